What follows belongs to an exercise in optimizing a design on an open flow for small area; a production flow would make more cautious choices. The RTL was checked by simulation tests, not by an equivalence proof against the original design. The runs stand in the order in which they began. Some may have run side by side, so a run need not build on the results above it, and the first need not be the original design. Some runs may be left out. An edit can pass the tests and still lose a function that they never use. Power and IR drop assume default switching activity.

--- design/flow/design.v ---
package drac_pkg;
    typedef logic [31:0] word_t;     
    typedef logic [15:0] addr_t;     
    typedef logic [5:0]  slot_t;     
    typedef logic [23:0] pos_t;      
    localparam int FRAME_WORDS = 64;
    localparam int NUM_ENC     = 7;  
    localparam logic [3:0] ADDR_MAIN           = 4'h4;
    localparam logic [3:0] ADDR_ESPM           = 4'h9;
    localparam logic [3:0] ADDR_BOARD_SPECIFIC = 4'hB;
    localparam logic [3:0] OFF_ENC_LOAD = 4'h4;
    localparam logic [3:0] OFF_ENC_DATA = 4'h5;
    localparam slot_t SLOT_POS_BASE   = 6'd8;    
    localparam slot_t SLOT_ESII       = 6'h21;   
    localparam slot_t SLOT_INST_MODEL = 6'h22;
    localparam slot_t SLOT_INST_ID    = 6'h23;
    localparam pos_t  ENC_MIDRANGE = 24'h800000;
    localparam word_t FILL_WORD    = 32'h0000cccc;   
    localparam word_t BUILD_NUMBER = 32'd2;
endpackage
`timescale 1ns/1ps
module espm_rx_buffer
(
    input  logic  sysclk,
    input  logic  rst,
    input  logic  rx_load,
    input  drac_pkg::slot_t rx_sel,
    input  drac_pkg::word_t rx_data,
    input  logic  rx_crc_good,
    input  drac_pkg::slot_t shadow_raddr,
    output drac_pkg::word_t shadow_rdata,
    output logic [drac_pkg::NUM_ENC*24-1:0] pos_flat,     
    output drac_pkg::word_t esii_status,
    output drac_pkg::word_t inst_model,
    output drac_pkg::word_t inst_id,
    output logic  frame_copied
);
    typedef enum logic {ST_IDLE, ST_COPY} copy_state_t;
    drac_pkg::word_t stage_ram  [0:drac_pkg::FRAME_WORDS-1];
    drac_pkg::word_t shadow_ram [0:drac_pkg::FRAME_WORDS-1];
    drac_pkg::pos_t  pos        [1:drac_pkg::NUM_ENC];
    logic        load_q;
    drac_pkg::slot_t       sel_q;
    drac_pkg::word_t       data_q;
    copy_state_t state;
    drac_pkg::slot_t       copy_slot;
    drac_pkg::word_t       copy_word;
    always_ff @(posedge sysclk) begin
        if (rst) begin
            load_q <= 1'b0;
        end else begin
            load_q <= rx_load;
        end
        sel_q  <= rx_sel;
        data_q <= rx_data;
        if (load_q) begin
            stage_ram[sel_q] <= data_q;
        end
    end
    assign copy_word = stage_ram[copy_slot];
    always_comb begin
        for (int c = 1; c <= drac_pkg::NUM_ENC; c++) begin
            pos_flat[24*c-1 -: 24] = pos[c];
        end
    end
    always_ff @(posedge sysclk) begin
        if (rst) begin
            state        <= ST_IDLE;
            copy_slot    <= '0;
            frame_copied <= 1'b0;
        end else begin
            frame_copied <= 1'b0;
            case (state)
                ST_IDLE: begin
                    copy_slot <= '0;
                    if (rx_crc_good) begin
                        state <= ST_COPY;
                    end
                end
                ST_COPY: begin
                    copy_slot <= copy_slot + 6'd1;
                    if (copy_slot == drac_pkg::slot_t'(drac_pkg::FRAME_WORDS - 1)) begin
                        state        <= ST_IDLE;
                        frame_copied <= 1'b1;    
                    end
                end
                default: state <= ST_IDLE;
            endcase
        end
    end
    always_ff @(posedge sysclk) begin
        if (state == ST_COPY) begin
            shadow_ram[copy_slot] <= copy_word;
        end
    end
    always_ff @(posedge sysclk) begin
        if (rst) begin
            esii_status <= '0;
            inst_model  <= '0;
            inst_id     <= '0;
            for (int c = 1; c <= drac_pkg::NUM_ENC; c++) begin
                pos[c] <= '0;
            end
        end else if (state == ST_COPY) begin
            for (int c = 1; c <= drac_pkg::NUM_ENC; c++) begin
                if (copy_slot == drac_pkg::slot_t'(drac_pkg::SLOT_POS_BASE + c)) begin
                    pos[c] <= copy_word[23:0];
                end
            end
            if (copy_slot == drac_pkg::SLOT_ESII)       esii_status <= copy_word;
            if (copy_slot == drac_pkg::SLOT_INST_MODEL) inst_model  <= copy_word;
            if (copy_slot == drac_pkg::SLOT_INST_ID)    inst_id     <= copy_word;
        end
    end
    assign shadow_rdata = shadow_ram[shadow_raddr];     
endmodule
`timescale 1ns/1ps
module espm_comm_watchdog
#(
    parameter int WDOG_PERIOD = 1024
) (
    input  logic  sysclk,
    input  logic  rst,
    input  logic  rx_eof,
    input  logic  rx_crc_good,
    output drac_pkg::word_t crc_good_count,
    output drac_pkg::word_t crc_err_count,
    output logic  comm_good
);
    localparam int CNT_W = $clog2(WDOG_PERIOD);
    logic [CNT_W-1:0] win_cnt;
    logic             seen_good;     
    logic             win_end;
    assign win_end = (win_cnt == CNT_W'(WDOG_PERIOD - 1));
    always_ff @(posedge sysclk) begin
        if (rst) begin
            crc_good_count <= '0;
            crc_err_count  <= '0;
        end else begin
            if (rx_crc_good) begin
                crc_good_count <= crc_good_count + 32'd1;
            end
            if (rx_eof && !rx_crc_good) begin
                crc_err_count <= crc_err_count + 32'd1;
            end
        end
    end
    always_ff @(posedge sysclk) begin
        if (rst) begin
            win_cnt   <= '0;
            seen_good <= 1'b0;
            comm_good <= 1'b0;
        end else if (win_end) begin
            win_cnt   <= '0;
            comm_good <= seen_good | rx_crc_good;    
            seen_good <= 1'b0;
        end else begin
            win_cnt   <= win_cnt + 1'b1;
            seen_good <= seen_good | rx_crc_good;
        end
    end
endmodule
`timescale 1ns/1ps
module encoder_preload
(
    input  logic       sysclk,
    input  logic       rst,
    input  logic       reg_wen,
    input  drac_pkg::addr_t      reg_waddr,
    input  drac_pkg::word_t      reg_wdata,
    input  logic [drac_pkg::NUM_ENC*24-1:0] pos_flat,     
    input  logic [3:0] enc_sel,
    output drac_pkg::pos_t       enc_preload,
    output drac_pkg::pos_t       enc_position
);
    drac_pkg::pos_t       pos     [1:drac_pkg::NUM_ENC];
    drac_pkg::pos_t       preload [1:drac_pkg::NUM_ENC];
    drac_pkg::pos_t       offset  [1:drac_pkg::NUM_ENC];
    logic       load_wr;
    logic [3:0] wr_ch;
    assign load_wr = reg_wen && (reg_waddr[15:12] == drac_pkg::ADDR_MAIN)
                     && (reg_waddr[3:0] == drac_pkg::OFF_ENC_LOAD);
    assign wr_ch   = reg_waddr[7:4];
    always_comb begin
        for (int c = 1; c <= drac_pkg::NUM_ENC; c++) begin
            pos[c] = pos_flat[24*c-1 -: 24];
        end
    end
    always_ff @(posedge sysclk) begin
        if (rst) begin
            for (int c = 1; c <= drac_pkg::NUM_ENC; c++) begin
                preload[c] <= drac_pkg::ENC_MIDRANGE;
                offset[c]  <= '0;
            end
        end else if (load_wr) begin
            for (int c = 1; c <= drac_pkg::NUM_ENC; c++) begin
                if (wr_ch == 4'(c)) begin
                    preload[c] <= reg_wdata[23:0];
                    offset[c]  <= reg_wdata[23:0] - pos[c];     
                end
            end
        end
    end
    always_comb begin
        enc_preload  = '0;   
        enc_position = '0;
        for (int c = 1; c <= drac_pkg::NUM_ENC; c++) begin
            if (enc_sel == 4'(c)) begin
                enc_preload  = preload[c];
                enc_position = pos[c] + offset[c];
            end
        end
    end
endmodule
`timescale 1ns/1ps
module drac_reg_read
(
    input  logic  sysclk,
    input  logic  rst,
    input  drac_pkg::addr_t reg_raddr,
    input  drac_pkg::word_t shadow_rdata,
    input  drac_pkg::word_t esii_status,
    input  drac_pkg::word_t inst_model,
    input  drac_pkg::word_t inst_id,
    input  drac_pkg::word_t crc_good_count,
    input  drac_pkg::word_t crc_err_count,
    input  drac_pkg::pos_t  enc_preload,
    input  drac_pkg::pos_t  enc_position,
    output drac_pkg::addr_t raddr_q,
    output drac_pkg::word_t reg_rdata
);
    localparam logic [11:0] BS_CRC_ERR    = 12'h000;
    localparam logic [11:0] BS_CRC_GOOD   = 12'h001;
    localparam logic [11:0] BS_ESII       = 12'h010;
    localparam logic [11:0] BS_INST_MODEL = 12'h012;
    localparam logic [11:0] BS_INST_ID    = 12'h013;
    localparam logic [11:0] BS_BUILD      = 12'hfff;
    drac_pkg::word_t main_rdata;
    drac_pkg::word_t board_rdata;
    drac_pkg::word_t mux_rdata;
    always_comb begin
        case (raddr_q[3:0])
            drac_pkg::OFF_ENC_LOAD: main_rdata = {8'h00, enc_preload};
            drac_pkg::OFF_ENC_DATA: main_rdata = {8'h00, enc_position};
            default:      main_rdata = drac_pkg::FILL_WORD;
        endcase
    end
    always_comb begin
        case (raddr_q[11:0])
            BS_CRC_ERR:    board_rdata = crc_err_count;
            BS_CRC_GOOD:   board_rdata = crc_good_count;
            BS_ESII:       board_rdata = esii_status;
            BS_INST_MODEL: board_rdata = inst_model;
            BS_INST_ID:    board_rdata = inst_id;
            BS_BUILD:      board_rdata = drac_pkg::BUILD_NUMBER;
            default:       board_rdata = drac_pkg::FILL_WORD;
        endcase
    end
    always_comb begin
        case (raddr_q[15:12])
            drac_pkg::ADDR_MAIN:           mux_rdata = main_rdata;
            drac_pkg::ADDR_ESPM:           mux_rdata = shadow_rdata;   
            drac_pkg::ADDR_BOARD_SPECIFIC: mux_rdata = board_rdata;
            default:             mux_rdata = '0;
        endcase
    end
    always_ff @(posedge sysclk) begin
        if (rst) begin
            raddr_q   <= '0;
            reg_rdata <= '0;
        end else begin
            raddr_q   <= reg_raddr;
            reg_rdata <= mux_rdata;
        end
    end
endmodule
`timescale 1ns/1ps
module drac_espm_top
#(
    parameter int WDOG_PERIOD = 1024
) (
    input  logic  sysclk,
    input  logic  rst,
    input  logic  rx_load,
    input  drac_pkg::slot_t rx_sel,
    input  drac_pkg::word_t rx_data,
    input  logic  rx_eof,
    input  logic  rx_crc_good,
    input  logic  reg_wen,
    input  drac_pkg::addr_t reg_waddr,
    input  drac_pkg::word_t reg_wdata,
    input  drac_pkg::addr_t reg_raddr,
    output drac_pkg::word_t reg_rdata,
    output logic  comm_good,
    output logic  esii_good,
    output logic  frame_copied
);
    drac_pkg::addr_t raddr_q;
    drac_pkg::word_t shadow_rdata;
    logic [drac_pkg::NUM_ENC*24-1:0] pos_flat;
    drac_pkg::word_t esii_status;
    drac_pkg::word_t inst_model;
    drac_pkg::word_t inst_id;
    drac_pkg::word_t crc_good_count;
    drac_pkg::word_t crc_err_count;
    drac_pkg::pos_t  enc_preload;
    drac_pkg::pos_t  enc_position;
    assign esii_good = esii_status[1];
    espm_rx_buffer espm_rx_buffer_inst (
        .sysclk(sysclk), .rst(rst),
        .rx_load(rx_load), .rx_sel(rx_sel), .rx_data(rx_data), .rx_crc_good(rx_crc_good),
        .shadow_raddr(raddr_q[5:0]), .shadow_rdata(shadow_rdata),
        .pos_flat(pos_flat), .esii_status(esii_status), .inst_model(inst_model), .inst_id(inst_id),
        .frame_copied(frame_copied)
    );
    espm_comm_watchdog #(.WDOG_PERIOD(WDOG_PERIOD)) espm_comm_watchdog_inst (
        .sysclk(sysclk), .rst(rst),
        .rx_eof(rx_eof), .rx_crc_good(rx_crc_good),
        .crc_good_count(crc_good_count), .crc_err_count(crc_err_count),
        .comm_good(comm_good)
    );
    encoder_preload encoder_preload_inst (
        .sysclk(sysclk), .rst(rst),
        .reg_wen(reg_wen), .reg_waddr(reg_waddr), .reg_wdata(reg_wdata),
        .pos_flat(pos_flat), .enc_sel(raddr_q[7:4]),      
        .enc_preload(enc_preload), .enc_position(enc_position)
    );
    drac_reg_read drac_reg_read_inst (
        .sysclk(sysclk), .rst(rst), .reg_raddr(reg_raddr),
        .shadow_rdata(shadow_rdata), .esii_status(esii_status),
        .inst_model(inst_model), .inst_id(inst_id),
        .crc_good_count(crc_good_count), .crc_err_count(crc_err_count),
        .enc_preload(enc_preload), .enc_position(enc_position),
        .raddr_q(raddr_q), .reg_rdata(reg_rdata)
    );
endmodule
--- design/flow/config.mk ---
export PLATFORM = sky130hd
export DESIGN_NAME = drac_espm_top
export DESIGN_NICKNAME = drac_espm_top
export VERILOG_FILES = /design/flow/design.v
export SDC_FILE = /design/flow/constraint.sdc
export NUM_CORES = 4
export LEC_CHECK = 0
export CAP_MARGIN = 20
export CORE_MARGIN = 2
export CORE_UTILIZATION = 45
export PLACE_DENSITY = 0.6
export SLEW_MARGIN = 20
--- design/flow/run.sh ---
#!/bin/bash
# synth_recipe.tcl (not shown) runs the flow's synth.tcl, then flattens the netlist and writes it again
# the make line also repeats each setting of config.mk as NAME=value (left out here)
make -C /OpenROAD-flow-scripts/flow DESIGN_CONFIG=/design/flow/config.mk WORK_HOME=/design/flow/orfs CLKGATE_MAP_FILE= SYNTH_SCRIPT=/design/flow/synth_recipe.tcl finish
--- design/flow/constraint.sdc ---
create_clock -name core_clock -period 6.0 [get_ports {sysclk}]
set_input_delay 1.2000 -clock core_clock [delete_from_list [all_inputs] [get_ports {sysclk}]]
set_output_delay 1.2000 -clock core_clock [all_outputs]
set_load 0.01 [all_outputs]
==> qor.csv, run 1 <==
stage,metric,value,unit
setup_path,Setup Crit Path Kind,register to register,
sta,RSZ-0062 raised after global routing,no,
yosys,"Primary FF master, synth",edfxtp_1,
detailed_routing,total routed wirelength,619,mm
clock_network,CTS resizes,0,
clock_network,Root Buffer,clkbuf_16,
sta,remaining max-slew budget at the tightest pin,0.153,
detailed_routing,count of TritonRoute iterations in the first routing pass,8,
floorplanning,core area,432000,µm²
floorplanning,number of rows in the core area,241,
sta,final setup violating endpoints,0,
global_route,Global Route Usage Sum,0.274,
clock_network,post-CTS setup buffers,0,
final_layout,layout overhead on the synthesized area,14.3,%
global_route,via count of the first global-routing pass,117000,
sta,worst-margin pin slew,1.26,ns
floorplanning,die width,663,µm
floorplanning,die span in y,663,µm
detailed_routing,Initial DRC Count,16600,
clock_network,CTS tree,built,
clock_network,TritonCTS buffer count,521,
floorplanning,full die area,439000,µm²
sta,final sum of negative setup slack,0,ns
clock_network,clock transition at the register clock pins on the worst setup and hold paths after CTS,0.06,ns
flow_run,Max Cap Viol,0,
sta,max-slew violations,0,
floorplanning,number of I/O pins,143,
detailed_routing,average detailed-routed wire length per instance,32.6,µm
yosys,count of synthesis-stage warnings from yosys,8,
yosys,"Cell Area, Synth",195000,µm²
placed_design,count of input and output buffers,130,
placed_design,sum of net half-perimeters after detailed placement,371,mm
global_route,GRT Residual Overflow,0,
clock_network,Skew-Pair Late Insertion Delay,1.07,ns
clock_network,number of hold buffers added after CTS,0,
global_route,largest net degree at the start of global routing,179,
sta,f_max,197,MHz
sta,final setup skew,0.0936,ns
setup_path,r2r setup slk,0.93,ns
final_layout,post-layout net count,13300,
global_route,first-pass GRT wire length,868,mm
power,worst vdd rail ir drop,284,µV
global_route,antenna violations before repair,47,
sta,Final min period,5.07,ns
yosys,mean post-synth cell area,15.7,µm²
outcome,run status,finished clean,
power,Static Leak,70.4,nW
sta,final hold violation count,0,
yosys,net count after synthesis,12900,
detailed_routing,remaining antenna violation count,0,
detailed_routing,via count normalized by instance count,6.37,
setup_path,required time at the endpoint of the critical path,6.71,ns
yosys,fraction of the yosys area taken by sequential cells,0.709,
detailed_routing,vias,121000,
clock_network,number of sinks handled by clock tree synthesis,4867,
yosys,number of enable-type register cells in the synthesized netlist,4096,
placed_design,placer's final routability congestion estimate,0.922,
detailed_routing,Residual DRC,0,
min_path,Tightest Hold Check Type,register to register,
setup_path,CP Max Fanout,43,
power,Power Density,317,nW/µm²
clock_network,Clock H-tree levels,6,
final_layout,share of final-layout standard cells stronger than drive strength 1,0.162,
floorplanning,Initial Utilization,0.453,
placed_design,dpl cell area,207000,µm²
yosys,#FFs+latches synth,4867,
setup_path,startpoint kind of the worst setup timing path,register,
yosys,synthesized netlist cell count,12400,
yosys,"Async S/R FF share, synth",0,
clock_network,buffer levels on the longest clock path,4,
setup_path,data arrival time of the critical path,5.78,ns
sta,final worst path period share,0.845,
yosys,distinct cell type count of the synthesized netlist,83,
setup_path,Crit. End Element,register,
final_layout,fin area,223000,µm²
-- report_power, final --
group	switching [mW]	internal, mW	total, mW
Sequential	0.254	36.7	37.0
Clock	13.3	17.7	31.0
Combinational	1.89	1.01	2.90
Total	15.4	55.5	70.9
-- cell type report --
cell class	count	area [µm²]
diodes	13	32.5
clock buffers	712	14400
clock inverters	205	1860
fillers	34500	208000
inverters	236	887
multi-input cells	6616	54700
flip-flops and latches	4867	139000
well taps	5710	7140
repair buffers	611	5740
-- cells in the final DEF (no fill, tap or decap), drive strengths merged, types with 77 or more instances in the layout --
cell and instances:
nand4 110, buf 487, a211oi 228, inv 265, a41oi 137, xnor2 185
clkdlybuf4s50 124, nor3 177, a22oi 1007, o21ai 201, nand3 136, clkinv 149
mux4 672, nand2 796, a221oi 77, nor2 814, dfxtp 771, edfxtp 4096
a31oi 87, clkbuf 712, a21oi 645, a21o 90, xor2 135, ha 329
-- critical path, stage by stage (launching register included) --
cell	delay (ns)
dfxtp_1	0.53
inv_1	0.22
and3_4	0.44
buf_4	0.45
a22oi_1	0.28
a41oi_1	0.21
a2111oi_0	0.91
nand3_4	0.99
buf_12	0.52
-- layer usage --
metal	up-vias	routed length, µm	GRT usage
met5	-	164	0.00163
met4	14	27800	0.107
met3	1252	71300	0.0658
li1	50400	-	-
met2	6991	276000	0.418
met1	62200	244000	0.381
-- per-stage QoR --
step	hold slack [ns]	utilization	worst slack [ns]	cells	power, mW
finish	0.454	0.518	0.929	19000	70.9
global route	0.465	0.518	0.789	19000	72.6
CTS	0.454	0.517	1.05	19000	71.2
detailed placement	0.446	0.479	0.388	18000	40.6
global placement	0.440	0.479	0.335	18000	40.5
floorplan	0.422	-	1.89	12400	39.2
-- cell usage after synthesis (all sizes together), types with 17 or more instances --
library cell / instances / share of area
a2111oi: 20 / 0.00090
a211oi: 228 / 0.0088
a21o: 90 / 0.0035
a21oi: 645 / 0.017
a221oi: 77 / 0.0035
a222oi: 46 / 0.0024
a22o: 51 / 0.0023
a22oi: 1007 / 0.039
a31oi: 87 / 0.0028
a41oi: 137 / 0.0061
and2: 24 / 0.00077
and3: 65 / 0.0021
buf: 185 / 0.0041
clkbuf: 540 / 0.010
dfxtp: 771 / 0.079
edfxtp: 4096 / 0.63
ha: 329 / 0.021
inv: 236 / 0.0045
mux2i: 20 / 0.0010
mux4: 672 / 0.078
nand2: 796 / 0.015
nand2b: 46 / 0.0015
nand3: 136 / 0.0035
nand3b: 27 / 0.0010
nand4: 110 / 0.0035
nor2: 814 / 0.016
nor2b: 66 / 0.0021
nor3: 177 / 0.0045
nor4: 28 / 0.00090
o211ai: 25 / 0.00096
o21a: 37 / 0.0014
o21ai: 201 / 0.0051
o21bai: 29 / 0.0011
o22ai: 21 / 0.00067
o31ai: 32 / 0.0012
o41ai: 17 / 0.00076
or3: 40 / 0.0013
xnor2: 185 / 0.0083
xor2: 135 / 0.0061
-- registers in the layout, indices dropped and copies added (netlist names), 6 cells and up --
signal / flops
encoder_preload_inst.offset: 168
espm_rx_buffer_inst.inst_id: 32
espm_rx_buffer_inst.stage_ram: 2048
espm_rx_buffer_inst.copy_slot: 6
encoder_preload_inst.preload: 168
espm_comm_watchdog_inst.crc_good_count: 32
espm_rx_buffer_inst.inst_model: 32
espm_rx_buffer_inst.data_q: 32
espm_comm_watchdog_inst.crc_err_count: 32
espm_rx_buffer_inst.shadow_ram: 2048
drac_reg_read_inst.reg_rdata: 32
espm_rx_buffer_inst.sel_q: 6
espm_rx_buffer_inst.pos: 168
espm_rx_buffer_inst.esii_status: 32
drac_reg_read_inst.raddr_q: 16
espm_comm_watchdog_inst.win_cnt: 10
-- final timing paths --
check,start,end,cells after the start
worst max-delay path,espm_rx_buffer_inst.copy_slot[0],espm_rx_buffer_inst.shadow_ram[32][14],8
worst min-delay path,encoder_preload_inst.preload[5][11],encoder_preload_inst.preload[5][11],2
worst max register to register,espm_rx_buffer_inst.copy_slot[0],espm_rx_buffer_inst.shadow_ram[32][14],8
worst min register to register,encoder_preload_inst.preload[5][11],encoder_preload_inst.preload[5][11],2
-- cell families (layout without fill, tap and decap cells) --
logic type / Yosys count / after routing / synth area share
fa+ha+maj: 343 / 343 / 0.0225
flops: 4867 / 4867 / 0.709
compound gates: 2859 / 2859 / 0.102
xor+xnor: 320 / 320 / 0.0143
simple gates: 2400 / 2400 / 0.0550
other cells: 0 / 13 / 0
mux: 694 / 694 / 0.0787
buf+inv: 961 / 1764 / 0.0190
==> inputs of run 2 (changes only) <==
==> design/flow/design.v (replaced) <==
package drac_pkg;
    typedef logic [31:0] word_t;     
    typedef logic [15:0] addr_t;     
    typedef logic [5:0]  slot_t;     
    typedef logic [23:0] pos_t;      
    localparam int FRAME_WORDS = 64;
    localparam int NUM_ENC     = 7;  
    localparam logic [3:0] ADDR_MAIN           = 4'h4;
    localparam logic [3:0] ADDR_ESPM           = 4'h9;
    localparam logic [3:0] ADDR_BOARD_SPECIFIC = 4'hB;
    localparam logic [3:0] OFF_ENC_LOAD = 4'h4;
    localparam logic [3:0] OFF_ENC_DATA = 4'h5;
    localparam slot_t SLOT_POS_BASE   = 6'd8;    
    localparam slot_t SLOT_ESII       = 6'h21;   
    localparam slot_t SLOT_INST_MODEL = 6'h22;
    localparam slot_t SLOT_INST_ID    = 6'h23;
    localparam pos_t  ENC_MIDRANGE = 24'h800000;
    localparam word_t FILL_WORD    = 32'h0000cccc;   
    localparam word_t BUILD_NUMBER = 32'd2;
endpackage
module drac_sel_or
#(
    parameter int N = 64,    
    parameter int W = 32     
) (
    input  logic [N-1:0][W-1:0] d,
    input  logic [N-1:0]        s,
    output logic [W-1:0]        y
);
    localparam int NA = (N + 2) / 3;     
    localparam int NN = (NA + 3) / 4;    
    for (genvar b = 0; b < W; b++) begin : g_bit
        logic [NA-1:0] an;               
        logic [NN-1:0] nn;               
        for (genvar a = 0; a < NA; a++) begin : g_aoi
            localparam int K = (N - 3 * a >= 3) ? 3 : N - 3 * a;
            logic [K-1:0] dk, sk;
            for (genvar k = 0; k < K; k++) begin : g_k
                assign dk[k] = d[3 * a + k][b];
                assign sk[k] = s[3 * a + k];
            end
            drac_aoi #(.K(K)) u_aoi (.d(dk), .s(sk), .y(an[a]));
        end
        for (genvar n = 0; n < NN; n++) begin : g_nand
            localparam int K = (NA - 4 * n >= 4) ? 4 : NA - 4 * n;
            drac_nand #(.K(K)) u_nand (.a(an[4 * n +: K]), .y(nn[n]));
        end
        assign y[b] = |nn;
    end
endmodule
module drac_aoi #(parameter int K = 3) (
    input  logic [K-1:0] d,
    input  logic [K-1:0] s,
    output logic         y
);
    assign y = ~|(d & s);
endmodule
module drac_nand #(parameter int K = 4) (
    input  logic [K-1:0] a,
    output logic         y
);
    assign y = ~&a;
endmodule
`timescale 1ns/1ps
module espm_rx_buffer
(
    input  logic  sysclk,
    input  logic  rst,
    input  logic  rx_load,
    input  drac_pkg::slot_t rx_sel,
    input  drac_pkg::word_t rx_data,
    input  logic  rx_crc_good,
    input  drac_pkg::slot_t rd_slot,
    output drac_pkg::word_t rd_data,
    output logic  rd_decoded,           
    input  logic [2:0] wr_ch,
    output drac_pkg::pos_t  wr_pos,     
    output logic  esii_good,
    output logic  frame_copied
);
    logic [drac_pkg::FRAME_WORDS-1:0][31:0] stage_ram;
    logic [drac_pkg::FRAME_WORDS-1:0][31:0] shadow_ram;
    logic [drac_pkg::FRAME_WORDS-1:0]       copy_dec;    
    logic [drac_pkg::FRAME_WORDS-1:0]       rd_dec;      
    logic        load_q;
    drac_pkg::slot_t sel_q;
    drac_pkg::word_t data_q;
    logic        copying;
    logic        copied_all;            
    drac_pkg::slot_t copy_slot;         
    drac_pkg::word_t copy_word;
    always_ff @(posedge sysclk) begin
        if (rst) begin
            load_q <= 1'b0;
        end else begin
            load_q <= rx_load;
        end
        sel_q  <= rx_sel;
        data_q <= rx_data;
        for (int i = 0; i < drac_pkg::FRAME_WORDS; i++) begin
            if (load_q && sel_q == 6'(i)) stage_ram[i] <= data_q;
        end
    end
    always_comb begin
        for (int i = 0; i < drac_pkg::FRAME_WORDS; i++) begin
            copy_dec[i] = (copy_slot == 6'(i));
            rd_dec[i]   = (rd_slot == 6'(i));
        end
    end
    drac_sel_or #(.N(drac_pkg::FRAME_WORDS), .W(32)) u_copy_sel (
        .d(stage_ram), .s(copy_dec), .y(copy_word)
    );
    always_ff @(posedge sysclk) begin
        if (rst) begin
            copying      <= 1'b0;
            copy_slot    <= '0;
            frame_copied <= 1'b0;
            copied_all   <= 1'b0;
        end else begin
            frame_copied <= copying && (copy_slot == 6'd63);
            copy_slot    <= copy_slot + {5'd0, copying};
            if (!copying) begin
                copying <= rx_crc_good;
            end else if (copy_slot == 6'd63) begin
                copying    <= 1'b0;
                copied_all <= 1'b1;
            end
        end
    end
    always_ff @(posedge sysclk) begin
        for (int i = 0; i < drac_pkg::FRAME_WORDS; i++) begin
            if (copying && copy_dec[i]) shadow_ram[i] <= copy_word;
        end
    end
    function automatic logic live(input logic [5:0] k);
        live = copied_all || (copying && (copy_slot > k));
    endfunction
    drac_sel_or #(.N(drac_pkg::FRAME_WORDS), .W(32)) u_rd_sel (
        .d(shadow_ram), .s(rd_dec), .y(rd_data)
    );
    assign rd_decoded = live(rd_slot);
    logic [drac_pkg::NUM_ENC-1:0][23:0] pos_words;
    logic [drac_pkg::NUM_ENC-1:0]       pos_sel;
    always_comb begin
        for (int c = 1; c <= drac_pkg::NUM_ENC; c++) begin
            pos_words[c-1] = shadow_ram[drac_pkg::SLOT_POS_BASE + c][23:0];
            pos_sel[c-1]   = (wr_ch == 3'(c)) && live(6'(8 + c));
        end
    end
    drac_sel_or #(.N(drac_pkg::NUM_ENC), .W(24)) u_pos_sel (
        .d(pos_words), .s(pos_sel), .y(wr_pos)
    );
    assign esii_good = live(drac_pkg::SLOT_ESII) && shadow_ram[drac_pkg::SLOT_ESII][1];
endmodule
`timescale 1ns/1ps
module espm_comm_watchdog
#(
    parameter int WDOG_PERIOD = 1024
) (
    input  logic  sysclk,
    input  logic  rst,
    input  logic  rx_eof,
    input  logic  rx_crc_good,
    output drac_pkg::word_t crc_good_count,
    output drac_pkg::word_t crc_err_count,
    output logic  comm_good
);
    localparam int CNT_W = $clog2(WDOG_PERIOD);
    logic [CNT_W-1:0] win_cnt;
    logic             seen_good;     
    logic             win_end;
    assign win_end = (win_cnt == CNT_W'(WDOG_PERIOD - 1));
    always_ff @(posedge sysclk) begin
        if (rst) begin
            crc_good_count <= '0;
            crc_err_count  <= '0;
        end else begin
            if (rx_crc_good) begin
                crc_good_count <= crc_good_count + 32'd1;
            end
            if (rx_eof && !rx_crc_good) begin
                crc_err_count <= crc_err_count + 32'd1;
            end
        end
    end
    always_ff @(posedge sysclk) begin
        if (rst) begin
            win_cnt   <= '0;
            seen_good <= 1'b0;
            comm_good <= 1'b0;
        end else if (win_end) begin
            win_cnt   <= '0;
            comm_good <= seen_good | rx_crc_good;    
            seen_good <= 1'b0;
        end else begin
            win_cnt   <= win_cnt + 1'b1;
            seen_good <= seen_good | rx_crc_good;
        end
    end
endmodule
`timescale 1ns/1ps
module encoder_preload
(
    input  logic       sysclk,
    input  logic       rst,
    input  logic       reg_wen,
    input  drac_pkg::addr_t      reg_waddr,
    input  drac_pkg::word_t      reg_wdata,
    input  drac_pkg::pos_t       wr_pos,       
    input  logic [2:0] rd_ch,
    output drac_pkg::pos_t       enc_preload,
    output drac_pkg::pos_t       enc_offset
);
    drac_pkg::pos_t       preload [1:drac_pkg::NUM_ENC];
    drac_pkg::pos_t       offset  [1:drac_pkg::NUM_ENC];
    logic       load_wr;
    drac_pkg::pos_t       preload_d;
    drac_pkg::pos_t       offset_d;
    assign load_wr = reg_wen && (reg_waddr[15:12] == drac_pkg::ADDR_MAIN)
                     && (reg_waddr[3:0] == drac_pkg::OFF_ENC_LOAD) && !reg_waddr[7];
    assign preload_d = rst ? drac_pkg::ENC_MIDRANGE : reg_wdata[23:0];
    assign offset_d  = rst ? '0 : reg_wdata[23:0] - wr_pos;     
    always_ff @(posedge sysclk) begin
        for (int c = 1; c <= drac_pkg::NUM_ENC; c++) begin
            if (rst || (load_wr && reg_waddr[6:4] == 3'(c))) begin
                preload[c] <= preload_d;
                offset[c]  <= offset_d;
            end
        end
    end
    logic [drac_pkg::NUM_ENC-1:0][47:0] rd_words;
    logic [drac_pkg::NUM_ENC-1:0]       rd_sel;
    always_comb begin
        for (int c = 1; c <= drac_pkg::NUM_ENC; c++) begin
            rd_words[c-1] = {preload[c], offset[c]};
            rd_sel[c-1]   = (rd_ch == 3'(c));
        end
    end
    drac_sel_or #(.N(drac_pkg::NUM_ENC), .W(48)) u_rd_sel (
        .d(rd_words), .s(rd_sel), .y({enc_preload, enc_offset})
    );
endmodule
`timescale 1ns/1ps
module drac_reg_read
(
    input  logic  sysclk,
    input  logic  rst,
    input  drac_pkg::addr_t reg_raddr,
    output drac_pkg::slot_t rd_slot,
    input  drac_pkg::word_t shadow_rdata,
    input  logic  rd_decoded,
    input  drac_pkg::word_t crc_good_count,
    input  drac_pkg::word_t crc_err_count,
    input  drac_pkg::pos_t  enc_preload,
    input  drac_pkg::pos_t  enc_offset,
    output drac_pkg::word_t reg_rdata
);
    localparam logic [11:0] BS_CRC_ERR    = 12'h000;
    localparam logic [11:0] BS_CRC_GOOD   = 12'h001;
    localparam logic [11:0] BS_ESII       = 12'h010;
    localparam logic [11:0] BS_INST_MODEL = 12'h012;
    localparam logic [11:0] BS_INST_ID    = 12'h013;
    localparam logic [11:0] BS_BUILD      = 12'hfff;
    typedef struct packed {
        logic espm;      
        logic dec;       
        logic pos;       
        logic pre;       
        logic err;
        logic good;
        logic build;
        logic fill;
    } src_t;
    src_t            src_d, src_q;
    drac_pkg::slot_t slot_d;
    logic            ch_ok;
    assign ch_ok = (reg_raddr[7] == 1'b0) && (reg_raddr[6:4] != 3'd0);
    always_comb begin
        src_d  = '0;
        slot_d = {3'b001, reg_raddr[6:4]};
        case (reg_raddr[15:12])
            drac_pkg::ADDR_MAIN: begin
                case (reg_raddr[3:0])
                    drac_pkg::OFF_ENC_LOAD: src_d.pre = ch_ok;
                    drac_pkg::OFF_ENC_DATA: src_d.pos = ch_ok;
                    default:                src_d.fill = 1'b1;
                endcase
            end
            drac_pkg::ADDR_ESPM: begin
                src_d.espm = 1'b1;
                slot_d     = reg_raddr[5:0];
            end
            drac_pkg::ADDR_BOARD_SPECIFIC: begin
                case (reg_raddr[11:0])
                    BS_CRC_ERR:    src_d.err = 1'b1;
                    BS_CRC_GOOD:   src_d.good = 1'b1;
                    BS_ESII:       begin src_d.dec = 1'b1; slot_d = drac_pkg::SLOT_ESII; end
                    BS_INST_MODEL: begin src_d.dec = 1'b1; slot_d = drac_pkg::SLOT_INST_MODEL; end
                    BS_INST_ID:    begin src_d.dec = 1'b1; slot_d = drac_pkg::SLOT_INST_ID; end
                    BS_BUILD:      src_d.build = 1'b1;
                    default:       src_d.fill = 1'b1;
                endcase
            end
            default: ;
        endcase
    end
    drac_pkg::word_t shm;
    drac_pkg::pos_t  adj_pos;
    drac_pkg::word_t mux_rdata;
    assign shm     = (src_q.espm || rd_decoded) ? shadow_rdata : '0;
    assign adj_pos = shm[23:0] + enc_offset;
    always_comb begin
        mux_rdata = '0;
        if (src_q.espm || src_q.dec) mux_rdata = mux_rdata | shm;
        if (src_q.pos)   mux_rdata = mux_rdata | {8'h00, adj_pos};
        if (src_q.pre)   mux_rdata = mux_rdata | {8'h00, enc_preload};
        if (src_q.err)   mux_rdata = mux_rdata | crc_err_count;
        if (src_q.good)  mux_rdata = mux_rdata | crc_good_count;
        if (src_q.build) mux_rdata = mux_rdata | drac_pkg::BUILD_NUMBER;
        if (src_q.fill)  mux_rdata = mux_rdata | drac_pkg::FILL_WORD;
    end
    always_ff @(posedge sysclk) begin
        if (rst) begin
            src_q     <= '0;
            rd_slot   <= '0;
            reg_rdata <= '0;
        end else begin
            src_q     <= src_d;
            rd_slot   <= slot_d;
            reg_rdata <= mux_rdata;
        end
    end
endmodule
`timescale 1ns/1ps
module drac_espm_top
#(
    parameter int WDOG_PERIOD = 1024
) (
    input  logic  sysclk,
    input  logic  rst,
    input  logic  rx_load,
    input  drac_pkg::slot_t rx_sel,
    input  drac_pkg::word_t rx_data,
    input  logic  rx_eof,
    input  logic  rx_crc_good,
    input  logic  reg_wen,
    input  drac_pkg::addr_t reg_waddr,
    input  drac_pkg::word_t reg_wdata,
    input  drac_pkg::addr_t reg_raddr,
    output drac_pkg::word_t reg_rdata,
    output logic  comm_good,
    output logic  esii_good,
    output logic  frame_copied
);
    drac_pkg::slot_t rd_slot;
    drac_pkg::word_t shadow_rdata;
    logic            rd_decoded;
    drac_pkg::pos_t  wr_pos;
    drac_pkg::word_t crc_good_count;
    drac_pkg::word_t crc_err_count;
    drac_pkg::pos_t  enc_preload;
    drac_pkg::pos_t  enc_offset;
    espm_rx_buffer espm_rx_buffer_inst (
        .sysclk(sysclk), .rst(rst),
        .rx_load(rx_load), .rx_sel(rx_sel), .rx_data(rx_data), .rx_crc_good(rx_crc_good),
        .rd_slot(rd_slot), .rd_data(shadow_rdata), .rd_decoded(rd_decoded),
        .wr_ch(reg_waddr[6:4]), .wr_pos(wr_pos),
        .esii_good(esii_good), .frame_copied(frame_copied)
    );
    espm_comm_watchdog #(.WDOG_PERIOD(WDOG_PERIOD)) espm_comm_watchdog_inst (
        .sysclk(sysclk), .rst(rst),
        .rx_eof(rx_eof), .rx_crc_good(rx_crc_good),
        .crc_good_count(crc_good_count), .crc_err_count(crc_err_count),
        .comm_good(comm_good)
    );
    encoder_preload encoder_preload_inst (
        .sysclk(sysclk), .rst(rst),
        .reg_wen(reg_wen), .reg_waddr(reg_waddr), .reg_wdata(reg_wdata),
        .wr_pos(wr_pos), .rd_ch(rd_slot[2:0]),      
        .enc_preload(enc_preload), .enc_offset(enc_offset)
    );
    drac_reg_read drac_reg_read_inst (
        .sysclk(sysclk), .rst(rst), .reg_raddr(reg_raddr),
        .rd_slot(rd_slot), .shadow_rdata(shadow_rdata), .rd_decoded(rd_decoded),
        .crc_good_count(crc_good_count), .crc_err_count(crc_err_count),
        .enc_preload(enc_preload), .enc_offset(enc_offset),
        .reg_rdata(reg_rdata)
    );
endmodule
--- a/design/flow/config.mk
+++ b/design/flow/config.mk
@@ -10,3 +10,4 @@
 export CORE_UTILIZATION = 45
 export PLACE_DENSITY = 0.6
 export SLEW_MARGIN = 20
+export SYNTH_HIERARCHICAL = 1
==> run 2 against run 1 <==
  * Clock skew up 0.039 ns
  * Sequential share of layout area up 8.7 points
  * Still clean
  * Largest power group unchanged
  * Flip-flop and latch count shrank 265
  * First-iteration DRC count rose by 27%
  * Final area is 14% lower
  * Fmax decreased by 13%
  * Power shrank 5.4%
==> qor.csv, run 2 <==
stage,metric,value,unit
floorplanning,number of I/O pins,143,
clock_network,clock transition at the register clock pins on the worst setup and hold paths after CTS,0.06,ns
min_path,Worst Hold Path Cells,1,
global_route,largest net degree at the start of global routing,81,
setup_path,data arrival time of the critical path,6.66,ns
detailed_routing,remaining antenna violation count,0,
power,Power Density,347,nW/µm²
power,internal portion of total power,52.8,mW
sta,Final min period,5.84,ns
sta,max-slew violations,0,
global_route,first-pass GRT wire length,698,mm
detailed_routing,Residual DRC,0,
final_layout,final core occ,0.528,
setup_path,required time at the endpoint of the critical path,6.82,ns
setup_path,startpoint kind of the worst setup timing path,register,
power,Static Leak,60.5,nW
sta,f_max,171,MHz
yosys,synthesized netlist cell count,8499,
placed_design,sum of net half-perimeters after detailed placement,300,mm
final_layout,"top library cells by usage in the layout, fill and taps aside","edfxtp_1, a222oi_1, clkbuf_16",
clock_network,Skew-Pair Late Insertion Delay,1.01,ns
clock_network,TritonCTS buffer count,444,
yosys,cells taking the most area after synthesis,"edfxtp_1, a222oi_1, dfxtp_1, nand4_1, nor2_1",
yosys,number of enable-type register cells in the synthesized netlist,4432,
clock_network,buffer levels on the longest clock path,4,
min_path,Tightest Hold Check Type,register to register,
sta,final setup skew,0.133,ns
setup_path,reg-to-reg endpoint,drac_reg_read_inst.reg_rdata[22],
yosys,#FFs+latches synth,4602,
detailed_routing,vias,97600,
detailed_routing,total routed wirelength,503,mm
final_layout,filler cell count in the final layout,28300,
detailed_routing,average detailed-routed wire length per instance,34.4,µm
floorplanning,die width,610,µm
setup_path,Setup crit start,drac_reg_read_inst.rd_slot[1],
sta,final setup violating endpoints,0,
yosys,"Async S/R FF share, synth",0,
global_route,GRT Residual Overflow,0,
sta,final worst path period share,0.973,
yosys,"Cell Area, Synth",165000,µm²
yosys,leading cell types by count after synthesis,"edfxtp_1, a222oi_1, nor2_1",
sta,worst-margin pin slew,1.21,ns
flow_run,Max Cap Viol,0,
detailed_routing,Initial DRC Count,21100,
setup_path,Setup Crit Path Kind,register to register,
min_path,Worst Hold Endpoint,espm_comm_watchdog_inst.win_cnt[0],
sta,RSZ-0062 raised after global routing,no,
power,switching component of the power,14.2,mW
clock_network,CTS tree,built,
yosys,"basic-gate share of the synthesized area counting and, or, nand and nor cells",0.0500,
power,switch share,0.212,
clock_network,post-CTS setup buffers,0,
global_route,Global Route Usage Sum,0.262,
final_layout,layout overhead on the synthesized area,16.9,%
yosys,most frequently used cell type in the post-synthesis netlist,edfxtp_1,
yosys,net count after synthesis,8652,
power,worst vdd rail ir drop,259,µV
setup_path,Register-to-Register Path Depth,15,
sta,remaining max-slew budget at the tightest pin,0.184,
yosys,fraction of the yosys area taken by sequential cells,0.826,
min_path,worst hold start,espm_comm_watchdog_inst.win_cnt[0],
placed_design,count of input and output buffers,130,
power,fraction of power consumed by combinational cells,0.039,
setup_path,r2r setup slk,0.16,ns
global_route,antenna violations before repair,21,
yosys,adder-cell share of the synthesized area,0.00358,
detailed_routing,count of TritonRoute iterations in the first routing pass,15,
yosys,multiplexer share of the synthesized area,0.000826,
final_layout,"most common cell after layout, fill and taps aside",edfxtp_1,
yosys,share of Yosys cell area claimed by the top area cell type,0.806,
yosys,distinct cell type count of the synthesized netlist,112,
final_layout,share of final-layout standard cells stronger than drive strength 1,0.159,
sta,final hold violation count,0,
sta,worst hold margin,0.461,ns
yosys,cell taking the most area after synthesis,edfxtp_1,
final_layout,post-layout net count,9557,
power,part of the total power dissipated in the clock network,0.423,
floorplanning,Initial Utilization,0.452,
final_layout,Largest regs,"espm_rx_buffer_inst.shadow_ram (2048), espm_rx_buffer_inst.stage_ram (2048)",
clock_network,Clock H-tree levels,5,
setup_path,CP Max Fanout,15,
yosys,XOR/XNOR Fraction of Synth Area,0.00456,
outcome,run status,finished clean,
yosys,mean post-synth cell area,19.4,µm²
yosys,area fraction in compound gates after synthesis,0.106,
yosys,largest family of logic cells by synthesized area,compound AO/OA/AOI/OAI gates,
global_route,via count of the first global-routing pass,92500,
clock_network,number of hold buffers added after CTS,0,
placed_design,placer's final routability congestion estimate,0.890,
setup_path,reg-to-reg startpoint,drac_reg_read_inst.rd_slot[1],
floorplanning,number of rows in the core area,222,
clock_network,Root Buffer,clkbuf_16,
clock_network,number of sinks handled by clock tree synthesis,4602,
floorplanning,core area,366000,µm²
detailed_routing,via count normalized by instance count,6.68,
yosys,"Primary FF master, synth",edfxtp_1,
final_layout,sequential cell area,137000,µm²
power,sequential cell fraction of total power,0.537,
final_layout,area occupied by multi-input gates,29200,µm²
floorplanning,full die area,372000,µm²
setup_path,Crit. End Element,register,
floorplanning,die span in y,610,µm
yosys,count of synthesis-stage warnings from yosys,12,
run 2: power by group through the flow:
stage               sequential, mW  combinational [mW]  clock (mW)
floorplan                     36.8                1.07           0
global placement              36.7                2.49           0
detailed placement            36.7                2.59           0
CTS                           36.0                2.59        28.7
global route                  36.0                2.72        29.9
finish                        36.0                2.64        28.4
run 2: how the worst max path moves through the flow:
| stage | endpoint | cells past startpoint |
|---|---|---|
| floorplan | encoder_preload_inst.offset[1][0] | 3 |
| global route | drac_reg_read_inst.reg_rdata[20] | 20 |
| finish | drac_reg_read_inst.reg_rdata[22] | 15 |
| global placement | drac_reg_read_inst.reg_rdata[21] | 19 |
| CTS | drac_reg_read_inst.reg_rdata[15] | 19 |
| detailed placement | drac_reg_read_inst.reg_rdata[15] | 19 |
run 2: worst max-delay path, cell delays in order (launching register included):
cell and delay [ns]:
dfxtp_1 0.71, nor2_1 0.19, nand3_1 0.44, nor2_4 0.23
a222oi_1 0.37, nand4_1 0.38, nor4_2 0.74, nand2_1 0.48
xnor2_1 0.27, o22ai_1 0.19, a32oi_1 0.09, or4_4 0.62
or4_4 0.44, o21ai_2 0.15, nor4_1 0.07, a211o_1 0.26
run 2: routing by layer:
metal | GRT usage | routed length, µm | part of all wire
met5 | 0 | 13 | 0.000026
met4 | 0.112 | 23900 | 0.047
met3 | 0.0493 | 60200 | 0.12
met2 | 0.406 | 231000 | 0.46
met1 | 0.365 | 188000 | 0.37
run 2: modules after synthesis (local to each module, per instance), a selection:
module           flops+latches  area (µm²)
encoder_preload            336       11800
espm_rx_buffer            4144      126000
drac_reg_read               46        4370
run 2: what timing repair did:
| item | CTS | global route |
|---|---|---|
| endpoints found under the hold margin | 0 | 0 |
| resized for setup | 0 | 2 |
| setup endpoints to repair | 0 | 5 |
run 2: logic make-up after synthesis:
family | count (synthesis)
adders and majority gates | 47
AOI/OAI and AO/OA | 1867
and+or+nand+nor | 1646
muxes | 12
DFF | 4602
xor gates and xnor gates | 86
buffers and inverters | 239
run 2: area by class of cell:
| type | count | share of cell area |
|---|---|---|
| clock inverter | 283 | 0.0163 |
| antenna | 9 | 0.000117 |
| tap | 4816 | 0.0312 |
| timing repair buffer | 645 | 0.0318 |
| multi-input combinational | 3658 | 0.151 |
| sequential | 4602 | 0.707 |
| inverter | 53 | 0.00103 |
| clock buffer | 548 | 0.0607 |
run 2: through the flow:
stage	worst slack (ns)	instances	total power, mW	cell area (µm²)	TNS, ns
finish	0.161	14600	67.1	193000	0
global route	0.0786	14600	68.6	193000	0
CTS	0.0148	14600	67.3	193000	0
detailed placement	0.103	13800	39.3	178000	0
global placement	0.0528	13700	39.2	177000	0
floorplan	-1.22	8499	37.9	165000	-117.19
==> inputs of run 3 (changes only) <==
--- a/design/flow/design.v
+++ b/design/flow/design.v
@@ -41,11 +41,15 @@
             end
             drac_aoi #(.K(K)) u_aoi (.d(dk), .s(sk), .y(an[a]));
         end
-        for (genvar n = 0; n < NN; n++) begin : g_nand
-            localparam int K = (NA - 4 * n >= 4) ? 4 : NA - 4 * n;
-            drac_nand #(.K(K)) u_nand (.a(an[4 * n +: K]), .y(nn[n]));
+        if (NN == 1) begin : g_one
+            assign y[b] = ~&an;          
+        end else begin : g_tree
+            for (genvar n = 0; n < NN; n++) begin : g_nand
+                localparam int K = (NA - 4 * n >= 4) ? 4 : NA - 4 * n;
+                drac_nand #(.K(K)) u_nand (.a(an[4 * n +: K]), .y(nn[n]));
+            end
+            assign y[b] = |nn;
         end
-        assign y[b] = |nn;
     end
 endmodule
 module drac_aoi #(parameter int K = 3) (
@@ -70,9 +74,10 @@
     input  drac_pkg::slot_t rx_sel,
     input  drac_pkg::word_t rx_data,
     input  logic  rx_crc_good,
-    input  drac_pkg::slot_t rd_slot,
+    input  drac_pkg::slot_t rd_slot_d,         
     output drac_pkg::word_t rd_data,
-    output logic  rd_decoded,           
+    output logic  rd_decoded,                  
+    output logic [drac_pkg::NUM_ENC:1] rd_ch,  
     input  logic [2:0] wr_ch,
     output drac_pkg::pos_t  wr_pos,     
     output logic  esii_good,
@@ -82,13 +87,15 @@
     logic [drac_pkg::FRAME_WORDS-1:0][31:0] shadow_ram;
     logic [drac_pkg::FRAME_WORDS-1:0]       copy_dec;    
     logic [drac_pkg::FRAME_WORDS-1:0]       rd_dec;      
+    logic [7:0]  rd_lo, rd_hi;          
+    logic        rd_live;
     logic        load_q;
     drac_pkg::slot_t sel_q;
     drac_pkg::word_t data_q;
-    logic        copying;
-    logic        copied_all;            
-    drac_pkg::slot_t copy_slot;         
-    drac_pkg::word_t copy_word;
+    logic        copying, copying_d;
+    logic        copied_all, copied_all_d;      
+    drac_pkg::slot_t copy_slot, copy_slot_d;    
+    logic        frame_copied_d;
     always_ff @(posedge sysclk) begin
         if (rst) begin
             load_q <= 1'b0;
@@ -104,32 +111,30 @@
     always_comb begin
         for (int i = 0; i < drac_pkg::FRAME_WORDS; i++) begin
             copy_dec[i] = (copy_slot == 6'(i));
-            rd_dec[i]   = (rd_slot == 6'(i));
+            rd_dec[i]   = rd_hi[i / 8] && rd_lo[i % 8];
         end
     end
-    drac_sel_or #(.N(drac_pkg::FRAME_WORDS), .W(32)) u_copy_sel (
-        .d(stage_ram), .s(copy_dec), .y(copy_word)
-    );
-    always_ff @(posedge sysclk) begin
-        if (rst) begin
-            copying      <= 1'b0;
-            copy_slot    <= '0;
-            frame_copied <= 1'b0;
-            copied_all   <= 1'b0;
-        end else begin
-            frame_copied <= copying && (copy_slot == 6'd63);
-            copy_slot    <= copy_slot + {5'd0, copying};
-            if (!copying) begin
-                copying <= rx_crc_good;
-            end else if (copy_slot == 6'd63) begin
-                copying    <= 1'b0;
-                copied_all <= 1'b1;
-            end
+    always_comb begin
+        frame_copied_d = 1'b0;
+        copying_d      = 1'b0;
+        copied_all_d   = 1'b0;
+        copy_slot_d    = '0;
+        if (!rst) begin
+            frame_copied_d = copying && (copy_slot == 6'd63);
+            copy_slot_d    = copy_slot + {5'd0, copying};
+            copying_d      = copying ? (copy_slot != 6'd63) : rx_crc_good;
+            copied_all_d   = copied_all || frame_copied_d;
         end
     end
     always_ff @(posedge sysclk) begin
+        copying      <= copying_d;
+        copy_slot    <= copy_slot_d;
+        frame_copied <= frame_copied_d;
+        copied_all   <= copied_all_d;
+    end
+    always_ff @(posedge sysclk) begin
         for (int i = 0; i < drac_pkg::FRAME_WORDS; i++) begin
-            if (copying && copy_dec[i]) shadow_ram[i] <= copy_word;
+            if (copying && copy_dec[i]) shadow_ram[i] <= stage_ram[i];    
         end
     end
     function automatic logic live(input logic [5:0] k);
@@ -138,7 +143,15 @@
     drac_sel_or #(.N(drac_pkg::FRAME_WORDS), .W(32)) u_rd_sel (
         .d(shadow_ram), .s(rd_dec), .y(rd_data)
     );
-    assign rd_decoded = live(rd_slot);
+    always_ff @(posedge sysclk) begin
+        for (int i = 0; i < 8; i++) begin
+            rd_lo[i] <= (rd_slot_d[2:0] == 3'(i));
+            rd_hi[i] <= (rd_slot_d[5:3] == 3'(i));
+        end
+        rd_live <= copied_all_d || (copying_d && (copy_slot_d > rd_slot_d));
+    end
+    assign rd_decoded = rd_live;
+    assign rd_ch      = rd_lo[drac_pkg::NUM_ENC:1];
     logic [drac_pkg::NUM_ENC-1:0][23:0] pos_words;
     logic [drac_pkg::NUM_ENC-1:0]       pos_sel;
     always_comb begin
@@ -207,7 +220,7 @@
     input  drac_pkg::addr_t      reg_waddr,
     input  drac_pkg::word_t      reg_wdata,
     input  drac_pkg::pos_t       wr_pos,       
-    input  logic [2:0] rd_ch,
+    input  logic [drac_pkg::NUM_ENC:1] rd_ch,    
     output drac_pkg::pos_t       enc_preload,
     output drac_pkg::pos_t       enc_offset
 );
@@ -233,7 +246,7 @@
     always_comb begin
         for (int c = 1; c <= drac_pkg::NUM_ENC; c++) begin
             rd_words[c-1] = {preload[c], offset[c]};
-            rd_sel[c-1]   = (rd_ch == 3'(c));
+            rd_sel[c-1]   = rd_ch[c];
         end
     end
     drac_sel_or #(.N(drac_pkg::NUM_ENC), .W(48)) u_rd_sel (
@@ -246,7 +259,7 @@
     input  logic  sysclk,
     input  logic  rst,
     input  drac_pkg::addr_t reg_raddr,
-    output drac_pkg::slot_t rd_slot,
+    output drac_pkg::slot_t rd_slot_d,
     input  drac_pkg::word_t shadow_rdata,
     input  logic  rd_decoded,
     input  drac_pkg::word_t crc_good_count,
@@ -272,12 +285,11 @@
         logic fill;
     } src_t;
     src_t            src_d, src_q;
-    drac_pkg::slot_t slot_d;
     logic            ch_ok;
     assign ch_ok = (reg_raddr[7] == 1'b0) && (reg_raddr[6:4] != 3'd0);
     always_comb begin
         src_d  = '0;
-        slot_d = {3'b001, reg_raddr[6:4]};
+        rd_slot_d = {3'b001, reg_raddr[6:4]};
         case (reg_raddr[15:12])
             drac_pkg::ADDR_MAIN: begin
                 case (reg_raddr[3:0])
@@ -288,15 +300,15 @@
             end
             drac_pkg::ADDR_ESPM: begin
                 src_d.espm = 1'b1;
-                slot_d     = reg_raddr[5:0];
+                rd_slot_d     = reg_raddr[5:0];
             end
             drac_pkg::ADDR_BOARD_SPECIFIC: begin
                 case (reg_raddr[11:0])
                     BS_CRC_ERR:    src_d.err = 1'b1;
                     BS_CRC_GOOD:   src_d.good = 1'b1;
-                    BS_ESII:       begin src_d.dec = 1'b1; slot_d = drac_pkg::SLOT_ESII; end
-                    BS_INST_MODEL: begin src_d.dec = 1'b1; slot_d = drac_pkg::SLOT_INST_MODEL; end
-                    BS_INST_ID:    begin src_d.dec = 1'b1; slot_d = drac_pkg::SLOT_INST_ID; end
+                    BS_ESII:       begin src_d.dec = 1'b1; rd_slot_d = drac_pkg::SLOT_ESII; end
+                    BS_INST_MODEL: begin src_d.dec = 1'b1; rd_slot_d = drac_pkg::SLOT_INST_MODEL; end
+                    BS_INST_ID:    begin src_d.dec = 1'b1; rd_slot_d = drac_pkg::SLOT_INST_ID; end
                     BS_BUILD:      src_d.build = 1'b1;
                     default:       src_d.fill = 1'b1;
                 endcase
@@ -304,31 +316,39 @@
             default: ;
         endcase
     end
-    drac_pkg::word_t shm;
-    drac_pkg::pos_t  adj_pos;
-    drac_pkg::word_t mux_rdata;
-    assign shm     = (src_q.espm || rd_decoded) ? shadow_rdata : '0;
-    assign adj_pos = shm[23:0] + enc_offset;
-    always_comb begin
-        mux_rdata = '0;
-        if (src_q.espm || src_q.dec) mux_rdata = mux_rdata | shm;
-        if (src_q.pos)   mux_rdata = mux_rdata | {8'h00, adj_pos};
-        if (src_q.pre)   mux_rdata = mux_rdata | {8'h00, enc_preload};
-        if (src_q.err)   mux_rdata = mux_rdata | crc_err_count;
-        if (src_q.good)  mux_rdata = mux_rdata | crc_good_count;
-        if (src_q.build) mux_rdata = mux_rdata | drac_pkg::BUILD_NUMBER;
-        if (src_q.fill)  mux_rdata = mux_rdata | drac_pkg::FILL_WORD;
-    end
+    logic           live_q;          
+    logic           sel_sh, sel_adj, sel_pre, sel_err, sel_good;
+    drac_pkg::pos_t sh_pos;
+    drac_pkg::pos_t adj_pos;
+    logic [23:0]    lo_rdata;
+    logic [7:0]     hi_rdata;
+    assign live_q   = !rst;
+    assign sel_sh   = live_q && (src_q.espm || (src_q.dec && rd_decoded));
+    assign sel_adj  = live_q && src_q.pos;
+    assign sel_pre  = live_q && src_q.pre;
+    assign sel_err  = live_q && src_q.err;
+    assign sel_good = live_q && src_q.good;
+    assign sh_pos  = rd_decoded ? shadow_rdata[23:0] : '0;    
+    assign adj_pos = sh_pos + enc_offset;
+    drac_sel_or #(.N(5), .W(24)) u_lo_sel (
+        .d({shadow_rdata[23:0], adj_pos, enc_preload, crc_err_count[23:0], crc_good_count[23:0]}),
+        .s({sel_sh, sel_adj, sel_pre, sel_err, sel_good}),
+        .y(lo_rdata)
+    );
+    drac_sel_or #(.N(3), .W(8)) u_hi_sel (
+        .d({shadow_rdata[31:24], crc_err_count[31:24], crc_good_count[31:24]}),
+        .s({sel_sh, sel_err, sel_good}),
+        .y(hi_rdata)
+    );
     always_ff @(posedge sysclk) begin
         if (rst) begin
-            src_q     <= '0;
-            rd_slot   <= '0;
-            reg_rdata <= '0;
+            src_q <= '0;
         end else begin
-            src_q     <= src_d;
-            rd_slot   <= slot_d;
-            reg_rdata <= mux_rdata;
+            src_q <= src_d;
         end
+        reg_rdata <= {hi_rdata, lo_rdata}
+                     | ((live_q && src_q.build) ? drac_pkg::BUILD_NUMBER : '0)
+                     | ((live_q && src_q.fill)  ? drac_pkg::FILL_WORD    : '0);
     end
 endmodule
 `timescale 1ns/1ps
@@ -352,7 +372,8 @@
     output logic  esii_good,
     output logic  frame_copied
 );
-    drac_pkg::slot_t rd_slot;
+    drac_pkg::slot_t rd_slot_d;
+    logic [drac_pkg::NUM_ENC:1] rd_ch;
     drac_pkg::word_t shadow_rdata;
     logic            rd_decoded;
     drac_pkg::pos_t  wr_pos;
@@ -363,7 +384,7 @@
     espm_rx_buffer espm_rx_buffer_inst (
         .sysclk(sysclk), .rst(rst),
         .rx_load(rx_load), .rx_sel(rx_sel), .rx_data(rx_data), .rx_crc_good(rx_crc_good),
-        .rd_slot(rd_slot), .rd_data(shadow_rdata), .rd_decoded(rd_decoded),
+        .rd_slot_d(rd_slot_d), .rd_data(shadow_rdata), .rd_decoded(rd_decoded), .rd_ch(rd_ch),
         .wr_ch(reg_waddr[6:4]), .wr_pos(wr_pos),
         .esii_good(esii_good), .frame_copied(frame_copied)
     );
@@ -376,12 +397,12 @@
     encoder_preload encoder_preload_inst (
         .sysclk(sysclk), .rst(rst),
         .reg_wen(reg_wen), .reg_waddr(reg_waddr), .reg_wdata(reg_wdata),
-        .wr_pos(wr_pos), .rd_ch(rd_slot[2:0]),      
+        .wr_pos(wr_pos), .rd_ch(rd_ch),      
         .enc_preload(enc_preload), .enc_offset(enc_offset)
     );
     drac_reg_read drac_reg_read_inst (
         .sysclk(sysclk), .rst(rst), .reg_raddr(reg_raddr),
-        .rd_slot(rd_slot), .shadow_rdata(shadow_rdata), .rd_decoded(rd_decoded),
+        .rd_slot_d(rd_slot_d), .shadow_rdata(shadow_rdata), .rd_decoded(rd_decoded),
         .crc_good_count(crc_good_count), .crc_err_count(crc_err_count),
         .enc_preload(enc_preload), .enc_offset(enc_offset),
         .reg_rdata(reg_rdata)
--- a/design/flow/config.mk
+++ b/design/flow/config.mk
@@ -7,7 +7,9 @@
 export LEC_CHECK = 0
 export CAP_MARGIN = 20
 export CORE_MARGIN = 2
-export CORE_UTILIZATION = 45
-export PLACE_DENSITY = 0.6
+export CORE_UTILIZATION = 65
+export CTS_CLUSTER_DIAMETER = 80
+export CTS_CLUSTER_SIZE = 25
+export PLACE_DENSITY = 0.75
 export SLEW_MARGIN = 20
 export SYNTH_HIERARCHICAL = 1
==> run 3 against run 2 <==
  * Still clean on timing, DRC and antenna
  * Largest power group unchanged
  * Sequential share of layout area is 8.8 points higher
  * Critical path type unchanged
  * Synthesized cell count is 15% lower
  * Fmax is 1.8% lower
  * Area after synthesis is 5.9% lower
  * Non-clock buffer count is 81 lower
==> qor.csv, run 3 <==
stage,metric,value,unit
sta,max-slew violations,0,
yosys,most frequently used cell type in the post-synthesis netlist,edfxtp_1,
placed_design,sum of net half-perimeters after detailed placement,252,mm
setup_path,required time at the endpoint of the critical path,6.80,ns
min_path,Worst Hold Endpoint,espm_rx_buffer_inst.shadow_ram[1851],
sta,final setup skew,0.0900,ns
final_layout,post-route insts no fill,11300,
final_layout,post-layout net count,8110,
setup_path,library cell contributing the largest single delay on the critical path,nor4_1,
setup_path,cell type group with the largest total delay on the critical path,simple AND/OR/NAND/NOR gates,
yosys,"Async S/R FF share, synth",0,
setup_path,reg-to-reg startpoint,espm_rx_buffer_inst.rd_lo[0],
power,Power Density,309,nW/µm²
yosys,share of Yosys cell area claimed by the top area cell type,0.856,
setup_path,Worst Path Buf+Inv,2,
yosys,mean post-synth cell area,21.5,µm²
detailed_routing,total routed wirelength,410,mm
placed_design,dpl cell area,165000,µm²
yosys,"Cell Area, Synth",155000,µm²
final_layout,layout overhead on the synthesized area,10.7,%
floorplanning,Initial Utilization,0.653,
floorplanning,full die area,243000,µm²
setup_path,data arrival time of the critical path,6.75,ns
floorplanning,number of rows in the core area,179,
final_layout,fin area,172000,µm²
setup_path,startpoint kind of the worst setup timing path,register,
setup_path,longest individual stage delay on the worst path,0.79,ns
yosys,#FFs+latches synth,4613,
min_path,Worst Hold Path Cells,0,
clock_network,number of hold buffers added after CTS,0,
floorplanning,die span in y,493,µm
yosys,synthesized netlist cell count,7233,
floorplanning,number of I/O pins,143,
sta,final sum of negative setup slack,0,ns
global_route,Global Route Usage Sum,0.334,
placed_design,placer's final routability congestion estimate,0.912,
detailed_routing,via count normalized by instance count,7.07,
clock_network,buffer levels on the longest clock path,3,
clock_network,Skew-Pair Late Insertion Delay,0.93,ns
yosys,distinct cell type count of the synthesized netlist,84,
clock_network,Clock H-tree levels,4,
power,internal portion of total power,42.5,mW
clock_network,post-CTS setup buffers,0,
min_path,Tightest Hold Check Type,register to register,
yosys,cells taking the most area after synthesis,"edfxtp_1, a222oi_1, dfxtp_1, nand4_1, nand2_1",
clock_network,clock transition at the register clock pins on the worst setup and hold paths after CTS,0.10,ns
final_layout,final core occ,0.723,
global_route,antenna violations before repair,29,
setup_path,CP Max Fanout,25,
final_layout,"most common cell after layout, fill and taps aside",edfxtp_1,
yosys,fraction of the yosys area taken by sequential cells,0.880,
clock_network,CTS resizes,0,
global_route,GRT Residual Overflow,0,
power,part of the total power dissipated in the clock network,0.303,
yosys,"Primary FF master, synth",edfxtp_1,
yosys,net count after synthesis,7400,
detailed_routing,average detailed-routed wire length per instance,36.4,µm
power,switch share,0.201,
power,sequential cell fraction of total power,0.671,
yosys,number of enable-type register cells in the synthesized netlist,4432,
global_route,first-pass GRT wire length,562,mm
final_layout,Largest regs,"espm_rx_buffer_inst.shadow_ram (2048), espm_rx_buffer_inst.stage_ram (2048)",
placed_design,count of placed standard cells including taps,10900,
outcome,run status,finished clean,
power,fraction of power consumed by combinational cells,0.026,
setup_path,Crit. End Element,register,
detailed_routing,count of TritonRoute iterations in the first routing pass,31,
yosys,leading cell types by count after synthesis,"edfxtp_1, a222oi_1, nand2_1",
final_layout,filler cell count in the final layout,13300,
yosys,count of synthesis-stage warnings from yosys,12,
power,power after layout,53.2,mW
detailed_routing,Initial DRC Count,17300,
sta,f_max,168,MHz
sta,final worst path period share,0.991,
power,switching component of the power,10.7,mW
sta,remaining max-slew budget at the tightest pin,0.189,
placed_design,count of input and output buffers,130,
clock_network,CTS tree,built,
sta,final hold violation count,0,
min_path,worst hold start,espm_rx_buffer_inst.stage_ram[1851],
floorplanning,core area,238000,µm²
sta,Final min period,5.95,ns
sta,RSZ-0062 raised after global routing,no,
detailed_routing,vias,79800,
global_route,largest net degree at the start of global routing,78,
setup_path,Setup Crit Path Kind,register to register,
setup_path,Register-to-Register Path Depth,16,
setup_path,reg-to-reg endpoint,drac_reg_read_inst.reg_rdata[23],
clock_network,Root Buffer,clkbuf_16,
flow_run,Max Cap Viol,0,
sta,final setup violating endpoints,0,
final_layout,"top library cells by usage in the layout, fill and taps aside","edfxtp_1, a222oi_1, buf_4",
floorplanning,die width,493,µm
power,Static Leak,53.6,nW
clock_network,number of sinks handled by clock tree synthesis,4613,
setup_path,crit path cell chain,and2_1 > buf_4 > a222oi_1 > nand4_1 > nor4_1 > nand2_1 > and2_1 > ha_1 > nand4_1 > nand2b_1 > inv_1 > a221o_1 > a211oi_1 > xnor2_1 > a22oi_2 > nand2_1,
sta,worst-margin pin slew,1.22,ns
setup_path,r2r setup slk,0.05,ns
yosys,cell taking the most area after synthesis,edfxtp_1,
final_layout,share of final-layout standard cells stronger than drive strength 1,0.115,
detailed_routing,Residual DRC,0,
power,worst vdd rail ir drop,338,µV
detailed_routing,remaining antenna violation count,0,
clock_network,TritonCTS buffer count,208,
global_route,via count of the first global-routing pass,75300,
run 3: cell count changes after synthesis, sizes merged, moves of 13 or more:
cell / change
clkbuf: -36
o21ai: -16
a222oi: -663
and2: +69
nand2: -107
nor3: +17
nand4: -158
nor4: -35
buf: -85
ha: +13
xnor2: -20
nor2: -167
o22ai: -22
run 3: layout make-up:
type | count | area (µm²) | share of cell area
sequential | 4613 | 137000 | 0.795
multi-input combinational | 2495 | 19200 | 0.111
clock buffer | 332 | 5740 | 0.0333
timing repair buffer | 564 | 5580 | 0.0324
tap | 3167 | 3960 | 0.0230
clock inverter | 29 | 489 | 0.00284
inverter | 61 | 229 | 0.00133
antenna | 19 | 47.5 | 0.000276
run 3: per-layer routing:
| metal | GRT usage | up-vias | wire (µm) |
|---|---|---|---|
| met2 | 0.526 | 6485 | 193000 |
| li1 | - | 32500 | - |
| met3 | 0.0691 | 906 | 56900 |
| met1 | 0.443 | 39900 | 133000 |
| met5 | 0 | - | 62 |
| met4 | 0.187 | 12 | 27500 |
run 3: worst max path at each step:
stage | from | end | slack, ns | depth (start not counted)
global placement | espm_rx_buffer_inst.rd_lo[0] | drac_reg_read_inst.reg_rdata[23] | 0.35 | 16
global route | espm_rx_buffer_inst.rd_lo[0] | drac_reg_read_inst.reg_rdata[23] | 0.12 | 16
floorplan | reg_waddr[0] | encoder_preload_inst.offset[1][0] | -1.22 | 3
detailed placement | espm_rx_buffer_inst.rd_lo[0] | drac_reg_read_inst.reg_rdata[23] | 0.35 | 16
CTS | espm_rx_buffer_inst.rd_lo[0] | drac_reg_read_inst.reg_rdata[23] | 0.34 | 16
finish | espm_rx_buffer_inst.rd_lo[0] | drac_reg_read_inst.reg_rdata[23] | 0.05 | 16
run 3: modules after synthesis, one instance, submodules excluded, a selection:
| module | copies in the design | cell area, µm² | flops+latches |
|---|---|---|---|
| drac_reg_read | 1 | 2660 | 40 |
| encoder_preload | 1 | 11900 | 336 |
| espm_rx_buffer | 1 | 126000 | 4161 |
run 3: kinds of logic after synthesis:
| group | synth area share |
|---|---|
| flops | 0.880 |
| simple gates | 0.0404 |
| compound gates | 0.0668 |
| buf+inv | 0.00353 |
| xor+xnor | 0.00355 |
| fa+ha+maj | 0.00485 |
| mux | 0.00104 |
run 3: power groups by stage:
stage / clock network, mW / registers [mW] / logic, mW
floorplan: 0 / 36.2 / 0.537
global placement: 0 / 36.4 / 1.29
detailed placement: 0 / 36.5 / 1.31
CTS: 16.2 / 35.7 / 1.32
global route: 17.2 / 35.7 / 1.42
finish: 16.1 / 35.7 / 1.39
run 3: through the flow:
stage	hold WS (ns)	setup slack (ns)
6_report	0.361	0.0522
5_1_grt	0.391	0.116
4_1_cts	0.364	0.338
3_5_place_dp	0.405	0.353
3_3_place_gp	0.400	0.351
2_1_floorplan	0.400	-1.22
==> inputs of run 4 (changes only) <==
--- a/design/flow/design.v
+++ b/design/flow/design.v
@@ -27,17 +27,19 @@
     input  logic [N-1:0]        s,
     output logic [W-1:0]        y
 );
-    localparam int NA = (N + 2) / 3;     
+    localparam int N3 = (N % 3 == 2) ? N / 3 : (N + 2) / 3;    
+    localparam int NA = (N % 3 == 2) ? N3 + 2 : N3;             
     localparam int NN = (NA + 3) / 4;    
     for (genvar b = 0; b < W; b++) begin : g_bit
         logic [NA-1:0] an;               
         logic [NN-1:0] nn;               
         for (genvar a = 0; a < NA; a++) begin : g_aoi
-            localparam int K = (N - 3 * a >= 3) ? 3 : N - 3 * a;
+            localparam int B = (a < N3) ? 3 * a : 3 * N3 + (a - N3);      
+            localparam int K = (a >= N3) ? 1 : (N - B >= 3) ? 3 : N - B;
             logic [K-1:0] dk, sk;
             for (genvar k = 0; k < K; k++) begin : g_k
-                assign dk[k] = d[3 * a + k][b];
-                assign sk[k] = s[3 * a + k];
+                assign dk[k] = d[B + k][b];
+                assign sk[k] = s[B + k];
             end
             drac_aoi #(.K(K)) u_aoi (.d(dk), .s(sk), .y(an[a]));
         end
==> design/flow/flow/run.sh (new file) <==
#!/bin/bash
# Layout: the standard flow (standard.sh) with two ORFS variables set in its environment:
#  - CTS_ARGS: clock tree synthesis with the same clustering as config.mk, without dummy loads
#  - BUFFER_PORTS_ARGS: port buffers of the smallest buffer cell
# Every tool's log stays under orfs/logs/ in this folder; make's own output goes to flow_make.log.
set -euo pipefail
export CTS_ARGS="-sink_clustering_enable -repair_clock_nets -sink_clustering_size 25 -sink_clustering_max_diameter 80 -dont_use_dummy_load"
export BUFFER_PORTS_ARGS="-buffer_cell sky130_fd_sc_hd__buf_1"
bash standard.sh finish > flow_make.log 2>&1
==> design/flow/standard.sh (new file) <==
#!/bin/bash
# synth_recipe.tcl (not shown) runs the flow's synth.tcl, then flattens the netlist and writes it again
# the make line also repeats each setting of config.mk as NAME=value (left out here)
make -C /OpenROAD-flow-scripts/flow DESIGN_CONFIG=/design/flow/config.mk WORK_HOME=/design/flow/orfs CLKGATE_MAP_FILE= SYNTH_SCRIPT=/design/flow/synth_recipe.tcl "${@:-finish}"
removed: design/flow/run.sh
==> run 4 against run 3 <==
  * First-iteration DRC count shrank 7.1%
  * Power fell by 2.6%
  * Sequential power about the same
  * Critical path type unchanged
  * Largest power group unchanged
==> qor.csv, run 4 <==
stage,metric,value,unit
global_route,antenna violations before repair,32,
clock_network,buffer levels on the longest clock path,3,
global_route,GRT Residual Overflow,0,
setup_path,Setup Crit Path Kind,register to register,
setup_path,startpoint kind of the worst setup timing path,register,
yosys,share of Yosys cell area claimed by the top area cell type,0.857,
floorplanning,number of I/O pins,143,
final_layout,final core occ,0.710,
yosys,cells taking the most area after synthesis,"edfxtp_1, a222oi_1, dfxtp_1, nand4_1, nand2_1",
sta,RSZ-0062 raised after global routing,no,
power,power after layout,51.8,mW
yosys,most frequently used cell type in the post-synthesis netlist,edfxtp_1,
power,switch share,0.195,
final_layout,post-route insts no fill,11000,
yosys,synthesized netlist cell count,7257,
final_layout,layout overhead on the synthesized area,8.63,%
yosys,"Async S/R FF share, synth",0,
sta,worst hold margin,0.358,ns
floorplanning,die span in y,493,µm
power,Static Leak,52.1,nW
setup_path,data arrival time of the critical path,6.56,ns
clock_network,CTS resizes,0,
final_layout,"most common cell after layout, fill and taps aside",edfxtp_1,
clock_network,Root Buffer,clkbuf_16,
clock_network,CTS tree,built,
clock_network,clock transition at the register clock pins on the worst setup and hold paths after CTS,0.10,ns
sta,max-slew violations,0,
yosys,count of synthesis-stage warnings from yosys,12,
min_path,Tightest Hold Check Type,register to register,
floorplanning,die width,493,µm
global_route,Global Route Usage Sum,0.332,
yosys,fraction of the yosys area taken by sequential cells,0.880,
yosys,"Cell Area, Synth",155000,µm²
final_layout,Largest regs,"espm_rx_buffer_inst.shadow_ram (2048), espm_rx_buffer_inst.stage_ram (2048)",
sta,f_max,172,MHz
power,internal portion of total power,41.7,mW
final_layout,"top library cells by usage in the layout, fill and taps aside","edfxtp_1, a222oi_1, nand2_1",
detailed_routing,Residual DRC,0,
yosys,mean post-synth cell area,21.4,µm²
detailed_routing,average detailed-routed wire length per instance,36.9,µm
power,sequential cell fraction of total power,0.689,
placed_design,count of input and output buffers,130,
detailed_routing,via count normalized by instance count,7.18,
sta,final setup violating endpoints,0,
flow_run,Max Cap Viol,0,
detailed_routing,total routed wirelength,406,mm
clock_network,TritonCTS buffer count,206,
yosys,leading cell types by count after synthesis,"edfxtp_1, a222oi_1, nand2_1",
clock_network,Clock H-tree levels,4,
sta,final hold violation count,0,
final_layout,post-layout net count,8004,
setup_path,CP Max Fanout,9,
sta,worst-margin pin slew,1.18,ns
yosys,cell taking the most area after synthesis,edfxtp_1,
floorplanning,number of rows in the core area,179,
detailed_routing,remaining antenna violation count,0,
sta,final worst path period share,0.969,
global_route,largest net degree at the start of global routing,76,
sta,remaining max-slew budget at the tightest pin,0.213,
setup_path,required time at the endpoint of the critical path,6.74,ns
setup_path,Register-to-Register Path Depth,16,
yosys,number of enable-type register cells in the synthesized netlist,4432,
placed_design,count of placed standard cells including taps,10800,
clock_network,number of sinks handled by clock tree synthesis,4613,
power,worst vdd rail ir drop,269,µV
sta,final setup skew,0.116,ns
detailed_routing,vias,79100,
placed_design,sum of net half-perimeters after detailed placement,246,mm
setup_path,Crit. End Element,register,
yosys,#FFs+latches synth,4613,
floorplanning,full die area,243000,µm²
sta,Final min period,5.81,ns
yosys,"Primary FF master, synth",edfxtp_1,
power,fraction of power consumed by combinational cells,0.024,
floorplanning,core area,238000,µm²
yosys,net count after synthesis,7424,
final_layout,filler cell count in the final layout,13600,
clock_network,post-CTS setup buffers,0,
min_path,Worst Hold Path Cells,0,
clock_network,Skew-Pair Late Insertion Delay,0.92,ns
power,part of the total power dissipated in the clock network,0.287,
global_route,via count of the first global-routing pass,75800,
detailed_routing,count of TritonRoute iterations in the first routing pass,11,
yosys,distinct cell type count of the synthesized netlist,83,
detailed_routing,Initial DRC Count,16000,
sta,final sum of negative setup slack,0,ns
placed_design,placer's final routability congestion estimate,0.928,
power,switching component of the power,10.1,mW
final_layout,share of final-layout standard cells stronger than drive strength 1,0.0980,
power,Power Density,307,nW/µm²
global_route,first-pass GRT wire length,560,mm
outcome,run status,finished clean,
floorplanning,Initial Utilization,0.654,
clock_network,number of hold buffers added after CTS,0,
run 4: cell types whose count changed after synthesis:
cell,before,now
a22oi_2,24,0
nand2_1,286,310
nand3_1,122,146
run 4: cell families after synthesis:
group	after synthesis	synth area share
compound gates	1100	0.0649
xor+xnor	63	0.00355
fa+ha+maj	59	0.00485
buf+inv	125	0.00354
flops	4613	0.880
mux	15	0.00104
simple gates	1282	0.0418
run 4: worst paths after layout:
path | to | startpoint | slack, ns
hold reg to reg | espm_rx_buffer_inst.shadow_ram[1222] | espm_rx_buffer_inst.stage_ram[1222] | 0.36
setup / recovery | drac_reg_read_inst.reg_rdata[23] | espm_rx_buffer_inst.rd_hi[4] | 0.19
hold / removal | espm_rx_buffer_inst.shadow_ram[1222] | espm_rx_buffer_inst.stage_ram[1222] | 0.36
setup reg to reg | drac_reg_read_inst.reg_rdata[23] | espm_rx_buffer_inst.rd_hi[4] | 0.19
run 4: worst max-delay path, cell delays in order, from the launching register on:
cell and delay, ns:
dfxtp_1 0.56, and2_1 0.50, a222oi_1 0.70, nand4_1 0.61
nor4_1 0.79, buf_4 0.29, nand2_1 0.14, and2_1 0.23
ha_1 0.28, a21o_1 0.18, and4_2 0.27, o21ai_1 0.20
nand3_1 0.17, a211oi_1 0.46, xnor2_1 0.13, nand2_1 0.08
nand3_1 0.06
run 4: final cells by class:
class	count	area, µm²	share of cell area
Antenna cell	19	47.5	0.000282
Clock buffer	206	5150	0.0306
Inverter	61	229	0.00136
Multi-Input combinational cell	2519	19100	0.113
Sequential cell	4613	137000	0.811
Tap cell	3167	3960	0.0235
Timing Repair Buffer	436	3330	0.0197
run 4: Yosys stat by module (local to each module, per instance), excerpt:
module	cells inside	flip-flops and latches
encoder_preload	617	336
espm_rx_buffer	4520	4161
drac_reg_read	323	40
run 4: layer usage:
| layer | global-route usage | part of all wire | vias to the layer above | routed length (µm) |
|---|---|---|---|---|
| li1 | - | - | 32100 | - |
| met1 | 0.435 | 0.32 | 39700 | 131000 |
| met2 | 0.517 | 0.47 | 6326 | 189000 |
| met3 | 0.0830 | 0.14 | 1033 | 57500 |
| met4 | 0.190 | 0.070 | 18 | 28500 |
| met5 | 0 | 0.00032 | - | 130 |
run 4: per-stage QoR:
stage                     instance area (µm²)  setup WS (ns)
after floorplan                        155000          -1.22
after global placement                 163000          0.516
after detailed placement               163000          0.519
after CTS                              168000          0.504
after global routing                   169000          0.184
final                                  169000          0.185
run 4: power groups by stage:
stage	sequential, mW	combinational [mW]	clock, mW
4_1_cts	35.7	1.18	15.0
5_1_grt	35.7	1.25	15.9
3_3_place_gp	36.4	1.16	0
3_5_place_dp	36.5	1.18	0
2_1_floorplan	36.2	0.527	0
6_report	35.7	1.22	14.9
==> inputs of run 5 (changes only) <==
--- a/design/flow/design.v
+++ b/design/flow/design.v
@@ -185,19 +185,12 @@
     logic             seen_good;     
     logic             win_end;
     assign win_end = (win_cnt == CNT_W'(WDOG_PERIOD - 1));
-    always_ff @(posedge sysclk) begin
-        if (rst) begin
-            crc_good_count <= '0;
-            crc_err_count  <= '0;
-        end else begin
-            if (rx_crc_good) begin
-                crc_good_count <= crc_good_count + 32'd1;
-            end
-            if (rx_eof && !rx_crc_good) begin
-                crc_err_count <= crc_err_count + 32'd1;
-            end
-        end
-    end
+    drac_counter #(.W(32)) u_good_cnt (
+        .sysclk(sysclk), .rst(rst), .en(rx_crc_good), .q(crc_good_count)
+    );
+    drac_counter #(.W(32)) u_err_cnt (
+        .sysclk(sysclk), .rst(rst), .en(rx_eof && !rx_crc_good), .q(crc_err_count)
+    );
     always_ff @(posedge sysclk) begin
         if (rst) begin
             win_cnt   <= '0;
@@ -213,6 +206,50 @@
         end
     end
 endmodule
+module drac_counter
+#(
+    parameter int W = 32
+) (
+    input  logic         sysclk,
+    input  logic         rst,
+    input  logic         en,
+    output logic [W-1:0] q
+);
+    localparam int NG = (W + 7) / 8;
+    logic [NG-1:0] g_ones;       
+    logic [NG-1:0] g_cin;        
+    logic [W-1:0]  sum;
+    for (genvar g = 0; g < NG; g++) begin : g_grp
+        localparam int GW = (W - 8 * g >= 8) ? 8 : W - 8 * g;
+        logic [GW:0] c;
+        assign g_ones[g] = &q[8 * g +: GW];
+        assign c[0]      = g_cin[g];
+        for (genvar i = 0; i < GW; i++) begin : g_bit
+            drac_half_add u_ha (.a(q[8 * g + i]), .b(c[i]), .s(sum[8 * g + i]), .c(c[i + 1]));
+        end
+    end
+    always_comb begin
+        g_cin[0] = en;
+        for (int g = 1; g < NG; g++) begin
+            g_cin[g] = g_cin[g - 1] && g_ones[g - 1];
+        end
+    end
+    always_ff @(posedge sysclk) begin
+        if (rst) begin
+            q <= '0;
+        end else begin
+            q <= sum;
+        end
+    end
+endmodule
+module drac_half_add (
+    input  logic a,
+    input  logic b,
+    output logic s,
+    output logic c
+);
+    assign {c, s} = a + b;
+endmodule
 `timescale 1ns/1ps
 module encoder_preload
 (
==> run 5 against run 4 <==
  * Power about the same
  * Sequential share of layout area about the same
  * Die area down 0.31%
  * Count of clock-buffer cells in the layout did not move
  * Worst setup slack gained 0.24 ns
  * First-iteration DRC count fell by 1.9%
  * Critical endpoint is now drac_reg_read_inst.reg_rdata[21]
  * Highest routed layer unchanged
==> qor.csv, run 5 <==
stage,metric,value,unit
outcome,run status,finished clean,
yosys,#FFs+latches synth,4613,
sta,f_max,179,MHz
setup_path,Setup Crit Path Kind,register to register,
final_layout,area occupied by multi-input gates,18800,µm²
setup_path,r2r setup slk,0.43,ns
sta,final setup skew,0.105,ns
global_route,Global Route Usage Sum,0.330,
floorplanning,die width,492,µm
global_route,largest net degree at the start of global routing,65,
yosys,"Cell Area, Synth",155000,µm²
setup_path,Crit. End Element,register,
sta,final hold violation count,0,
yosys,synthesized netlist cell count,7098,
floorplanning,die span in y,492,µm
sta,remaining max-slew budget at the tightest pin,0.0744,
sta,final worst path period share,0.929,
final_layout,post-layout net count,7973,
power,sequential cell fraction of total power,0.689,
setup_path,Setup crit start,espm_rx_buffer_inst.rd_hi[4],
yosys,distinct cell type count of the synthesized netlist,84,
detailed_routing,total routed wirelength,404,mm
global_route,first-pass GRT wire length,553,mm
setup_path,data arrival time of the critical path,6.32,ns
detailed_routing,vias,77400,
final_layout,sequential cell area,137000,µm²
placed_design,sum of net half-perimeters after detailed placement,248,mm
clock_network,number of hold buffers added after CTS,0,
placed_design,placer's final routability congestion estimate,0.908,
min_path,Tightest Hold Check Type,register to register,
floorplanning,Initial Utilization,0.652,
yosys,most frequently used cell type in the post-synthesis netlist,edfxtp_1,
yosys,count of synthesis-stage warnings from yosys,13,
final_layout,Largest regs,"espm_rx_buffer_inst.shadow_ram (2048), espm_rx_buffer_inst.stage_ram (2048)",
sta,RSZ-0062 raised after global routing,no,
final_layout,filler cell count in the final layout,13500,
min_path,Worst Hold Path Cells,0,
min_path,Worst Hold Endpoint,espm_rx_buffer_inst.shadow_ram[1049],
power,internal portion of total power,41.7,mW
clock_network,Root Buffer,clkbuf_16,
yosys,share of Yosys cell area claimed by the top area cell type,0.860,
power,switch share,0.195,
power,power after layout,51.8,mW
sta,worst-margin pin slew,1.38,ns
placed_design,count of input and output buffers,130,
power,fraction of power consumed by combinational cells,0.023,
detailed_routing,Initial DRC Count,15700,
setup_path,reg-to-reg startpoint,espm_rx_buffer_inst.rd_hi[4],
sta,max-slew violations,0,
global_route,antenna violations before repair,24,
setup_path,required time at the endpoint of the critical path,6.75,ns
yosys,"Primary FF master, synth",edfxtp_1,
final_layout,final core occ,0.711,
final_layout,"top library cells by usage in the layout, fill and taps aside","edfxtp_1, a222oi_1, buf_4",
clock_network,TritonCTS buffer count,206,
yosys,cells taking the most area after synthesis,"edfxtp_1, a222oi_1, dfxtp_1, ha_1, nand4_1",
final_layout,share of final-layout standard cells stronger than drive strength 1,0.104,
clock_network,number of sinks handled by clock tree synthesis,4613,
clock_network,clock transition at the register clock pins on the worst setup and hold paths after CTS,0.10,ns
setup_path,startpoint kind of the worst setup timing path,register,
clock_network,buffer levels on the longest clock path,3,
detailed_routing,count of TritonRoute iterations in the first routing pass,15,
floorplanning,full die area,242000,µm²
detailed_routing,remaining antenna violation count,0,
power,worst vdd rail ir drop,380,µV
power,Power Density,307,nW/µm²
yosys,net count after synthesis,7327,
floorplanning,core area,237000,µm²
power,part of the total power dissipated in the clock network,0.288,
floorplanning,number of rows in the core area,179,
min_path,worst hold start,espm_rx_buffer_inst.stage_ram[1049],
yosys,mean post-synth cell area,21.8,µm²
clock_network,Skew-Pair Late Insertion Delay,0.91,ns
setup_path,library cell contributing the largest single delay on the critical path,nor4_1,
detailed_routing,average detailed-routed wire length per instance,36.9,µm
yosys,cell taking the most area after synthesis,edfxtp_1,
clock_network,post-CTS setup buffers,0,
clock_network,CTS resizes,0,
setup_path,longest individual stage delay on the worst path,0.65,ns
clock_network,Clock H-tree levels,4,
sta,final setup violating endpoints,0,
sta,Final min period,5.57,ns
yosys,fraction of the yosys area taken by sequential cells,0.883,
detailed_routing,Residual DRC,0,
detailed_routing,via count normalized by instance count,7.08,
flow_run,Max Cap Viol,0,
setup_path,Register-to-Register Path Depth,17,
final_layout,"most common cell after layout, fill and taps aside",edfxtp_1,
final_layout,layout overhead on the synthesized area,8.97,%
power,switching component of the power,10.1,mW
floorplanning,number of I/O pins,143,
placed_design,count of placed standard cells including taps,10700,
setup_path,CP Max Fanout,21,
global_route,via count of the first global-routing pass,73900,
clock_network,CTS tree,built,
final_layout,post-route insts no fill,10900,
yosys,leading cell types by count after synthesis,"edfxtp_1, a222oi_1, nand2_1",
yosys,"Async S/R FF share, synth",0,
power,Static Leak,52.8,nW
global_route,GRT Residual Overflow,0,
yosys,number of enable-type register cells in the synthesized netlist,4432,
setup_path,reg-to-reg endpoint,drac_reg_read_inst.reg_rdata[21],
setup_path,crit path cell chain,and2_1 > buf_4 > a222oi_1 > nand4_1 > nor4_1 > buf_4 > nand2_1 > and2_1 > ha_1 > o211a_1 > a21oi_1 > o21ai_0 > a31oi_1 > a31oi_1 > xor2_1 > nand2_1 > nand3_1,
-- run 5: routing by layer --
layer,vias up,part of all wire,GRT usage
met2,6124,0.47,0.516
met1,38800,0.33,0.437
met4,8,0.072,0.194
met5,-,0.00012,0
met3,914,0.13,0.0657
li1,31600,-,-
-- run 5: per-stage QoR --
step	area (µm²)	hold WS, ns	setup TNS (ns)	worst slack, ns
floorplan	155000	0.400	-117.19	-1.22
global placement	163000	0.400	0	0.601
CTS	168000	0.327	0	0.601
global route	169000	0.345	0	0.377
finish	169000	0.345	0	0.428
detailed placement	163000	0.405	0	0.494
-- run 5: final cells by class --
cell class	instances	area share
clock buffer	206	0.0306
inverter	61	0.00136
timing repair buffer	484	0.0218
tap	3167	0.0235
sequential	4613	0.811
multi-input combinational	2378	0.111
antenna	25	0.000371
-- run 5: cell families after synthesis --
group | synth area share
fa+ha+maj | 0.00988
xor+xnor | 0.00249
buf+inv | 0.00324
flops | 0.883
compound gates | 0.0627
simple gates | 0.0383
mux | 0.000307
-- run 5: per-module statistics from Yosys, one instance, submodules excluded, a selection --
module	cells	flops+latches
drac_half_add	1	0
drac_reg_read	313	40
encoder_preload	593	336
espm_rx_buffer	4520	4161
-- run 5: worst max-delay path by stage --
stage	end	slack, ns
final	drac_reg_read_inst.reg_rdata[21]	0.43
after global routing	drac_reg_read_inst.reg_rdata[21]	0.38
after CTS	drac_reg_read_inst.reg_rdata[21]	0.60
after detailed placement	encoder_preload_inst.offset[3][23]	0.49
after global placement	encoder_preload_inst.offset[2][23]	0.60
after floorplan	encoder_preload_inst.offset[1][0]	-1.22
-- run 5: power groups by stage --
| stage | registers, mW | clock network (mW) | logic (mW) |
|---|---|---|---|
| CTS | 35.7 | 15.0 | 1.15 |
| detailed placement | 36.4 | 0 | 1.15 |
| global route | 35.7 | 16.0 | 1.20 |
| finish | 35.7 | 14.9 | 1.18 |
| floorplan | 36.2 | 0 | 0.525 |
| global placement | 36.4 | 0 | 1.13 |
-- run 5: worst max-delay path, delay by kind of cell (launching register included) --
family / cells / cell delay (ns)
adder cells (fa/ha/maj): 1 / 0.34
flip-flops: 1 / 0.52
AO/OA/AOI/OAI: 6 / 1.61
XOR/XNOR: 1 / 0.16
buffers and inverters: 2 / 0.63
AND/OR/NAND/NOR: 7 / 2.15

## re-timing with driven ports
The results above use ideal ports. As a check the final layouts listed here were re-extracted and re-timed, cells and wires unchanged. Step 1 sets driving cells, clkbuf_16 on the clock port and buf_2 on the other inputs (assumed; they add their load-dependent delay and slew). Step 2 moves the port delays by t, midway between the first and last clock arrival at a register: inputs arrive t later, outputs are due t later. That takes back most of the time a late clock gives input paths. Three values: ideal ports, drivers, drivers and shift; two values: the first two.
run	t, ns	slack for setup (ns)	worst hold slack (ns)	worst setup path after step 2	worst slew at a driven data input, ns
run 1	1.138	0.929 / 0.929 / 0.193	0.454 / 0.454 / 0.454	input to register	0.09
run 2	1.050	0.161 / 0.161 / 0.018	0.461 / 0.461 / 0.461	input to register	0.07
run 3	0.978	0.052 / 0.052 / 0.052	0.361 / 0.361 / 0.361	register to register	0.08
run 4	0.962	0.185 / 0.185 / 0.185	0.358 / 0.289 / 0.358	register to register	0.11
run 5	0.974	0.428 / 0.428 / 0.195	0.345 / 0.292 / 0.345	input to register	0.20
After both steps every run listed still meets setup and hold. For run 1, which loses most, drivers alone change the setup slack by 0.000 ns; drivers and shift together by -0.736 ns.
